Context: an optimization exercise on an open-source flow, tuned for small area. The choices shown serve that exercise and are no tape-out recipe. The RTL was checked by simulation tests, not by an equivalence proof against the original design. The runs stand in the order in which they began. Some may have run side by side, so a run need not build on the results above it, and the first need not be the original design. Some runs may be left out. An edit can pass the tests and still lose a function that they never use. No activity file was given, so power comes from the tool's default toggle rates.

File: flow/constraint.sdc
create_clock -name core_clock -period 5.5 [get_ports {clk}]
set_input_delay 1.1000 -clock core_clock [delete_from_list [all_inputs] [get_ports {clk}]]
set_output_delay 1.1000 -clock core_clock [all_outputs]
set_load 0.01 [all_outputs]
File: flow/design.v
`timescale 1ns/1ps
package tpuPkg;
    localparam int ArraySize  = 8;                       
    localparam int MemDepth   = ArraySize * ArraySize;   
    localparam int AddrWidth  = $clog2(MemDepth);
    localparam int IndexWidth = $clog2(ArraySize);       
    localparam int WeightWidth = 8;                      
    localparam int ActWidth    = 7;                      
    localparam int SumWidth    = WeightWidth + ActWidth + $clog2(ArraySize);
    localparam int ProdWidth   = WeightWidth + ActWidth + 1;
    localparam int ArrayLatency = 2 * ArraySize;
    localparam int WrReqWidth  = 2 + AddrWidth + WeightWidth;
    localparam int ResultWidth = 1 + IndexWidth + ArraySize * SumWidth;
    localparam logic WeightOperand = 1'b0;
    localparam logic ActOperand    = 1'b1;
    localparam logic [1:0] Idle          = 2'd0;
    localparam logic [1:0] PreloadWeight = 2'd1;
    localparam logic [1:0] Calc          = 2'd2;
    localparam logic [1:0] Drain         = 2'd3;
endpackage
`timescale 1ns/1ps
module colMac (
    input  logic [6:0]  a0,
    input  logic [6:0]  a1,
    input  logic [7:0]  s,
    input  logic [7:0]  w0,
    input  logic [7:0]  w1,
    input  logic [17:0] nAccIn,
    output logic [17:0] accNext
);
    logic [7:0] e0, e1, e2;
    logic [17:0] nSum;
    logic hs1;
    logic hc2;
    logic fs3;
    logic fc4;
    logic hs5;
    logic hc6;
    logic fs7;
    logic fc8;
    logic fs9;
    logic fc10;
    logic hs11;
    logic hc12;
    logic fs13;
    logic fc14;
    logic fs15;
    logic fc16;
    logic hs17;
    logic hc18;
    logic fs19;
    logic fc20;
    logic fs21;
    logic fc22;
    logic fs23;
    logic fc24;
    logic hs25;
    logic hc26;
    logic fs27;
    logic fc28;
    logic hs29;
    logic hc30;
    logic fs31;
    logic fc32;
    logic fs33;
    logic fc34;
    logic fs35;
    logic fc36;
    logic fs37;
    logic fc38;
    logic fs39;
    logic fc40;
    logic fs41;
    logic fc42;
    logic fs43;
    logic fc44;
    logic fs45;
    logic fc46;
    logic fs47;
    logic fc48;
    logic fs49;
    logic fc50;
    logic fs51;
    logic fc52;
    logic fs53;
    logic fc54;
    logic fs55;
    logic fc56;
    logic fs57;
    logic fc58;
    logic fs59;
    logic fc60;
    logic hs61;
    logic hc62;
    logic fs63;
    logic fc64;
    logic fs65;
    logic fc66;
    logic fs67;
    logic fc68;
    logic fs69;
    logic fc70;
    logic fs71;
    logic fc72;
    logic fs73;
    logic fc74;
    logic fs75;
    logic fc76;
    logic fs77;
    logic fc78;
    logic fs79;
    logic fc80;
    logic fs81;
    logic fc82;
    logic fs83;
    logic fc84;
    logic hs85;
    logic hc86;
    logic fs87;
    logic fc88;
    logic fs89;
    logic fc90;
    logic fs91;
    logic fc92;
    logic fs93;
    logic fc94;
    logic fs95;
    logic fc96;
    logic fs97;
    logic fc98;
    logic fs99;
    logic fc100;
    logic fs101;
    logic fc102;
    logic fs103;
    logic fc104;
    logic fs105;
    logic fc106;
    logic fs107;
    logic fc108;
    logic fs109;
    logic fc110;
    logic fs111;
    logic fc112;
    assign e0[0] = w0[0] & ~w1[0];
    assign e1[0] = ~w0[0] & w1[0];
    assign e2[0] = w0[0] & w1[0];
    assign e0[1] = w0[1] & ~w1[1];
    assign e1[1] = ~w0[1] & w1[1];
    assign e2[1] = w0[1] & w1[1];
    assign e0[2] = w0[2] & ~w1[2];
    assign e1[2] = ~w0[2] & w1[2];
    assign e2[2] = w0[2] & w1[2];
    assign e0[3] = w0[3] & ~w1[3];
    assign e1[3] = ~w0[3] & w1[3];
    assign e2[3] = w0[3] & w1[3];
    assign e0[4] = w0[4] & ~w1[4];
    assign e1[4] = ~w0[4] & w1[4];
    assign e2[4] = w0[4] & w1[4];
    assign e0[5] = w0[5] & ~w1[5];
    assign e1[5] = ~w0[5] & w1[5];
    assign e2[5] = w0[5] & w1[5];
    assign e0[6] = w0[6] & ~w1[6];
    assign e1[6] = ~w0[6] & w1[6];
    assign e2[6] = w0[6] & w1[6];
    assign e0[7] = w0[7] & ~w1[7];
    assign e1[7] = ~w0[7] & w1[7];
    assign e2[7] = w0[7] & w1[7];
    logic [7:0] nppv0;
    ppSel #(.Inv(1)) ppSel_0 (.e0(e0[0]), .e1(e1[0]), .e2(e2[0]), .a0(a0), .a1(a1), .s(s), .y(nppv0));
    logic [7:0] nppv1;
    ppSel #(.Inv(1)) ppSel_1 (.e0(e0[1]), .e1(e1[1]), .e2(e2[1]), .a0(a0), .a1(a1), .s(s), .y(nppv1));
    logic [7:0] nppv2;
    ppSel #(.Inv(1)) ppSel_2 (.e0(e0[2]), .e1(e1[2]), .e2(e2[2]), .a0(a0), .a1(a1), .s(s), .y(nppv2));
    logic [7:0] nppv3;
    ppSel #(.Inv(1)) ppSel_3 (.e0(e0[3]), .e1(e1[3]), .e2(e2[3]), .a0(a0), .a1(a1), .s(s), .y(nppv3));
    logic [7:0] nppv4;
    ppSel #(.Inv(1)) ppSel_4 (.e0(e0[4]), .e1(e1[4]), .e2(e2[4]), .a0(a0), .a1(a1), .s(s), .y(nppv4));
    logic [7:0] nppv5;
    ppSel #(.Inv(1)) ppSel_5 (.e0(e0[5]), .e1(e1[5]), .e2(e2[5]), .a0(a0), .a1(a1), .s(s), .y(nppv5));
    logic [7:0] nppv6;
    ppSel #(.Inv(1)) ppSel_6 (.e0(e0[6]), .e1(e1[6]), .e2(e2[6]), .a0(a0), .a1(a1), .s(s), .y(nppv6));
    logic [7:0] nppv7;
    ppSel #(.Inv(0)) ppSel_7 (.e0(e0[7]), .e1(e1[7]), .e2(e2[7]), .a0(a0), .a1(a1), .s(s), .y(nppv7));
    assign hs1 = ~(nAccIn[5] ^ nppv0[5]);
    assign hc2 = nAccIn[5] | nppv0[5];
    assign fs3 = nAccIn[6] ^ nppv0[6] ^ nppv1[5];
    assign fc4 = (nAccIn[6] & nppv0[6]) | (nAccIn[6] & nppv1[5]) | (nppv0[6] & nppv1[5]);
    assign hs5 = ~(nppv2[4] ^ nppv3[3]);
    assign hc6 = nppv2[4] | nppv3[3];
    assign fs7 = nAccIn[7] ^ nppv0[7] ^ nppv1[6];
    assign fc8 = (nAccIn[7] & nppv0[7]) | (nAccIn[7] & nppv1[6]) | (nppv0[7] & nppv1[6]);
    assign fs9 = nppv2[5] ^ nppv3[4] ^ nppv4[3];
    assign fc10 = (nppv2[5] & nppv3[4]) | (nppv2[5] & nppv4[3]) | (nppv3[4] & nppv4[3]);
    assign hs11 = ~(nppv5[2] ^ nppv6[1]);
    assign hc12 = nppv5[2] | nppv6[1];
    assign fs13 = nAccIn[8] ^ nppv1[7] ^ nppv2[6];
    assign fc14 = (nAccIn[8] & nppv1[7]) | (nAccIn[8] & nppv2[6]) | (nppv1[7] & nppv2[6]);
    assign fs15 = nppv3[5] ^ nppv4[4] ^ nppv5[3];
    assign fc16 = (nppv3[5] & nppv4[4]) | (nppv3[5] & nppv5[3]) | (nppv4[4] & nppv5[3]);
    assign hs17 = ~(nppv6[2] ^ nppv7[1]);
    assign hc18 = nppv6[2] | nppv7[1];
    assign fs19 = nAccIn[9] ^ nppv2[7] ^ nppv3[6];
    assign fc20 = (nAccIn[9] & nppv2[7]) | (nAccIn[9] & nppv3[6]) | (nppv2[7] & nppv3[6]);
    assign fs21 = nppv4[5] ^ nppv5[4] ^ nppv6[3];
    assign fc22 = (nppv4[5] & nppv5[4]) | (nppv4[5] & nppv6[3]) | (nppv5[4] & nppv6[3]);
    assign fs23 = nAccIn[10] ^ nppv3[7] ^ nppv4[6];
    assign fc24 = (nAccIn[10] & nppv3[7]) | (nAccIn[10] & nppv4[6]) | (nppv3[7] & nppv4[6]);
    assign hs25 = ~(nAccIn[3] ^ nppv0[3]);
    assign hc26 = nAccIn[3] | nppv0[3];
    assign fs27 = nAccIn[4] ^ nppv0[4] ^ nppv1[3];
    assign fc28 = (nAccIn[4] & nppv0[4]) | (nAccIn[4] & nppv1[3]) | (nppv0[4] & nppv1[3]);
    assign hs29 = ~(nppv2[2] ^ nppv3[1]);
    assign hc30 = nppv2[2] | nppv3[1];
    assign fs31 = nppv1[4] ^ nppv2[3] ^ nppv3[2];
    assign fc32 = (nppv1[4] & nppv2[3]) | (nppv1[4] & nppv3[2]) | (nppv2[3] & nppv3[2]);
    assign fs33 = nppv4[1] ^ nppv5[0] ^ hs1;
    assign fc34 = (nppv4[1] & nppv5[0]) | (nppv4[1] & hs1) | (nppv5[0] & hs1);
    assign fs35 = nppv4[2] ^ nppv5[1] ^ nppv6[0];
    assign fc36 = (nppv4[2] & nppv5[1]) | (nppv4[2] & nppv6[0]) | (nppv5[1] & nppv6[0]);
    assign fs37 = hc2 ^ fs3 ^ hs5;
    assign fc38 = (hc2 & fs3) | (hc2 & hs5) | (fs3 & hs5);
    assign fs39 = nppv7[0] ^ fc4 ^ hc6;
    assign fc40 = (nppv7[0] & fc4) | (nppv7[0] & hc6) | (fc4 & hc6);
    assign fs41 = fs7 ^ fs9 ^ hs11;
    assign fc42 = (fs7 & fs9) | (fs7 & hs11) | (fs9 & hs11);
    assign fs43 = fc10 ^ fc8 ^ hc12;
    assign fc44 = (fc10 & fc8) | (fc10 & hc12) | (fc8 & hc12);
    assign fs45 = fs13 ^ fs15 ^ hs17;
    assign fc46 = (fs13 & fs15) | (fs13 & hs17) | (fs15 & hs17);
    assign fs47 = nppv7[2] ^ fc14 ^ fc16;
    assign fc48 = (nppv7[2] & fc14) | (nppv7[2] & fc16) | (fc14 & fc16);
    assign fs49 = hc18 ^ fs19 ^ fs21;
    assign fc50 = (hc18 & fs19) | (hc18 & fs21) | (fs19 & fs21);
    assign fs51 = nppv5[5] ^ nppv6[4] ^ nppv7[3];
    assign fc52 = (nppv5[5] & nppv6[4]) | (nppv5[5] & nppv7[3]) | (nppv6[4] & nppv7[3]);
    assign fs53 = fc20 ^ fc22 ^ fs23;
    assign fc54 = (fc20 & fc22) | (fc20 & fs23) | (fc22 & fs23);
    assign fs55 = nAccIn[11] ^ nppv4[7] ^ nppv5[6];
    assign fc56 = (nAccIn[11] & nppv4[7]) | (nAccIn[11] & nppv5[6]) | (nppv4[7] & nppv5[6]);
    assign fs57 = nppv6[5] ^ nppv7[4] ^ fc24;
    assign fc58 = (nppv6[5] & nppv7[4]) | (nppv6[5] & fc24) | (nppv7[4] & fc24);
    assign fs59 = nAccIn[12] ^ nppv5[7] ^ nppv6[6];
    assign fc60 = (nAccIn[12] & nppv5[7]) | (nAccIn[12] & nppv6[6]) | (nppv5[7] & nppv6[6]);
    assign hs61 = ~(nAccIn[2] ^ nppv0[2]);
    assign hc62 = nAccIn[2] | nppv0[2];
    assign fs63 = nppv1[2] ^ nppv2[1] ^ nppv3[0];
    assign fc64 = (nppv1[2] & nppv2[1]) | (nppv1[2] & nppv3[0]) | (nppv2[1] & nppv3[0]);
    assign fs65 = nppv4[0] ^ hc26 ^ fs27;
    assign fc66 = (nppv4[0] & hc26) | (nppv4[0] & fs27) | (hc26 & fs27);
    assign fs67 = fc28 ^ hc30 ^ fs31;
    assign fc68 = (fc28 & hc30) | (fc28 & fs31) | (hc30 & fs31);
    assign fs69 = fc32 ^ fs35 ^ fc34;
    assign fc70 = (fc32 & fs35) | (fc32 & fc34) | (fs35 & fc34);
    assign fs71 = fc36 ^ fs39 ^ fc38;
    assign fc72 = (fc36 & fs39) | (fc36 & fc38) | (fs39 & fc38);
    assign fs73 = fc40 ^ fs43 ^ fc42;
    assign fc74 = (fc40 & fs43) | (fc40 & fc42) | (fs43 & fc42);
    assign fs75 = fc44 ^ fs47 ^ fc46;
    assign fc76 = (fc44 & fs47) | (fc44 & fc46) | (fs47 & fc46);
    assign fs77 = fs51 ^ fc48 ^ fc50;
    assign fc78 = (fs51 & fc48) | (fs51 & fc50) | (fc48 & fc50);
    assign fs79 = fc52 ^ fs55 ^ fs57;
    assign fc80 = (fc52 & fs55) | (fc52 & fs57) | (fs55 & fs57);
    assign fs81 = nppv7[5] ^ fc56 ^ fs59;
    assign fc82 = (nppv7[5] & fc56) | (nppv7[5] & fs59) | (fc56 & fs59);
    assign fs83 = nAccIn[13] ^ nppv6[7] ^ nppv7[6];
    assign fc84 = (nAccIn[13] & nppv6[7]) | (nAccIn[13] & nppv7[6]) | (nppv6[7] & nppv7[6]);
    assign hs85 = ~(nAccIn[1] ^ nppv0[1]);
    assign hc86 = nAccIn[1] | nppv0[1];
    assign fs87 = nppv1[1] ^ nppv2[0] ^ hs61;
    assign fc88 = (nppv1[1] & nppv2[0]) | (nppv1[1] & hs61) | (nppv2[0] & hs61);
    assign fs89 = hc62 ^ fs63 ^ hs25;
    assign fc90 = (hc62 & fs63) | (hc62 & hs25) | (fs63 & hs25);
    assign fs91 = fc64 ^ hs29 ^ fs65;
    assign fc92 = (fc64 & hs29) | (fc64 & fs65) | (hs29 & fs65);
    assign fs93 = fc66 ^ fs33 ^ fs67;
    assign fc94 = (fc66 & fs33) | (fc66 & fs67) | (fs33 & fs67);
    assign fs95 = fc68 ^ fs37 ^ fs69;
    assign fc96 = (fc68 & fs37) | (fc68 & fs69) | (fs37 & fs69);
    assign fs97 = fs41 ^ fc70 ^ fs71;
    assign fc98 = (fs41 & fc70) | (fs41 & fs71) | (fc70 & fs71);
    assign fs99 = fs45 ^ fc72 ^ fs73;
    assign fc100 = (fs45 & fc72) | (fs45 & fs73) | (fc72 & fs73);
    assign fs101 = fs49 ^ fc74 ^ fs75;
    assign fc102 = (fs49 & fc74) | (fs49 & fs75) | (fc74 & fs75);
    assign fs103 = fs53 ^ fc76 ^ fs77;
    assign fc104 = (fs53 & fc76) | (fs53 & fs77) | (fc76 & fs77);
    assign fs105 = fc54 ^ fc78 ^ fs79;
    assign fc106 = (fc54 & fc78) | (fc54 & fs79) | (fc78 & fs79);
    assign fs107 = fc58 ^ fs81 ^ fc80;
    assign fc108 = (fc58 & fs81) | (fc58 & fc80) | (fs81 & fc80);
    assign fs109 = fc60 ^ fs83 ^ fc82;
    assign fc110 = (fc60 & fs83) | (fc60 & fc82) | (fs83 & fc82);
    assign fs111 = nAccIn[14] ^ nppv7[7] ^ fc84;
    assign fc112 = (nAccIn[14] & nppv7[7]) | (nAccIn[14] & fc84) | (nppv7[7] & fc84);
    assign nSum[17:0] = {nAccIn[17], nAccIn[16], nAccIn[15], fs111, fs109, fc106, fc104, fc102, fc100, fc98, fc96, fc94, fc92, fc90, fc88, hc86, nppv1[0], nAccIn[0]} + {1'b1, 1'b1, fc112, fc110, fc108, fs107, fs105, fs103, fs101, fs99, fs97, fs95, fs93, fs91, fs89, fs87, hs85, nppv0[0]} + 1'b1;
    assign accNext = ~nSum;
endmodule
module ppSel #(parameter bit Inv = 1'b1) (
    input  logic       e0,
    input  logic       e1,
    input  logic       e2,
    input  logic [6:0] a0,
    input  logic [6:0] a1,
    input  logic [7:0] s,
    output logic [7:0] y
);
    logic [7:0] p;
    assign p = ({8{e0}} & {1'b0, a0}) | ({8{e1}} & {1'b0, a1}) | ({8{e2}} & s);
    assign y = Inv ? ~p : p;
endmodule
`timescale 1ns/1ps
module matrixTpu (
    input  logic                            clk,
    input  logic                            rst,
    input  logic [tpuPkg::WrReqWidth-1:0]   wrReq,     
    input  logic                            start,
    output logic                            busy,
    output logic [tpuPkg::ResultWidth-1:0]  result,    
    output logic                            done
);
    localparam int N  = 8;
    localparam int WW = 8;
    localparam int XW = 7;
    localparam int SW = 18;
    logic       wrEn;
    logic       wrSel;
    logic [5:0] wrAddr;
    logic [7:0] wrData;
    assign wrData = wrReq[7:0];
    assign wrAddr = wrReq[13:8];
    assign wrSel  = wrReq[14];
    assign wrEn   = wrReq[15];
    logic [4:0] phase;         
    logic       run;           
    logic       go;            
    logic [2:0] rowCnt;        
    logic       rowStart;
    logic       valid;
    assign rowStart = (phase[1:0] == 2'd0);
    assign valid    = run && go && rowStart;
    assign done     = valid && (rowCnt == 3'd7);
    assign busy     = run && !done;
    always_ff @(posedge clk or posedge rst) begin
        if (rst) begin
            phase  <= '0;
            run    <= 1'b0;
            go     <= 1'b0;
            rowCnt <= '0;
        end else begin
            phase <= phase + 5'd1;
            if (start && !busy) begin
                run    <= 1'b1;
                go     <= 1'b0;
                rowCnt <= '0;
            end else begin
                if (done) begin
                    run <= 1'b0;
                end
                if (run && rowStart) begin
                    go <= 1'b1;
                end
                if (valid) begin
                    rowCnt <= rowCnt + 3'd1;
                end
            end
        end
    end
    logic       wrOk;
    logic [5:0] actPos;        
    logic [2:0] wPos;
    assign wrOk   = wrEn && !busy;
    assign actPos = wrAddr - {phase, 1'b0} - 6'd2;
    assign wPos   = wrAddr[5:3] - {phase[1:0], 1'b0} - 3'd2;
    logic [64*XW-1:0] actRing;
    logic [64*WW-1:0] wRing;   
    logic [7:0] wrDataN;
    assign wrDataN = ~wrData;
    logic [64*XW-1:0] actNext;
    for (genvar p = 0; p < 64; p++) begin : gAct
        localparam bit Inv = p[1];
        assign actNext[p*XW +: XW] = (wrOk && wrSel && actPos == p)
                                   ? (Inv ? wrDataN[XW-1:0] : wrData[XW-1:0])
                                   : ~actRing[((p+2)%64)*XW +: XW];
    end
    always_ff @(posedge clk) begin
        actRing <= actNext;
    end
    for (genvar c = 0; c < N; c++) begin : gWCol
        for (genvar p = 0; p < N; p++) begin : gWPos
            localparam bit Inv = p[1];
            always_ff @(posedge clk) begin
                if (wrOk && !wrSel && wrAddr[2:0] == c && wPos == p) begin
                    wRing[(c*N+p)*WW +: WW] <= Inv ? wrDataN : wrData;
                end else begin
                    wRing[(c*N+p)*WW +: WW] <= ~wRing[(c*N+(p+2)%N)*WW +: WW];
                end
            end
        end
    end
    logic [XW-1:0] a0, a1;
    logic [XW:0]   aSum;
    assign a0 = actRing[0 +: XW];
    assign a1 = actRing[XW +: XW];
    always_ff @(posedge clk) begin
        aSum <= actNext[0 +: XW] + actNext[XW +: XW];
    end
    logic [N*SW-1:0] acc;
    for (genvar c = 0; c < N; c++) begin : gCol
        logic [SW-1:0] nAccIn;
        logic [SW-1:0] accNext;
        assign nAccIn = ~(rowStart ? 18'h20200 : acc[c*SW +: SW]);
        colMac colMac_inst (
            .a0      (a0),
            .a1      (a1),
            .s       (aSum),
            .w0      (wRing[(c*N)*WW +: WW]),
            .w1      (wRing[(c*N+1)*WW +: WW]),
            .nAccIn  (nAccIn),
            .accNext (accNext)
        );
        always_ff @(posedge clk) begin
            acc[c*SW +: SW] <= accNext;
        end
    end
    logic [N*SW-1:0] rowData;
    for (genvar c = 0; c < N; c++) begin : gRelu
        assign rowData[c*SW +: SW] = acc[c*SW+SW-1] ? '0 : acc[c*SW +: SW];
    end
    assign result = {valid, phase[4:2] - 3'd1, rowData};
endmodule
File: flow/run.sh
#!/bin/bash
# synth_recipe.tcl (not shown) runs the flow's synth.tcl, then flattens the netlist and writes it again
# the make line also repeats each setting of config.mk as NAME=value (left out here)
make -C /OpenROAD-flow-scripts/flow DESIGN_CONFIG=/design/flow/config.mk WORK_HOME=/design/flow/orfs CLKGATE_MAP_FILE= SYNTH_SCRIPT=/design/flow/synth_recipe.tcl finish
File: flow/config.mk
export PLATFORM = sky130hd
export DESIGN_NAME = matrixTpu
export DESIGN_NICKNAME = matrixTpu
export VERILOG_FILES = /design/flow/design.v
export SDC_FILE = /design/flow/constraint.sdc
export NUM_CORES = 4
export LEC_CHECK = 0
export CAP_MARGIN = 20
export CORE_MARGIN = 2
export CORE_UTILIZATION = 55
export SLEW_MARGIN = 20
export SYNTH_HIERARCHICAL = 1
export SYNTH_MINIMUM_KEEP_SIZE = 0
==> results of run 1 <==
-- per-layer routing --
metal | wire length, µm | vias to the layer above | global-route usage [%]
met5 | 0 | - | 0
met4 | 4990 | 0 | 9.241
met3 | 13160 | 357 | 5.232
met2 | 79410 | 2082 | 47.48
met1 | 73960 | 23061 | 39.68
li1 | - | 21529 | -
-- how the worst min path moves through the flow --
stage          startpoint         end  slack [ps]  cells after the start
2_1_floorplan   wRing[23]    wRing[7]         380                      1
3_3_place_gp   wRing[380]  wRing[364]         390                      1
3_5_place_dp   wRing[304]  wRing[288]         390                      1
4_1_cts        wRing[188]  wRing[172]         340                      1
5_1_grt        wRing[180]  wRing[164]         350                      1
6_report       wRing[188]  wRing[172]         350                      1
-- stage by stage --
step	setup WS, ps	util [%]	instances	hold slack [ps]	area, µm²
after detailed placement	124.9	58.41	7510	390.1	64730
after global routing	240.0	62.18	7732	345.7	68900
after global placement	169.3	58.41	7510	385.9	64730
after floorplan	471.9	-	6043	384.6	61640
after CTS	534.3	62.17	7730	337.2	68900
final	542.6	62.18	7733	352.1	68910
-- cell usage after synthesis (9+ instances only) --
master    count
and3_1       20
nand3_2      12
o21ai_1      41
a21o_1       20
ha_1        213
nand3_1      44
buf_6        60
nor3_1      272
nand2_1     194
o211ai_1     28
buf_4        18
dfxtp_1    1112
or3_1        13
nor2b_1     275
a31oi_1      24
dfrtp_1      10
xor2_1       55
mux2i_1     707
buf_1        13
o21ai_0      48
nor2_2       16
fa_1        394
nand2b_1    179
a211oi_1     24
o21ai_2      13
inv_1       774
nor2_1       87
a21oi_1     383
clkbuf_1    191
a222oi_1    448
nand4_1      22
o21a_1        9
xnor2_1      66
and2_1       92
a21oi_2      15
buf_2        22
-- where the power goes --
part	internal, mW	leakage, nW	switching (mW)
Clock	4.89	2.03	3.52
Sequential	8.88	10.2	0.357
Combinational	4.29	18.4	5.82
Total	18.1	30.6	9.70
-- per-module statistics from Yosys (local to each module, per instance), a selection --
module	cells	cell area, µm²	copies in the design	flip-flops and latches
colMac	278	2341	8	0
matrixTpu	3188	37300	1	1122
-- state kept, by name, indices dropped and copies added (netlist names) --
signal,cells
go,1
wRing,512
run,1
aSum,8
acc,144
actRing,448
phase,5
rowCnt,3
-- cell families (layout without fill, tap and decap cells) --
kind of cell | Yosys count | count (layout)
and+or+nand+nor | 1279 | 1279
DFF | 1122 | 1122
AOI/OAI and AO/OA | 1113 | 1113
buffers and inverters | 1078 | 1277
muxes | 715 | 715
adders and majority gates | 607 | 607
xor gates and xnor gates | 121 | 121
other | 1 | 11
-- final cells by class --
class | instances | area (µm²)
Clock buffer | 168 | 3422
Timing Repair Buffer | 283 | 2828
Fill cell | 9477 | 41910
Clock inverter | 52 | 749.5
Tap cell | 1488 | 1862
Sequential cell | 1122 | 22540
Inverter | 774 | 2905
Antenna cell | 3 | 7.507
Multi-Input combinational cell | 3843 | 34590
==> flow_metrics.env, run 1 <==
export IMPL_hold_buffers=0
export IMPL_grt_max_degree=85
export IMPL_path_clk_slew_ps=60
export IMPL_async_reset_ff_share_pct=0.8913
export IMPL_fin_crit_sh_pct=90.14
export IMPL_grt_pass1_wl_um=268200
export IMPL_crit_path_frequent_cell="fa_1"
export IMPL_reg2reg_setup_slack_ps=540
export IMPL_cp_startpoint="phase[0]"
export IMPL_hold_viol_final=0
export IMPL_cpLargestDelayFamily="adder cells"
export IMPL_first_pass_iters=17
export IMPL_irDropWorstVdd_v=0.0004117
export IMPL_layout_drive_gt1_share_pct=7.770
export IMPL_reg2reg_depth=15
export IMPL_viasPerCell=6.082
export IMPL_required_ps=6090
export IMPL_ys_seq_area_share_pct=36.53
export IMPL_initial_core_util_pct=55.60
export IMPL_core_um2=110800
export IMPL_tightestPinTransition_ps=1152
export IMPL_start_kind="register"
export IMPL_p_per_area_nw_per_um2=402.9
export IMPL_crit_chain="inv_1, ha_4, buf_12, buf_4, nor2_1, fa_1, fa_1, fa_1, fa_1, ha_1, nand4_1, a211oi_1, o211ai_1, a21oi_1, and4b_1"
export IMPL_reg2reg_to="acc[53]"
export IMPL_synth_adder_area_share_pct=17.13
export IMPL_total_power_mw=27.76
export IMPL_synth_area_mux_share_pct=11.63
export IMPL_r2r_start="phase[0]"
export IMPL_status="finished clean"
export IMPL_setup_viol=0
export IMPL_drtIter0Drc=6625
export IMPL_place_congestion=0.8565
export IMPL_crit_slowest_cell="fa_1"
export IMPL_cts_sinks=1122
export IMPL_hp_class="register to register"
export IMPL_htreeDepth=3
export IMPL_rows=122
export IMPL_cts_resized=0
export IMPL_dp_hpwl_um=114600
export IMPL_yosysWarnings=7
export IMPL_clockRootBuffer="clkbuf_16"
export IMPL_synth_ff_type="dfxtp_1"
export IMPL_finalCriticalPeriod_ps=4957
export IMPL_maxSlewHeadroom_pct=23.19
export IMPL_die_x_um=338.7
export IMPL_path_depth=15
export IMPL_cts_setup_buffers=0
export IMPL_ys_types=63
export IMPL_synth_cells=6036
export IMPL_synth_area_leaders="dfxtp_1 36%, fa_1 13%, mux2i_1 11%"
export IMPL_mostFrequentLayoutCells="1090 x dfxtp_1, 774 x inv_1, 707 x mux2i_1"
export IMPL_synth_simple_area_share_pct=11.58
export IMPL_area_growth_pct=11.83
export IMPL_max_cap_viol_count=0
export IMPL_path_buf_inv=3
export IMPL_final_common_cell="dfxtp_1"
export IMPL_endpoint_kind="register"
export IMPL_slowest_delay_ps=520
export IMPL_routed_wl_um=171500
export IMPL_grt_overflow=0
export IMPL_layout_nets=6768
export IMPL_synth_compound_area_share_pct=13.95
export IMPL_synth_top_area_share_pct=36.13
export IMPL_synth_xor_area_share_pct=1.720
export IMPL_crit_path_max_fanout=24
export IMPL_cp_arrival_ps=5550
export IMPL_die_h_um=338.7
export IMPL_synth_area_um2=61620
export IMPL_cp_endpoint="acc[53]"
export IMPL_clockBufferDepth=3
export IMPL_synth_area_per_cell_um2=10.21
export IMPL_timing_fmax_mhz=201.7
export IMPL_synth_edf_count=0
export IMPL_ant_nets=0
export IMPL_yosys_area_top_type="dfxtp_1"
export IMPL_fin_worst_skew_ps=95.38
export IMPL_grt_pass1_vias=46874
export IMPL_synth_comb_area_leader="adder cells"
export IMPL_crit_type="register to register"
export IMPL_avgRoutedWirePerCell_um=22.18
export IMPL_p_leak_nw=30.59
export IMPL_ys_ff_latch=1122
export IMPL_cts_buffers=118
export IMPL_cts_tree="built"
export IMPL_clk_latency_ps=760
export IMPL_dieArea_um2=114700
export IMPL_slew_viol_final=0
export IMPL_drc=0
export IMPL_antenna_found_initial=5
export IMPL_track_usage_pct=29.26
export IMPL_setup_tns_ps=0
export IMPL_rsz0062_at_grt="false"
export IMPL_port_buffers=160
export IMPL_ios=169
export IMPL_vias=47029
==> run 2: changes to the inputs <==
==> flow/design.v (replaced) <==
`timescale 1ns/1ps
package tpuPkg;
    localparam int ArraySize  = 8;                       
    localparam int MemDepth   = ArraySize * ArraySize;   
    localparam int AddrWidth  = $clog2(MemDepth);
    localparam int IndexWidth = $clog2(ArraySize);       
    localparam int WeightWidth = 8;                      
    localparam int ActWidth    = 7;                      
    localparam int SumWidth    = WeightWidth + ActWidth + $clog2(ArraySize);
    localparam int ProdWidth   = WeightWidth + ActWidth + 1;
    localparam int ArrayLatency = 2 * ArraySize;
    localparam int WrReqWidth  = 2 + AddrWidth + WeightWidth;
    localparam int ResultWidth = 1 + IndexWidth + ArraySize * SumWidth;
    localparam logic WeightOperand = 1'b0;
    localparam logic ActOperand    = 1'b1;
    localparam logic [1:0] Idle          = 2'd0;
    localparam logic [1:0] PreloadWeight = 2'd1;
    localparam logic [1:0] Calc          = 2'd2;
    localparam logic [1:0] Drain         = 2'd3;
endpackage
`timescale 1ns/1ps
module colMac (
    input  logic [6:0]  a0,
    input  logic [6:0]  a1,
    input  logic [7:0]  s,
    input  logic [7:0]  w0,
    input  logic [7:0]  w1,
    input  logic [17:0] nAccIn,
    output logic [17:0] accNext
);
    logic [7:0] e0, e1, e2;
    logic [17:0] nSum;
    logic p7_1;
    logic p7_2;
    logic p7_3;
    logic p7_4;
    logic p7_5;
    logic p7_6;
    logic p7_7;
    logic p7_8;
    logic hs9;
    logic hc10;
    logic fs11;
    logic fc12;
    logic hs13;
    logic hc14;
    logic fs15;
    logic fc16;
    logic fs17;
    logic fc18;
    logic hs19;
    logic hc20;
    logic fs21;
    logic fc22;
    logic fs23;
    logic fc24;
    logic hs25;
    logic hc26;
    logic fs27;
    logic fc28;
    logic fs29;
    logic fc30;
    logic fs31;
    logic fc32;
    logic hs33;
    logic hc34;
    logic fs35;
    logic fc36;
    logic hs37;
    logic hc38;
    logic fs39;
    logic fc40;
    logic fs41;
    logic fc42;
    logic fs43;
    logic fc44;
    logic fs45;
    logic fc46;
    logic fs47;
    logic fc48;
    logic fs49;
    logic fc50;
    logic fs51;
    logic fc52;
    logic fs53;
    logic fc54;
    logic fs55;
    logic fc56;
    logic fs57;
    logic fc58;
    logic fs59;
    logic fc60;
    logic fs61;
    logic fc62;
    logic fs63;
    logic fc64;
    logic fs65;
    logic fc66;
    logic fs67;
    logic fc68;
    logic hs69;
    logic hc70;
    logic fs71;
    logic fc72;
    logic fs73;
    logic fc74;
    logic fs75;
    logic fc76;
    logic fs77;
    logic fc78;
    logic fs79;
    logic fc80;
    logic fs81;
    logic fc82;
    logic fs83;
    logic fc84;
    logic fs85;
    logic fc86;
    logic fs87;
    logic fc88;
    logic fs89;
    logic fc90;
    logic fs91;
    logic fc92;
    logic hs93;
    logic hc94;
    logic fs95;
    logic fc96;
    logic fs97;
    logic fc98;
    logic fs99;
    logic fc100;
    logic fs101;
    logic fc102;
    logic fs103;
    logic fc104;
    logic fs105;
    logic fc106;
    logic fs107;
    logic fc108;
    logic fs109;
    logic fc110;
    logic fs111;
    logic fc112;
    logic fs113;
    logic fc114;
    logic fs115;
    logic fc116;
    logic fs117;
    logic fc118;
    logic fs119;
    logic fc120;
    logic rs121;
    logic rc122;
    logic rs123;
    logic rc124;
    logic rs125;
    logic rc126;
    logic rs127;
    logic rc128;
    logic g129;
    logic p130;
    logic g131;
    logic p132;
    logic g133;
    logic p134;
    logic g135;
    logic p136;
    logic g137;
    logic p138;
    logic g139;
    logic p140;
    logic g141;
    logic p142;
    logic g143;
    logic p144;
    logic g145;
    logic p146;
    logic g147;
    logic p148;
    logic g149;
    logic p150;
    logic g151;
    logic p152;
    logic g153;
    logic p154;
    logic g155;
    logic p156;
    logic g157;
    logic G158;
    logic P159;
    logic G160;
    logic P161;
    logic G162;
    logic P163;
    logic G164;
    logic P165;
    logic G166;
    logic P167;
    logic G168;
    logic P169;
    logic G170;
    logic P171;
    logic G172;
    logic P173;
    logic G174;
    logic P175;
    logic G176;
    logic P177;
    logic G178;
    logic P179;
    logic G180;
    logic P181;
    logic G182;
    logic P183;
    logic G184;
    logic P185;
    logic G186;
    logic P187;
    logic G188;
    logic P189;
    logic G190;
    logic P191;
    logic G192;
    logic P193;
    logic G194;
    logic P195;
    logic G196;
    logic P197;
    logic G198;
    logic P199;
    assign e0 = w0 & ~w1;
    assign e1 = ~w0 & w1;
    assign e2 = w0 & w1;
    logic [7:0] npp0;
    ppSel ppSel_0 (.e0(e0[0]), .e1(e1[0]), .e2(e2[0]), .a0(a0), .a1(a1), .s(s), .y(npp0));
    logic [7:0] npp1;
    ppSel ppSel_1 (.e0(e0[1]), .e1(e1[1]), .e2(e2[1]), .a0(a0), .a1(a1), .s(s), .y(npp1));
    logic [7:0] npp2;
    ppSel ppSel_2 (.e0(e0[2]), .e1(e1[2]), .e2(e2[2]), .a0(a0), .a1(a1), .s(s), .y(npp2));
    logic [7:0] npp3;
    ppSel ppSel_3 (.e0(e0[3]), .e1(e1[3]), .e2(e2[3]), .a0(a0), .a1(a1), .s(s), .y(npp3));
    logic [7:0] npp4;
    ppSel ppSel_4 (.e0(e0[4]), .e1(e1[4]), .e2(e2[4]), .a0(a0), .a1(a1), .s(s), .y(npp4));
    logic [7:0] npp5;
    ppSel ppSel_5 (.e0(e0[5]), .e1(e1[5]), .e2(e2[5]), .a0(a0), .a1(a1), .s(s), .y(npp5));
    logic [7:0] npp6;
    ppSel ppSel_6 (.e0(e0[6]), .e1(e1[6]), .e2(e2[6]), .a0(a0), .a1(a1), .s(s), .y(npp6));
    logic [7:0] npp7;
    ppSel ppSel_7 (.e0(e0[7]), .e1(e1[7]), .e2(e2[7]), .a0(a0), .a1(a1), .s(s), .y(npp7));
    assign p7_1 = ~npp7[0];
    assign p7_2 = ~npp7[1];
    assign p7_3 = ~npp7[2];
    assign p7_4 = ~npp7[3];
    assign p7_5 = ~npp7[4];
    assign p7_6 = ~npp7[5];
    assign p7_7 = ~npp7[6];
    assign p7_8 = ~npp7[7];
    halfAddN ha1 (.a(nAccIn[5]), .b(npp0[5]), .s(hs9), .co(hc10));
    fullAdd fa1 (.a(nAccIn[6]), .b(npp0[6]), .c(npp1[5]), .s(fs11), .co(fc12));
    halfAddN ha2 (.a(npp2[4]), .b(npp3[3]), .s(hs13), .co(hc14));
    fullAdd fa2 (.a(nAccIn[7]), .b(npp0[7]), .c(npp1[6]), .s(fs15), .co(fc16));
    fullAdd fa3 (.a(npp2[5]), .b(npp3[4]), .c(npp4[3]), .s(fs17), .co(fc18));
    halfAddN ha3 (.a(npp5[2]), .b(npp6[1]), .s(hs19), .co(hc20));
    fullAdd fa4 (.a(nAccIn[8]), .b(npp1[7]), .c(npp2[6]), .s(fs21), .co(fc22));
    fullAdd fa5 (.a(npp3[5]), .b(npp4[4]), .c(npp5[3]), .s(fs23), .co(fc24));
    halfAddN ha4 (.a(npp6[2]), .b(p7_2), .s(hs25), .co(hc26));
    fullAdd fa6 (.a(nAccIn[9]), .b(npp2[7]), .c(npp3[6]), .s(fs27), .co(fc28));
    fullAdd fa7 (.a(npp4[5]), .b(npp5[4]), .c(npp6[3]), .s(fs29), .co(fc30));
    fullAdd fa8 (.a(nAccIn[10]), .b(npp3[7]), .c(npp4[6]), .s(fs31), .co(fc32));
    halfAddN ha5 (.a(nAccIn[3]), .b(npp0[3]), .s(hs33), .co(hc34));
    fullAdd fa9 (.a(nAccIn[4]), .b(npp0[4]), .c(npp1[3]), .s(fs35), .co(fc36));
    halfAddN ha6 (.a(npp2[2]), .b(npp3[1]), .s(hs37), .co(hc38));
    fullAdd fa10 (.a(npp1[4]), .b(npp2[3]), .c(npp3[2]), .s(fs39), .co(fc40));
    fullAdd fa11 (.a(npp4[1]), .b(npp5[0]), .c(hs9), .s(fs41), .co(fc42));
    fullAdd fa12 (.a(npp4[2]), .b(npp5[1]), .c(npp6[0]), .s(fs43), .co(fc44));
    fullAdd fa13 (.a(hc10), .b(fs11), .c(hs13), .s(fs45), .co(fc46));
    fullAdd fa14 (.a(p7_1), .b(fc12), .c(hc14), .s(fs47), .co(fc48));
    fullAdd fa15 (.a(fs15), .b(fs17), .c(hs19), .s(fs49), .co(fc50));
    fullAdd fa16 (.a(fc16), .b(fc18), .c(hc20), .s(fs51), .co(fc52));
    fullAdd fa17 (.a(fs21), .b(fs23), .c(hs25), .s(fs53), .co(fc54));
    fullAdd fa18 (.a(p7_3), .b(fc22), .c(fc24), .s(fs55), .co(fc56));
    fullAdd fa19 (.a(fs27), .b(fs29), .c(hc26), .s(fs57), .co(fc58));
    fullAdd fa20 (.a(npp5[5]), .b(npp6[4]), .c(p7_4), .s(fs59), .co(fc60));
    fullAdd fa21 (.a(fc28), .b(fc30), .c(fs31), .s(fs61), .co(fc62));
    fullAdd fa22 (.a(nAccIn[11]), .b(npp4[7]), .c(npp5[6]), .s(fs63), .co(fc64));
    fullAdd fa23 (.a(npp6[5]), .b(p7_5), .c(fc32), .s(fs65), .co(fc66));
    fullAdd fa24 (.a(nAccIn[12]), .b(npp5[7]), .c(npp6[6]), .s(fs67), .co(fc68));
    halfAddN ha7 (.a(nAccIn[2]), .b(npp0[2]), .s(hs69), .co(hc70));
    fullAdd fa25 (.a(npp1[2]), .b(npp2[1]), .c(npp3[0]), .s(fs71), .co(fc72));
    fullAdd fa26 (.a(npp4[0]), .b(hc34), .c(fs35), .s(fs73), .co(fc74));
    fullAdd fa27 (.a(fc36), .b(hc38), .c(fs39), .s(fs75), .co(fc76));
    fullAdd fa28 (.a(fc40), .b(fs43), .c(fc42), .s(fs77), .co(fc78));
    fullAdd fa29 (.a(fc44), .b(fs47), .c(fc46), .s(fs79), .co(fc80));
    fullAdd fa30 (.a(fc48), .b(fs51), .c(fc50), .s(fs81), .co(fc82));
    fullAdd fa31 (.a(fc52), .b(fs55), .c(fs57), .s(fs83), .co(fc84));
    fullAdd fa32 (.a(fs59), .b(fc56), .c(fc58), .s(fs85), .co(fc86));
    fullAdd fa33 (.a(fs63), .b(fc60), .c(fs65), .s(fs87), .co(fc88));
    fullAdd fa34 (.a(p7_6), .b(fc64), .c(fs67), .s(fs89), .co(fc90));
    fullAdd fa35 (.a(nAccIn[13]), .b(npp6[7]), .c(p7_7), .s(fs91), .co(fc92));
    halfAddN ha8 (.a(nAccIn[1]), .b(npp0[1]), .s(hs93), .co(hc94));
    fullAdd fa36 (.a(npp1[1]), .b(npp2[0]), .c(hs69), .s(fs95), .co(fc96));
    fullAdd fa37 (.a(hc70), .b(fs71), .c(hs33), .s(fs97), .co(fc98));
    fullAdd fa38 (.a(fc72), .b(hs37), .c(fs73), .s(fs99), .co(fc100));
    fullAdd fa39 (.a(fc74), .b(fs41), .c(fs75), .s(fs101), .co(fc102));
    fullAdd fa40 (.a(fc76), .b(fs45), .c(fs77), .s(fs103), .co(fc104));
    fullAdd fa41 (.a(fs49), .b(fc78), .c(fs79), .s(fs105), .co(fc106));
    fullAdd fa42 (.a(fs53), .b(fc80), .c(fs81), .s(fs107), .co(fc108));
    fullAdd fa43 (.a(fc54), .b(fc82), .c(fs83), .s(fs109), .co(fc110));
    fullAdd fa44 (.a(fs61), .b(fc84), .c(fs85), .s(fs111), .co(fc112));
    fullAdd fa45 (.a(fc62), .b(fc86), .c(fs87), .s(fs113), .co(fc114));
    fullAdd fa46 (.a(fc66), .b(fs89), .c(fc88), .s(fs115), .co(fc116));
    fullAdd fa47 (.a(fc68), .b(fs91), .c(fc90), .s(fs117), .co(fc118));
    fullAdd fa48 (.a(nAccIn[14]), .b(p7_8), .c(fc92), .s(fs119), .co(fc120));
    fullAdd fa49 (.a(nAccIn[0]), .b(npp0[0]), .c(1'b1), .s(rs121), .co(rc122));
    assign nSum[0] = rs121;
    fullAdd fa50 (.a(npp1[0]), .b(hs93), .c(rc122), .s(rs123), .co(rc124));
    assign nSum[1] = rs123;
    fullAdd fa51 (.a(hc94), .b(fs95), .c(rc124), .s(rs125), .co(rc126));
    assign nSum[2] = rs125;
    fullAdd fa52 (.a(fc96), .b(fs97), .c(rc126), .s(rs127), .co(rc128));
    assign nSum[3] = rs127;
    assign g129 = fc98 & fs99;
    assign p130 = fc98 ^ fs99;
    assign g131 = fc100 & fs101;
    assign p132 = fc100 ^ fs101;
    assign g133 = fc102 & fs103;
    assign p134 = fc102 ^ fs103;
    assign g135 = fc104 & fs105;
    assign p136 = fc104 ^ fs105;
    assign g137 = fc106 & fs107;
    assign p138 = fc106 ^ fs107;
    assign g139 = fc108 & fs109;
    assign p140 = fc108 ^ fs109;
    assign g141 = fc110 & fs111;
    assign p142 = fc110 ^ fs111;
    assign g143 = fc112 & fs113;
    assign p144 = fc112 ^ fs113;
    assign g145 = fc114 & fs115;
    assign p146 = fc114 ^ fs115;
    assign g147 = fs117 & fc116;
    assign p148 = fs117 ^ fc116;
    assign g149 = fs119 & fc118;
    assign p150 = fs119 ^ fc118;
    assign g151 = nAccIn[15] & fc120;
    assign p152 = nAccIn[15] ^ fc120;
    assign g153 = nAccIn[16] & 1'b1;
    assign p154 = nAccIn[16] ^ 1'b1;
    assign g155 = nAccIn[17] & 1'b1;
    assign p156 = nAccIn[17] ^ 1'b1;
    assign g157 = g129 | (p130 & rc128);
    assign G158 = g131 | (p132 & g157);
    assign P159 = p132 & p130;
    assign G160 = g135 | (p136 & g133);
    assign P161 = p136 & p134;
    assign G162 = g139 | (p140 & g137);
    assign P163 = p140 & p138;
    assign G164 = g143 | (p144 & g141);
    assign P165 = p144 & p142;
    assign G166 = g147 | (p148 & g145);
    assign P167 = p148 & p146;
    assign G168 = g151 | (p152 & g149);
    assign P169 = p152 & p150;
    assign G170 = g155 | (p156 & g153);
    assign P171 = p156 & p154;
    assign G172 = G160 | (P161 & G158);
    assign P173 = P161 & P159;
    assign G174 = G164 | (P165 & G162);
    assign P175 = P165 & P163;
    assign G176 = G168 | (P169 & G166);
    assign P177 = P169 & P167;
    assign G178 = G174 | (P175 & G172);
    assign P179 = P175 & P173;
    assign G180 = G176 | (P177 & G178);
    assign P181 = P177 & P179;
    assign G182 = G162 | (P163 & G172);
    assign P183 = P163 & P173;
    assign G184 = G166 | (P167 & G178);
    assign P185 = P167 & P179;
    assign G186 = G170 | (P171 & G180);
    assign P187 = P171 & P181;
    assign G188 = g133 | (p134 & G158);
    assign P189 = p134 & P159;
    assign G190 = g137 | (p138 & G172);
    assign P191 = p138 & P173;
    assign G192 = g141 | (p142 & G182);
    assign P193 = p142 & P183;
    assign G194 = g145 | (p146 & G178);
    assign P195 = p146 & P179;
    assign G196 = g149 | (p150 & G184);
    assign P197 = p150 & P185;
    assign G198 = g153 | (p154 & G180);
    assign P199 = p154 & P181;
    assign nSum[4] = p130 ^ rc128;
    assign nSum[5] = p132 ^ g157;
    assign nSum[6] = p134 ^ G158;
    assign nSum[7] = p136 ^ G188;
    assign nSum[8] = p138 ^ G172;
    assign nSum[9] = p140 ^ G190;
    assign nSum[10] = p142 ^ G182;
    assign nSum[11] = p144 ^ G192;
    assign nSum[12] = p146 ^ G178;
    assign nSum[13] = p148 ^ G194;
    assign nSum[14] = p150 ^ G184;
    assign nSum[15] = p152 ^ G196;
    assign nSum[16] = p154 ^ G180;
    assign nSum[17] = p156 ^ G198;
    assign accNext = ~nSum;
endmodule
module ppSel (
    input  logic       e0,
    input  logic       e1,
    input  logic       e2,
    input  logic [6:0] a0,
    input  logic [6:0] a1,
    input  logic [7:0] s,
    output logic [7:0] y
);
    assign y = ~(({8{e0}} & {1'b0, a0}) | ({8{e1}} & {1'b0, a1}) | ({8{e2}} & s));
endmodule
module fullAdd (
    input  logic a,
    input  logic b,
    input  logic c,
    output logic s,
    output logic co
);
    assign s  = a ^ b ^ c;
    assign co = (a & b) | (a & c) | (b & c);
endmodule
module halfAddN (
    input  logic a,
    input  logic b,
    output logic s,
    output logic co
);
    xnorGate xnorGate_inst (.a(a), .b(b), .y(s));
    orGate   orGate_inst   (.a(a), .b(b), .y(co));
endmodule
module xnorGate (
    input  logic a,
    input  logic b,
    output logic y
);
    assign y = ~(a ^ b);
endmodule
module orGate (
    input  logic a,
    input  logic b,
    output logic y
);
    assign y = a | b;
endmodule
`timescale 1ns/1ps
module ringStage (
    input  logic wr,
    input  logic wrN,
    input  logic xn,
    input  logic prev,
    output logic d
);
    assign d = ~((prev & wrN) | (xn & wr));
endmodule
`timescale 1ns/1ps
module matrixTpu (
    input  logic                            clk,
    input  logic                            rst,
    input  logic [tpuPkg::WrReqWidth-1:0]   wrReq,     
    input  logic                            start,
    output logic                            busy,
    output logic [tpuPkg::ResultWidth-1:0]  result,    
    output logic                            done
);
    localparam int N  = 8;
    localparam int WW = 8;
    localparam int XW = 7;
    localparam int SW = 18;
    logic       wrEn;
    logic       wrSel;
    logic [5:0] wrAddr;
    logic [7:0] wrData;
    assign wrData = wrReq[7:0];
    assign wrAddr = wrReq[13:8];
    assign wrSel  = wrReq[14];
    assign wrEn   = wrReq[15];
    logic [4:0] phase;         
    logic       run;           
    logic       go;            
    logic [2:0] rowCnt;        
    logic       rowStart;
    logic       valid;
    assign valid    = run && go && rowStart;
    assign done     = valid && (rowCnt == 3'd7);
    assign busy     = run && !done;
    always_ff @(posedge clk or posedge rst) begin
        if (rst) begin
            phase    <= '0;
            rowStart <= 1'b1;
            run      <= 1'b0;
            go     <= 1'b0;
            rowCnt <= '0;
        end else begin
            phase    <= phase + 5'd1;
            rowStart <= (phase[1:0] == 2'd3);      
            if (start && !busy) begin
                run    <= 1'b1;
                go     <= 1'b0;
                rowCnt <= '0;
            end else begin
                if (done) begin
                    run <= 1'b0;
                end
                if (run && rowStart) begin
                    go <= 1'b1;
                end
                if (valid) begin
                    rowCnt <= rowCnt + 3'd1;
                end
            end
        end
    end
    logic       wrOk;
    logic [5:0] actPos;        
    logic [2:0] wPos;
    assign wrOk   = wrEn && !busy;
    assign actPos = wrAddr - {phase, 1'b0} - 6'd2;
    assign wPos   = wrAddr[5:3] - {phase[1:0], 1'b0} - 3'd2;
    logic [63:0] actWr, actWrN;
    logic [63:0] wWr, wWrN;        
    for (genvar p = 0; p < 64; p++) begin : gActDec
        assign actWr[p]  = wrOk && wrSel && actPos == p;
        assign actWrN[p] = !actWr[p];
    end
    for (genvar c = 0; c < N; c++) begin : gWDecC
        for (genvar p = 0; p < N; p++) begin : gWDecP
            assign wWr[c*N+p]  = wrOk && !wrSel && wrAddr[2:0] == c && wPos == p;
            assign wWrN[c*N+p] = !wWr[c*N+p];
        end
    end
    logic [64*XW-1:0] actRing;
    logic [64*WW-1:0] wRing;   
    logic [7:0] wrDataN;
    assign wrDataN = ~wrData;
    logic [64*XW-1:0] actNext;
    logic [64*WW-1:0] wNext;
    for (genvar p = 0; p < 64; p++) begin : gAct
        localparam bit Inv = p[1];
        for (genvar i = 0; i < XW; i++) begin : gBit
            ringStage ringStage_inst (
                .wr   (actWr[p]),
                .wrN  (actWrN[p]),
                .xn   (Inv ? wrData[i] : wrDataN[i]),
                .prev (actRing[((p+2)%64)*XW + i]),
                .d    (actNext[p*XW + i])
            );
        end
    end
    for (genvar c = 0; c < N; c++) begin : gWCol
        for (genvar p = 0; p < N; p++) begin : gWPos
            localparam bit Inv = p[1];
            for (genvar i = 0; i < WW; i++) begin : gBit
                ringStage ringStage_inst (
                    .wr   (wWr[c*N+p]),
                    .wrN  (wWrN[c*N+p]),
                    .xn   (Inv ? wrData[i] : wrDataN[i]),
                    .prev (wRing[(c*N+(p+2)%N)*WW + i]),
                    .d    (wNext[(c*N+p)*WW + i])
                );
            end
        end
    end
    always_ff @(posedge clk) begin
        actRing <= actNext;
        wRing   <= wNext;
    end
    logic [XW-1:0] a0, a1;
    logic [XW:0]   aSum;
    assign a0 = actRing[0 +: XW];
    assign a1 = actRing[XW +: XW];
    always_ff @(posedge clk) begin
        aSum <= actNext[0 +: XW] + actNext[XW +: XW];
    end
    logic [N*SW-1:0] acc;
    for (genvar c = 0; c < N; c++) begin : gCol
        logic [SW-1:0] nAccIn;
        logic [SW-1:0] accNext;
        assign nAccIn = ~(rowStart ? 18'h20200 : acc[c*SW +: SW]);
        colMac colMac_inst (
            .a0      (a0),
            .a1      (a1),
            .s       (aSum),
            .w0      (wRing[(c*N)*WW +: WW]),
            .w1      (wRing[(c*N+1)*WW +: WW]),
            .nAccIn  (nAccIn),
            .accNext (accNext)
        );
        always_ff @(posedge clk) begin
            acc[c*SW +: SW] <= accNext;
        end
    end
    logic [N*SW-1:0] rowData;
    for (genvar c = 0; c < N; c++) begin : gRelu
        assign rowData[c*SW +: SW] = acc[c*SW+SW-1] ? '0 : acc[c*SW +: SW];
    end
    assign result = {valid, phase[4:2] - 3'd1, rowData};
endmodule
==> flow/flow/run.sh (new file) <==
#!/bin/bash
# The standard layout (standard.sh) with three changes:
#  - synthesis maps with flow/abc.script (area mapping; buffering and sizing
#    are left to the layout's repair steps), see flow/synth_recipe_area.tcl;
#  - clock tree from clkbuf_4/clkbuf_8 without dummy loads;
#  - port buffers are buf_2.
# Each tool's full output is in the ORFS logs under orfs/logs/; make's
# output is in flow_make.log.
set -euo pipefail
export FLOW_ABC_SCRIPT=$PWD/flow/abc.script
bash standard.sh \
  SYNTH_SCRIPT=$PWD/flow/synth_recipe_area.tcl \
  "CTS_ARGS=-sink_clustering_enable -repair_clock_nets -buf_list {sky130_fd_sc_hd__clkbuf_4 sky130_fd_sc_hd__clkbuf_8} -dont_use_dummy_load" \
  "BUFFER_PORTS_ARGS=-buffer_cell sky130_fd_sc_hd__buf_2" \
  finish > flow_make.log 2>&1
==> flow/flow/abc.script (new file) <==
&get -n
&st
&dch
&nf
&st
&syn2
&if -g -K 6
&synch2
&nf
&st
&syn2
&if -g -K 6
&synch2
&nf
&st
&syn2
&if -g -K 6
&synch2
&nf
&put
topo
stime -c
==> flow/flow/synth_recipe_area.tcl (new file) <==
# The standard flow's synthesis (synth_recipe.tcl), with ABC run on a script that maps
# for area and leaves buffering and sizing to the layout's repair steps.
proc synth {args} { yosys synth -nofsm -noshare {*}$args }
proc abc {args} {
  set i [lsearch -exact $args -script]
  if { $i >= 0 } {
    set args [lreplace $args [expr {$i + 1}] [expr {$i + 1}] $::env(FLOW_ABC_SCRIPT)]
  }
  yosys abc {*}$args
}
source $::env(SCRIPTS_DIR)/synth.tcl
# left out here: clear keep_hierarchy, flatten, clean up, hide names made inside functions, write 1_2_yosys.v
==> flow/standard.sh (new file) <==
#!/bin/bash
# synth_recipe.tcl (not shown) runs the flow's synth.tcl, then flattens the netlist and writes it again
# the make line also repeats each setting of config.mk as NAME=value (left out here)
make -C /OpenROAD-flow-scripts/flow DESIGN_CONFIG=/design/flow/config.mk WORK_HOME=/design/flow/orfs CLKGATE_MAP_FILE= SYNTH_SCRIPT=/design/flow/synth_recipe.tcl "${@:-finish}"
--- a/flow/config.mk
+++ b/flow/config.mk
@@ -8,6 +8,7 @@
 export CAP_MARGIN = 20
 export CORE_MARGIN = 2
 export CORE_UTILIZATION = 55
+export CTS_BUF_LIST = sky130_fd_sc_hd__clkbuf_4 sky130_fd_sc_hd__clkbuf_8
 export SLEW_MARGIN = 20
 export SYNTH_HIERARCHICAL = 1
 export SYNTH_MINIMUM_KEEP_SIZE = 0
removed: flow/run.sh
==> flow_metrics.env, run 2 <==
export IMPL_status="finished clean"
export IMPL_synth_top_area_share_pct=41.47
export IMPL_ys_ff_latch=1123
export IMPL_grt_util_met3_pct=6.959
export IMPL_cp_arrival_ps=5850
export IMPL_cts_setup_buffers=0
export IMPL_fin_worst_skew_ps=85.58
export IMPL_max_cap_viol_count=0
export IMPL_synth_cells=4667
export IMPL_port_buffers=160
export IMPL_crit_path_max_fanout=29
export IMPL_first_pass_iters=22
export IMPL_yosysWarnings=7
export IMPL_synth_edf_count=0
export IMPL_ant_nets=0
export IMPL_dieArea_um2=100100
export IMPL_area_growth_pct=12.88
export IMPL_cts_buffers=180
export IMPL_die_x_um=316.4
export IMPL_grt_overflow=0
export IMPL_grt_met2_usage_pct=53.89
export IMPL_p_per_area_nw_per_um2=368.4
export IMPL_viasPerCell=6.811
export IMPL_die_h_um=316.4
export IMPL_placed_cell_area_um2=58100
export IMPL_yosysMostFrequentCell="dfxtp_1"
export IMPL_fin_area_um2=60590
export IMPL_regMostFlops="wRing"
export IMPL_vias=44185
export IMPL_slew_viol_final=0
export IMPL_reg_top3="wRing (512), actRing (448), acc (144)"
export IMPL_start_kind="register"
export IMPL_grt_busiest_layer="met2"
export IMPL_synth_commonest_cells="1112 x dfxtp_1, 960 x a22oi_1, 474 x fa_1"
export IMPL_track_usage_pct=34.43
export IMPL_synth_ff_type="dfxtp_1"
export IMPL_avgRoutedWirePerCell_um=26.66
export IMPL_final_util_pct=62.65
export IMPL_fin_crit_sh_pct=93.90
export IMPL_setup_tns_ps=0
export IMPL_ios=169
export IMPL_synth_area_leaders="dfxtp_1 41%, fa_1 18%, a22oi_1 13%"
export IMPL_largest_register_ffs=512
export IMPL_cts_sinks=1123
export IMPL_timing_fmax_mhz=193.6
export IMPL_grt_max_degree=66
export IMPL_synth_area_um2=53680
export IMPL_total_power_mw=22.32
export IMPL_hp_class="primary input to asynchronous set/reset pin"
export IMPL_maxSlewHeadroom_pct=25.39
export IMPL_core_um2=96710
export IMPL_synth_area_per_cell_um2=11.50
export IMPL_rsz0062_at_grt="false"
export IMPL_clockBufferDepth=3
export IMPL_grt_pass1_wl_um=266600
export IMPL_initial_core_util_pct=55.50
export IMPL_clk_latency_ps=870
export IMPL_async_reset_ff_share_pct=0.9795
export IMPL_clockRootBuffer="clkbuf_8"
export IMPL_endpoint_kind="register"
export IMPL_drc=0
export IMPL_routed_wl_um=173000
export IMPL_dp_hpwl_um=113100
export IMPL_p_leak_nw=20.29
export IMPL_grt_pass1_vias=44780
export IMPL_place_congestion=0.8957
export IMPL_finalCriticalPeriod_ps=5165
export IMPL_tightestPinTransition_ps=1119
export IMPL_yosys_area_top_type="dfxtp_1"
export IMPL_rows=114
export IMPL_mostFrequentLayoutCells="1090 x dfxtp_1, 959 x a22oi_1, 474 x fa_1"
export IMPL_antenna_found_initial=5
export IMPL_hold_viol_final=0
export IMPL_final_common_cell="dfxtp_1"
export IMPL_crit_type="register to register"
export IMPL_ys_types=37
export IMPL_layout_nets=5812
export IMPL_path_clk_slew_ps=60
export IMPL_layout_drive_gt1_share_pct=11.25
export IMPL_ys_seq_area_share_pct=41.99
export IMPL_grt_met1_usage_pct=47.59
export IMPL_drtIter0Drc=7243
export IMPL_irDropWorstVdd_v=0.0002393
export IMPL_htreeDepth=4
export IMPL_cts_tree="built"
export IMPL_setup_viol=0
export IMPL_required_ps=6190
==> run 2: cell types whose count changed in the layout (fill, tap and decap cells not counted), moves of 76 or more <==
cell,change
and2_1,-92
mux2i_1,-705
clkdlybuf4s50_1,-152
a22oi_1,+959
buf_2,+152
inv_1,-774
clkinv_1,+239
ha_1,-104
clkbuf_16,-119
a21oi_1,-344
clkbuf_8,+154
fa_1,+80
nor3_1,-203
buf_4,+76
==> run 2: critical path, cell delays in order (launching register included) <==
cell,delay (ps)
dfxtp_2,980
buf_12,310
a222oi_1,170
fa_1,560
fa_1,560
fa_1,190
fa_1,170
clkinv_1,80
fa_1,470
nand2b_1,200
a2111oi_0,440
buf_4,200
nor3_1,60
fa_1,440
xor2_1,150
==> run 2: what timing repair did <==
action,in CTS,in global routing
setup endpoints to repair,0,3
hold buffers,0,0
gates resized for setup,0,3
==> run 2: layout make-up <==
cell class              count  area [µm²]
clock buffers             180        2477
repair buffers            364        2738
inverters                 247       937.1
diodes                      2       5.005
flip-flops and latches   1123       22580
well taps                1276        1597
fillers                  8087       36120
multi-input cells        3295       30260
==> run 2: cell families (layout without fill, tap and decap cells) <==
group / after synthesis / in the layout / share of synthesized area [%]
AOI/OAI and AO/OA: 1516 / 1516 / 23.07
xor gates and xnor gates: 131 / 131 / 2.138
adders and majority gates: 582 / 582 / 20.20
buffers and inverters: 256 / 791 / 1.853
DFF: 1123 / 1123 / 41.99
muxes: 2 / 2 / 0.03730
other: 9 / 18 / 0.06293
and+or+nand+nor: 1048 / 1048 / 10.65
==> run 2: per-module statistics from Yosys (local to each module, per instance), excerpt <==
module / flops+latches / times used / cell area (µm²) / cells inside
colMac: 0 / 8 / 719.4 / 100
ringStage: 0 / 960 / 7.507 / 1
fullAdd: 0 / 416 / 20.02 / 1
matrixTpu: 1123 / 1 / 26700 / 1851
xnorGate: 0 / 64 / 8.758 / 1
orGate: 0 / 64 / 6.256 / 1
ppSel: 0 / 64 / 73.82 / 8
==> run 2: path summary, 6_finish.rpt <==
check | startpoint | end | slack, ps | depth (start not counted)
max | actRing[2] | acc[15] | 340 | 14
min | rst | rowCnt[2] | 230 | 2
max reg2reg | actRing[2] | acc[15] | 340 | 14
min reg2reg | wRing[46] | wRing[30] | 360 | 1
max in group asynchronous | rst | rowStart | 4940 | 2
min in group core_clock | wRing[46] | wRing[30] | 360 | 1
==> run 2: metrics by stage <==
| stage | hold WS [ps] | setup slack (ps) | instances |
|---|---|---|---|
| global placement | 414.0 | 299.1 | 6305 |
| global route | 226.5 | 7.123 | 6486 |
| CTS | 161.9 | 231.7 | 6485 |
| detailed placement | 418.0 | 297.7 | 6305 |
| floorplan | 410.4 | 84.56 | 4674 |
| finish | 233.9 | 335.5 | 6487 |
==> run 2: power by group <==
group / total (mW) / switching, mW / internal (mW)
registers: 9.33 / 0.385 / 8.95
logic: 7.16 / 4.05 / 3.12
clock network: 5.83 / 2.97 / 2.86
total: 22.3 / 7.40 / 14.9
==> run 2: layer usage <==
layer | vias up | part of all wire, % | wire length [µm]
met5 | - | 0 | 0
met4 | 0 | 3.4 | 5944
met3 | 498 | 9.9 | 17190
met2 | 2703 | 45 | 78630
met1 | 21763 | 41 | 71200
li1 | 19221 | - | -
==> run 3: changes to the inputs <==
--- a/flow/design.v
+++ b/flow/design.v
@@ -26,7 +26,7 @@
     input  logic [7:0]  w0,
     input  logic [7:0]  w1,
     input  logic [17:0] nAccIn,
-    output logic [17:0] accNext
+    output logic [17:0] nAccNext
 );
     logic [7:0] e0, e1, e2;
     logic [17:0] nSum;
@@ -186,49 +186,36 @@
     logic p154;
     logic g155;
     logic p156;
-    logic g157;
+    logic G157;
     logic G158;
-    logic P159;
-    logic G160;
-    logic P161;
-    logic G162;
-    logic P163;
-    logic G164;
-    logic P165;
-    logic G166;
-    logic P167;
-    logic G168;
-    logic P169;
-    logic G170;
-    logic P171;
+    logic G159;
+    logic P160;
+    logic G161;
+    logic P162;
+    logic G163;
+    logic P164;
+    logic G165;
+    logic P166;
+    logic G167;
+    logic P168;
+    logic G169;
+    logic P170;
+    logic G171;
     logic G172;
     logic P173;
     logic G174;
     logic P175;
     logic G176;
-    logic P177;
+    logic G177;
     logic G178;
-    logic P179;
+    logic G179;
     logic G180;
-    logic P181;
+    logic G181;
     logic G182;
-    logic P183;
+    logic G183;
     logic G184;
-    logic P185;
+    logic G185;
     logic G186;
-    logic P187;
-    logic G188;
-    logic P189;
-    logic G190;
-    logic P191;
-    logic G192;
-    logic P193;
-    logic G194;
-    logic P195;
-    logic G196;
-    logic P197;
-    logic G198;
-    logic P199;
     assign e0 = w0 & ~w1;
     assign e1 = ~w0 & w1;
     assign e2 = w0 & w1;
@@ -320,92 +307,57 @@
     assign nSum[2] = rs125;
     fullAdd fa52 (.a(fc96), .b(fs97), .c(rc126), .s(rs127), .co(rc128));
     assign nSum[3] = rs127;
-    assign g129 = fc98 & fs99;
-    assign p130 = fc98 ^ fs99;
-    assign g131 = fc100 & fs101;
-    assign p132 = fc100 ^ fs101;
-    assign g133 = fc102 & fs103;
-    assign p134 = fc102 ^ fs103;
-    assign g135 = fc104 & fs105;
-    assign p136 = fc104 ^ fs105;
-    assign g137 = fc106 & fs107;
-    assign p138 = fc106 ^ fs107;
-    assign g139 = fc108 & fs109;
-    assign p140 = fc108 ^ fs109;
-    assign g141 = fc110 & fs111;
-    assign p142 = fc110 ^ fs111;
-    assign g143 = fc112 & fs113;
-    assign p144 = fc112 ^ fs113;
-    assign g145 = fc114 & fs115;
-    assign p146 = fc114 ^ fs115;
-    assign g147 = fs117 & fc116;
-    assign p148 = fs117 ^ fc116;
-    assign g149 = fs119 & fc118;
-    assign p150 = fs119 ^ fc118;
-    assign g151 = nAccIn[15] & fc120;
-    assign p152 = nAccIn[15] ^ fc120;
-    assign g153 = nAccIn[16] & 1'b1;
-    assign p154 = nAccIn[16] ^ 1'b1;
-    assign g155 = nAccIn[17] & 1'b1;
-    assign p156 = nAccIn[17] ^ 1'b1;
-    assign g157 = g129 | (p130 & rc128);
-    assign G158 = g131 | (p132 & g157);
-    assign P159 = p132 & p130;
-    assign G160 = g135 | (p136 & g133);
-    assign P161 = p136 & p134;
-    assign G162 = g139 | (p140 & g137);
-    assign P163 = p140 & p138;
-    assign G164 = g143 | (p144 & g141);
-    assign P165 = p144 & p142;
-    assign G166 = g147 | (p148 & g145);
-    assign P167 = p148 & p146;
-    assign G168 = g151 | (p152 & g149);
-    assign P169 = p152 & p150;
-    assign G170 = g155 | (p156 & g153);
-    assign P171 = p156 & p154;
-    assign G172 = G160 | (P161 & G158);
-    assign P173 = P161 & P159;
-    assign G174 = G164 | (P165 & G162);
-    assign P175 = P165 & P163;
-    assign G176 = G168 | (P169 & G166);
-    assign P177 = P169 & P167;
-    assign G178 = G174 | (P175 & G172);
-    assign P179 = P175 & P173;
-    assign G180 = G176 | (P177 & G178);
-    assign P181 = P177 & P179;
-    assign G182 = G162 | (P163 & G172);
-    assign P183 = P163 & P173;
-    assign G184 = G166 | (P167 & G178);
-    assign P185 = P167 & P179;
-    assign G186 = G170 | (P171 & G180);
-    assign P187 = P171 & P181;
-    assign G188 = g133 | (p134 & G158);
-    assign P189 = p134 & P159;
-    assign G190 = g137 | (p138 & G172);
-    assign P191 = p138 & P173;
-    assign G192 = g141 | (p142 & G182);
-    assign P193 = p142 & P183;
-    assign G194 = g145 | (p146 & G178);
-    assign P195 = p146 & P179;
-    assign G196 = g149 | (p150 & G184);
-    assign P197 = p150 & P185;
-    assign G198 = g153 | (p154 & G180);
-    assign P199 = p154 & P181;
-    assign nSum[4] = p130 ^ rc128;
-    assign nSum[5] = p132 ^ g157;
-    assign nSum[6] = p134 ^ G158;
-    assign nSum[7] = p136 ^ G188;
-    assign nSum[8] = p138 ^ G172;
-    assign nSum[9] = p140 ^ G190;
-    assign nSum[10] = p142 ^ G182;
-    assign nSum[11] = p144 ^ G192;
-    assign nSum[12] = p146 ^ G178;
-    assign nSum[13] = p148 ^ G194;
-    assign nSum[14] = p150 ^ G184;
-    assign nSum[15] = p152 ^ G196;
-    assign nSum[16] = p154 ^ G180;
-    assign nSum[17] = p156 ^ G198;
-    assign accNext = ~nSum;
+    pgCell pg4 (.a(fc98), .b(fs99), .g(g129), .p(p130));
+    pgCell pg5 (.a(fc100), .b(fs101), .g(g131), .p(p132));
+    pgCell pg6 (.a(fc102), .b(fs103), .g(g133), .p(p134));
+    pgCell pg7 (.a(fc104), .b(fs105), .g(g135), .p(p136));
+    pgCell pg8 (.a(fc106), .b(fs107), .g(g137), .p(p138));
+    pgCell pg9 (.a(fc108), .b(fs109), .g(g139), .p(p140));
+    pgCell pg10 (.a(fc110), .b(fs111), .g(g141), .p(p142));
+    pgCell pg11 (.a(fc112), .b(fs113), .g(g143), .p(p144));
+    pgCell pg12 (.a(fc114), .b(fs115), .g(g145), .p(p146));
+    pgCell pg13 (.a(fs117), .b(fc116), .g(g147), .p(p148));
+    pgCell pg14 (.a(fs119), .b(fc118), .g(g149), .p(p150));
+    pgCell pg15 (.a(nAccIn[15]), .b(fc120), .g(g151), .p(p152));
+    pgCell pg16 (.a(nAccIn[16]), .b(1'b1), .g(g153), .p(p154));
+    pgCell pg17 (.a(nAccIn[17]), .b(1'b1), .g(g155), .p(p156));
+    bkCellG bkc (.g1(g129), .p1(p130), .g0(rc128), .g(G157));
+    bkCellG bk1 (.g1(g131), .p1(p132), .g0(G157), .g(G158));
+    bkCell bk2 (.g1(g135), .p1(p136), .g0(g133), .p0(p134), .g(G159), .p(P160));
+    bkCell bk3 (.g1(g139), .p1(p140), .g0(g137), .p0(p138), .g(G161), .p(P162));
+    bkCell bk4 (.g1(g143), .p1(p144), .g0(g141), .p0(p142), .g(G163), .p(P164));
+    bkCell bk5 (.g1(g147), .p1(p148), .g0(g145), .p0(p146), .g(G165), .p(P166));
+    bkCell bk6 (.g1(g151), .p1(p152), .g0(g149), .p0(p150), .g(G167), .p(P168));
+    bkCell bk7 (.g1(g155), .p1(p156), .g0(g153), .p0(p154), .g(G169), .p(P170));
+    bkCellG bk8 (.g1(G159), .p1(P160), .g0(G158), .g(G171));
+    bkCell bk9 (.g1(G163), .p1(P164), .g0(G161), .p0(P162), .g(G172), .p(P173));
+    bkCell bk10 (.g1(G167), .p1(P168), .g0(G165), .p0(P166), .g(G174), .p(P175));
+    bkCellG bk11 (.g1(G172), .p1(P173), .g0(G171), .g(G176));
+    bkCellG bk12 (.g1(G174), .p1(P175), .g0(G176), .g(G177));
+    bkCellG bk13 (.g1(G161), .p1(P162), .g0(G171), .g(G178));
+    bkCellG bk14 (.g1(G165), .p1(P166), .g0(G176), .g(G179));
+    bkCellG bk15 (.g1(G169), .p1(P170), .g0(G177), .g(G180));
+    bkCellG bk16 (.g1(g133), .p1(p134), .g0(G158), .g(G181));
+    bkCellG bk17 (.g1(g137), .p1(p138), .g0(G171), .g(G182));
+    bkCellG bk18 (.g1(g141), .p1(p142), .g0(G178), .g(G183));
+    bkCellG bk19 (.g1(g145), .p1(p146), .g0(G176), .g(G184));
+    bkCellG bk20 (.g1(g149), .p1(p150), .g0(G179), .g(G185));
+    bkCellG bk21 (.g1(g153), .p1(p154), .g0(G177), .g(G186));
+    xorGate xs4 (.a(p130), .b(rc128), .y(nSum[4]));
+    xorGate xs5 (.a(p132), .b(G157), .y(nSum[5]));
+    xorGate xs6 (.a(p134), .b(G158), .y(nSum[6]));
+    xorGate xs7 (.a(p136), .b(G181), .y(nSum[7]));
+    xorGate xs8 (.a(p138), .b(G171), .y(nSum[8]));
+    xorGate xs9 (.a(p140), .b(G182), .y(nSum[9]));
+    xorGate xs10 (.a(p142), .b(G178), .y(nSum[10]));
+    xorGate xs11 (.a(p144), .b(G183), .y(nSum[11]));
+    xorGate xs12 (.a(p146), .b(G176), .y(nSum[12]));
+    xorGate xs13 (.a(p148), .b(G184), .y(nSum[13]));
+    xorGate xs14 (.a(p150), .b(G179), .y(nSum[14]));
+    xorGate xs15 (.a(p152), .b(G185), .y(nSum[15]));
+    xorGate xs16 (.a(p154), .b(G177), .y(nSum[16]));
+    xorGate xs17 (.a(p156), .b(G186), .y(nSum[17]));
+    assign nAccNext = nSum;
 endmodule
 module ppSel (
     input  logic       e0,
@@ -437,6 +389,41 @@
     xnorGate xnorGate_inst (.a(a), .b(b), .y(s));
     orGate   orGate_inst   (.a(a), .b(b), .y(co));
 endmodule
+module pgCell (
+    input  logic a,
+    input  logic b,
+    output logic g,
+    output logic p
+);
+    assign g = a & b;
+    assign p = a ^ b;
+endmodule
+module bkCell (
+    input  logic g1,
+    input  logic p1,
+    input  logic g0,
+    input  logic p0,
+    output logic g,
+    output logic p
+);
+    assign g = g1 | (p1 & g0);
+    assign p = p1 & p0;
+endmodule
+module bkCellG (
+    input  logic g1,
+    input  logic p1,
+    input  logic g0,
+    output logic g
+);
+    assign g = g1 | (p1 & g0);
+endmodule
+module xorGate (
+    input  logic a,
+    input  logic b,
+    output logic y
+);
+    assign y = a ^ b;
+endmodule
 module xnorGate (
     input  logic a,
     input  logic b,
@@ -461,6 +448,13 @@
 );
     assign d = ~((prev & wrN) | (xn & wr));
 endmodule
+module norGate (
+    input  logic a,
+    input  logic b,
+    output logic y
+);
+    assign y = ~(a | b);
+endmodule
 `timescale 1ns/1ps
 module matrixTpu (
     input  logic                            clk,
@@ -580,11 +574,11 @@
     always_ff @(posedge clk) begin
         aSum <= actNext[0 +: XW] + actNext[XW +: XW];
     end
-    logic [N*SW-1:0] acc;
+    logic [N*SW-1:0] nAcc;        
     for (genvar c = 0; c < N; c++) begin : gCol
         logic [SW-1:0] nAccIn;
-        logic [SW-1:0] accNext;
-        assign nAccIn = ~(rowStart ? 18'h20200 : acc[c*SW +: SW]);
+        logic [SW-1:0] nAccNext;
+        assign nAccIn = rowStart ? ~18'h20200 : nAcc[c*SW +: SW];
         colMac colMac_inst (
             .a0      (a0),
             .a1      (a1),
@@ -592,15 +586,20 @@
             .w0      (wRing[(c*N)*WW +: WW]),
             .w1      (wRing[(c*N+1)*WW +: WW]),
             .nAccIn  (nAccIn),
-            .accNext (accNext)
+            .nAccNext (nAccNext)
         );
         always_ff @(posedge clk) begin
-            acc[c*SW +: SW] <= accNext;
+            nAcc[c*SW +: SW] <= nAccNext;
         end
     end
     logic [N*SW-1:0] rowData;
     for (genvar c = 0; c < N; c++) begin : gRelu
-        assign rowData[c*SW +: SW] = acc[c*SW+SW-1] ? '0 : acc[c*SW +: SW];
+        logic sign;
+        assign sign = ~nAcc[c*SW+SW-1];
+        for (genvar j = 0; j < SW - 1; j++) begin : gBit
+            norGate norGate_inst (.a(nAcc[c*SW+j]), .b(sign), .y(rowData[c*SW+j]));
+        end
+        assign rowData[c*SW+SW-1] = 1'b0;
     end
     assign result = {valid, phase[4:2] - 3'd1, rowData};
 endmodule
==> flow/flow/run.sh (replaced) <==
#!/bin/bash
# The standard layout (standard.sh) with three changes:
#  - synthesis maps with flow/abc.script (area mapping; buffering and sizing
#    are left to the layout's repair steps), see flow/synth_recipe_area.tcl;
#  - clock tree from clkbuf_8 in clusters of up to 18 sinks, no dummy loads;
#  - port buffers are buf_2.
# Each tool's full output is in the ORFS logs under orfs/logs/; make's
# output is in flow_make.log.
set -euo pipefail
export FLOW_ABC_SCRIPT=$PWD/flow/abc.script
bash standard.sh \
  SYNTH_SCRIPT=$PWD/flow/synth_recipe_area.tcl \
  "CTS_ARGS=-sink_clustering_enable -repair_clock_nets -buf_list sky130_fd_sc_hd__clkbuf_8 -sink_clustering_size 18 -sink_clustering_max_diameter 70 -dont_use_dummy_load" \
  "BUFFER_PORTS_ARGS=-buffer_cell sky130_fd_sc_hd__buf_2" \
  finish > flow_make.log 2>&1
==> flow/config.mk (replaced) <==
export PLATFORM = sky130hd
export DESIGN_NAME = matrixTpu
export DESIGN_NICKNAME = matrixTpu
export VERILOG_FILES = /design/flow/design.v
export SDC_FILE = /design/flow/constraint.sdc
export NUM_CORES = 4
export LEC_CHECK = 0
export CAP_MARGIN = 10
export CORE_MARGIN = 2
export CORE_UTILIZATION = 55
export CTS_BUF_LIST = sky130_fd_sc_hd__clkbuf_8
export CTS_CLUSTER_DIAMETER = 70
export CTS_CLUSTER_SIZE = 18
export SLEW_MARGIN = 10
export SYNTH_HIERARCHICAL = 1
export SYNTH_MINIMUM_KEEP_SIZE = 0
==> flow_metrics.env, run 3 <==
export IMPL_drtIter0Drc=7085
export IMPL_first_pass_iters=19
export IMPL_path_buf_inv=1
export IMPL_pwr_share_clk_pct=19.0
export IMPL_crit_path_frequent_cell="fa_1"
export IMPL_pwr_share_comb_pct=37.0
export IMPL_initial_core_util_pct=55.33
export IMPL_dp_hpwl_um=111200
export IMPL_required_ps=6110
export IMPL_synth_area_leaders="dfxtp_1 42%, fa_1 16%, a22oi_1 14%"
export IMPL_antenna_found_initial=5
export IMPL_die_h_um=315.2
export IMPL_avgRoutedWirePerCell_um=27.24
export IMPL_cts_tree="built"
export IMPL_crit_path_max_fanout=33
export IMPL_hold_buffers=0
export IMPL_p_per_area_nw_per_um2=365.3
export IMPL_start_kind="register"
export IMPL_setup_tns_ps=0
export IMPL_clk_latency_ps=770
export IMPL_total_power_mw=21.25
export IMPL_yosysMostFrequentCell="dfxtp_1"
export IMPL_cp_arrival_ps=5800
export IMPL_yosysWarnings=7
export IMPL_final_util_pct=60.42
export IMPL_final_common_cell="dfxtp_1"
export IMPL_pwr_share_seq_pct=44.0
export IMPL_vias=43353
export IMPL_mostFrequentLayoutCells="1090 x dfxtp_1, 959 x a22oi_1, 448 x a222oi_1"
export IMPL_rows=114
export IMPL_switching_share_pct=33.88
export IMPL_rsz0062_at_grt="false"
export IMPL_cts_setup_buffers=0
export IMPL_async_reset_ff_share_pct=0.9795
export IMPL_max_cap_viol_count=0
export IMPL_slew_viol_final=0
export IMPL_fin_cells=6264
export IMPL_clockBufferDepth=3
export IMPL_fin_worst_skew_ps=90.91
export IMPL_crit_slowest_cell="dfxtp_2"
export IMPL_grt_overflow=0
export IMPL_tightestPinTransition_ps=1143
export IMPL_slowest_delay_ps=1080
export IMPL_port_buffers=160
export IMPL_drc=0
export IMPL_p_leak_nw=19.67
export IMPL_p_sw_mw=7.200
export IMPL_maxSlewHeadroom_pct=23.80
export IMPL_crit_type="register to register"
export IMPL_path_clk_slew_ps=120
export IMPL_timing_fmax_mhz=192.8
export IMPL_synth_cells=4611
export IMPL_layout_drive_gt1_share_pct=8.724
export IMPL_core_um2=96280
export IMPL_yosys_area_top_type="dfxtp_1"
export IMPL_viasPerCell=6.921
export IMPL_setup_viol=0
export IMPL_cts_buffers=88
export IMPL_regMostFlops="wRing"
export IMPL_synth_ff_type="dfxtp_1"
export IMPL_ios=169
export IMPL_ant_nets=0
export IMPL_largest_register_ffs=512
export IMPL_irDropWorstVdd_v=0.0003527
export IMPL_place_congestion=0.8568
export IMPL_ys_ff_latch=1123
export IMPL_grt_pass1_vias=43143
export IMPL_synth_top_area_share_pct=41.79
export IMPL_ys_seq_area_share_pct=42.30
export IMPL_htreeDepth=3
export IMPL_die_x_um=315.2
export IMPL_ys_types=34
export IMPL_cts_resized=0
export IMPL_finalCriticalPeriod_ps=5187
export IMPL_synth_area_um2=53270
export IMPL_status="finished clean"
export IMPL_crit_chain="buf_4, a222oi_1, fa_1, fa_1, fa_1, fa_1, ha_1, and2_0, and2_0, a21o_1, a21o_1, a21o_1, xor2_1"
export IMPL_layout_nets=5557
export IMPL_synth_area_per_cell_um2=11.55
export IMPL_clockRootBuffer="clkbuf_8"
export IMPL_dp_cells=6174
export IMPL_area_growth_pct=9.188
export IMPL_grt_pass1_wl_um=258800
export IMPL_reg_top3="wRing (512), actRing (448), nAcc (144)"
export IMPL_grt_max_degree=65
export IMPL_internal_power_mw=14.05
export IMPL_cts_sinks=1123
export IMPL_fin_crit_sh_pct=94.31
export IMPL_endpoint_kind="register"
export IMPL_hold_viol_final=0
export IMPL_hp_class="primary input to asynchronous set/reset pin"
export IMPL_synth_commonest_cells="1112 x dfxtp_1, 960 x a22oi_1, 448 x a222oi_1"
export IMPL_cpLargestDelayFamily="adder cells"
export IMPL_dieArea_um2=99370
export IMPL_holdWs_ps=327.6
export IMPL_synth_edf_count=0
export IMPL_track_usage_pct=33.60
export IMPL_routed_wl_um=170600
==> run 3: changes by cell type in the layout (fill, tap and decap cells not counted), sizes merged, moves of 59 or more <==
| cell | before | now |
|---|---|---|
| a21o | 10 | 162 |
| buf | 364 | 305 |
| nor2b | 268 | 140 |
| or2 | 64 | 192 |
| xor2 | 40 | 120 |
| nand2b | 147 | 3 |
| nor2 | 129 | 225 |
| clkbuf | 180 | 88 |
| clkinv | 247 | 96 |
==> run 3: area by class of cell <==
| type | count | area [µm²] |
|---|---|---|
| Timing Repair Buffer | 305 | 2182 |
| Fill cell | 8226 | 38110 |
| Clock buffer | 88 | 1211 |
| Multi-Input combinational cell | 3367 | 30220 |
| Inverter | 103 | 387.9 |
| Antenna cell | 2 | 5.005 |
| Tap cell | 1276 | 1597 |
| Sequential cell | 1123 | 22570 |
==> run 3: final timing paths <==
kind	cells past startpoint	slack (ps)	from	to
min	2	330	rst	phase[2]
max	13	310	aSum[6]	nAcc[107]
min reg2reg	1	340	actRing[81]	actRing[67]
min in group core_clock	1	340	actRing[81]	actRing[67]
max reg2reg	13	310	aSum[6]	nAcc[107]
max in group asynchronous	2	4830	rst	rowCnt[2]
==> run 3: power by group through the flow <==
stage / Combinational (mW) / Clock [mW] / Sequential (mW)
6_report: 7.86 / 4.04 / 9.35
5_1_grt: 8.93 / 4.41 / 9.42
4_1_cts: 7.96 / 4.11 / 9.35
3_5_place_dp: 7.88 / 0 / 9.52
3_3_place_gp: 7.77 / 0 / 9.51
2_1_floorplan: 6.20 / 0 / 9.41
==> run 3: worst reg2reg max path, cell delays in order (launching register included) <==
cell,delay [ps]
dfxtp_2,1080
buf_4,430
a222oi_1,160
fa_1,510
fa_1,580
fa_1,430
fa_1,450
ha_1,330
and2_0,190
and2_0,140
a21o_1,220
a21o_1,190
a21o_1,170
xor2_1,150
==> run 3: kinds of logic (layout without fill, tap and decap cells) <==
| family | count (synthesis) | count (layout) | synth area share (%) |
|---|---|---|---|
| AOI/OAI and AO/OA | 1588 | 1588 | 24.43 |
| xor gates and xnor gates | 195 | 195 | 3.206 |
| adders and majority gates | 550 | 550 | 18.81 |
| buffers and inverters | 144 | 496 | 1.303 |
| DFF | 1123 | 1123 | 42.30 |
| muxes | 2 | 2 | 0.03758 |
| other | 9 | 34 | 0.06341 |
| and+or+nand+nor | 1000 | 1000 | 9.850 |
==> run 3: layer usage <==
layer | GRT usage (%) | part of all wire (%) | routed length (µm) | up-vias
li1 | - | - | - | 18786
met1 | 45.90 | 41 | 69540 | 21394
met2 | 52.18 | 45 | 76650 | 2716
met3 | 7.749 | 11 | 18070 | 455
met4 | 12.28 | 3.7 | 6340 | 2
met5 | 0 | 0.0076 | 13 | -
==> run 3: through the flow <==
stage	cell area [µm²]	setup WS (ps)
after floorplan	53430	84.56
after global placement	56950	370.5
after detailed placement	56950	356.3
after CTS	58160	490.7
after global routing	58170	235.7
final	58170	312.7
==> run 3: modules after synthesis (local to each module, per instance), a selection <==
module     flip-flops and latches  times used  cells
fullAdd                         0         416      1
colMac                          0           8     37
pgCell                          0         112      1
bkCellG                         0         104      1
matrixTpu                    1123           1   1723
orGate                          0          64      1
ringStage                       0         960      1
norGate                         0         136      1
xnorGate                        0          64      1
bkCell                          0          56      2
xorGate                         0         112      1
ppSel                           0          64      8
==> run 4: changes to the inputs <==
--- a/flow/design.v
+++ b/flow/design.v
@@ -24,7 +24,7 @@
     input  logic [6:0]  a1,
     input  logic [7:0]  s,
     input  logic [7:0]  w0,
-    input  logic [7:0]  w1,
+    input  logic [7:0]  w1n,      
     input  logic [17:0] nAccIn,
     output logic [17:0] nAccNext
 );
@@ -216,9 +216,9 @@
     logic G184;
     logic G185;
     logic G186;
-    assign e0 = w0 & ~w1;
-    assign e1 = ~w0 & w1;
-    assign e2 = w0 & w1;
+    assign e0 = w0 & w1n;
+    assign e1 = ~(w0 | w1n);
+    assign e2 = w0 & ~w1n;
     logic [7:0] npp0;
     ppSel ppSel_0 (.e0(e0[0]), .e1(e1[0]), .e2(e2[0]), .a0(a0), .a1(a1), .s(s), .y(npp0));
     logic [7:0] npp1;
@@ -446,7 +446,7 @@
     input  logic prev,
     output logic d
 );
-    assign d = ~((prev & wrN) | (xn & wr));
+    assign d = ~((prev | wr) & (xn | wrN));
 endmodule
 module norGate (
     input  logic a,
@@ -551,7 +551,7 @@
     end
     for (genvar c = 0; c < N; c++) begin : gWCol
         for (genvar p = 0; p < N; p++) begin : gWPos
-            localparam bit Inv = p[1];
+            localparam bit Inv = p[0] ? !p[1] : p[1];
             for (genvar i = 0; i < WW; i++) begin : gBit
                 ringStage ringStage_inst (
                     .wr   (wWr[c*N+p]),
@@ -584,7 +584,7 @@
             .a1      (a1),
             .s       (aSum),
             .w0      (wRing[(c*N)*WW +: WW]),
-            .w1      (wRing[(c*N+1)*WW +: WW]),
+            .w1n     (wRing[(c*N+1)*WW +: WW]),
             .nAccIn  (nAccIn),
             .nAccNext (nAccNext)
         );
==> flow/flow/run.sh (replaced) <==
#!/bin/bash
# The standard layout (standard.sh) with three changes:
#  - synthesis maps with flow/abc.script (area mapping; buffering and sizing
#    are left to the layout's repair steps), see flow/synth_recipe_area.tcl;
#  - clock tree from clkbuf_8 in clusters of up to 16 sinks, no dummy loads;
#  - port buffers are buf_1.
# Each tool's full output is in the ORFS logs under orfs/logs/; make's
# output is in flow_make.log.
set -euo pipefail
export FLOW_ABC_SCRIPT=$PWD/flow/abc.script
bash standard.sh \
  SYNTH_SCRIPT=$PWD/flow/synth_recipe_area.tcl \
  "CTS_ARGS=-sink_clustering_enable -repair_clock_nets -buf_list sky130_fd_sc_hd__clkbuf_8 -sink_clustering_size 16 -sink_clustering_max_diameter 60 -dont_use_dummy_load" \
  "BUFFER_PORTS_ARGS=-buffer_cell sky130_fd_sc_hd__buf_1" \
  finish > flow_make.log 2>&1
--- a/flow/config.mk
+++ b/flow/config.mk
@@ -9,8 +9,8 @@
 export CORE_MARGIN = 2
 export CORE_UTILIZATION = 55
 export CTS_BUF_LIST = sky130_fd_sc_hd__clkbuf_8
-export CTS_CLUSTER_DIAMETER = 70
-export CTS_CLUSTER_SIZE = 18
+export CTS_CLUSTER_DIAMETER = 60
+export CTS_CLUSTER_SIZE = 16
 export SLEW_MARGIN = 10
 export SYNTH_HIERARCHICAL = 1
 export SYNTH_MINIMUM_KEEP_SIZE = 0
==> flow_metrics.env, run 4 <==
export IMPL_crit_path_frequent_cell="a21o_1"
export IMPL_path_buf_inv=0
export IMPL_dp_slack_ps=372.6
export IMPL_required_ps=6110
export IMPL_vias=42745
export IMPL_first_pass_iters=22
export IMPL_max_cap_viol_count=0
export IMPL_yosys_area_top_type="dfxtp_1"
export IMPL_crit_path_max_fanout=82
export IMPL_core_um2=93470
export IMPL_antenna_found_initial=3
export IMPL_avgRoutedWirePerCell_um=26.55
export IMPL_regMostFlops="wRing"
export IMPL_place_congestion=0.8634
export IMPL_start_kind="register"
export IMPL_cts_buffers=98
export IMPL_final_common_cell="dfxtp_1"
export IMPL_clk_latency_ps=820
export IMPL_yosysWarnings=7
export IMPL_layout_drive_gt1_share_pct=5.766
export IMPL_mostFrequentLayoutCells="1090 x dfxtp_1, 960 x o22ai_1, 448 x a222oi_1"
export IMPL_setup_viol=0
export IMPL_hp_class="primary input to asynchronous set/reset pin"
export IMPL_track_usage_pct=33.41
export IMPL_grt_overflow=0
export IMPL_timing_fmax_mhz=194.8
export IMPL_area_growth_pct=9.238
export IMPL_crit_chain="nor2b_1, fa_1, fa_1, fa_1, fa_1, ha_1, a21o_1, a21o_1, a21o_1, a21o_1, a21o_1, xor2_1"
export IMPL_async_reset_ff_share_pct=0.9795
export IMPL_ant_nets=0
export IMPL_grt_pass1_vias=42459
export IMPL_ys_types=34
export IMPL_total_power_mw=22.32
export IMPL_hold_viol_final=0
export IMPL_grt_pass1_wl_um=252400
export IMPL_ys_ff_latch=1123
export IMPL_cp_arrival_ps=5740
export IMPL_fin_worst_skew_ps=135.0
export IMPL_cts_sinks=1123
export IMPL_grt_max_degree=83
export IMPL_synth_ff_type="dfxtp_1"
export IMPL_cts_tree="built"
export IMPL_initial_core_util_pct=55.54
export IMPL_ys_seq_area_share_pct=43.41
export IMPL_fin_crit_sh_pct=93.35
export IMPL_endpoint_kind="register"
export IMPL_slowest_delay_ps=1210
export IMPL_rsz0062_at_grt="false"
export IMPL_synth_top_area_share_pct=42.88
export IMPL_synth_area_um2=51910
export IMPL_postLayoutSetupSlackWorst_ps=366.0
export IMPL_synth_edf_count=0
export IMPL_rows=112
export IMPL_synth_area_per_cell_um2=11.26
export IMPL_reg_top3="wRing (512), actRing (448), nAcc (144)"
export IMPL_crit_slowest_cell="dfstp_4"
export IMPL_hold_buffers=0
export IMPL_slew_viol_final=0
export IMPL_die_x_um=311.2
export IMPL_dieArea_um2=96860
export IMPL_cts_resized=0
export IMPL_maxSlewHeadroom_pct=16.79
export IMPL_finalCriticalPeriod_ps=5134
export IMPL_die_h_um=311.2
export IMPL_synth_cells=4611
export IMPL_cpLargestDelayFamily="adder cells"
export IMPL_drtIter0Drc=6523
export IMPL_path_clk_slew_ps=90
export IMPL_irDropWorstVdd_v=0.0004227
export IMPL_htreeDepth=3
export IMPL_p_per_area_nw_per_um2=393.6
export IMPL_ios=169
export IMPL_drc=0
export IMPL_crit_type="register to register"
export IMPL_layout_nets=5566
export IMPL_synth_area_leaders="dfxtp_1 43%, fa_1 16%, o22ai_1 12%"
export IMPL_status="finished clean"
export IMPL_viasPerCell=6.839
export IMPL_port_buffers=160
export IMPL_synth_commonest_cells="1112 x dfxtp_1, 960 x o22ai_1, 448 x a222oi_1"
export IMPL_cts_setup_buffers=0
export IMPL_dp_hpwl_um=106400
export IMPL_num_fill_cells=8001
export IMPL_setup_tns_ps=0
export IMPL_p_leak_nw=19.39
export IMPL_clockRootBuffer="clkbuf_8"
export IMPL_largest_register_ffs=512
export IMPL_tightestPinTransition_ps=1237
export IMPL_clockBufferDepth=3
export IMPL_yosysMostFrequentCell="dfxtp_1"
export IMPL_routed_wl_um=165900
[run 4: cell types whose count changed after synthesis, sizes merged]
cell	previous run	this run
nor2b	140	76
a22oi	960	0
nor2	225	289
o22ai	0	960
[run 4: stage by stage]
stage | utilization [%] | hold slack [ps] | instance area, µm² | std cells
after global routing | 60.67 | 259.6 | 56710 | 6250
after CTS | 60.67 | 238.1 | 56710 | 6249
after detailed placement | 59.23 | 404.6 | 55360 | 6151
after floorplan | - | 398.8 | 52050 | 4634
final | 60.67 | 291.1 | 56710 | 6250
after global placement | 59.23 | 399.9 | 55360 | 6151
[run 4: path summary, 6_finish.rpt]
check | cells past startpoint | to | startpoint | slack, ps
setup / recovery | 12 | nAcc[71] | rowStart | 370
hold / removal | 2 | phase[1] | rst | 290
setup reg to reg | 12 | nAcc[71] | rowStart | 370
hold reg to reg | 1 | wRing[159] | wRing[175] | 310
max in group asynchronous | 2 | phase[0] | rst | 4790
min in group core_clock | 1 | wRing[159] | wRing[175] | 310
[run 4: layer usage]
layer	routed length (µm)	track usage [%]
met1	68850	46.54
met2	74110	51.71
met3	17530	7.038
met4	5418	11.77
met5	13	0
[run 4: cells by family (layout without fill, tap and decap cells)]
family          Yosys count  count (layout)  synth area share [%]
fa+ha+maj               550             550                 19.30
flops                  1123            1123                 43.41
buf+inv                 144             505                 1.338
simple gates           1000            1000                 9.800
xor+xnor                195             195                 3.290
other cells               9              33               0.06507
compound gates         1588            1588                 22.75
mux                       2               2               0.03856
[run 4: per-module statistics from Yosys (local to each module, per instance), a selection]
module     flip-flops and latches  cell area (µm²)  times used
matrixTpu                    1123            25900           1
ppSel                           0            73.82          64
fullAdd                         0            20.02         416
bkCell                          0            13.76          56
xorGate                         0            8.758         112
xnorGate                        0            8.758          64
bkCellG                         0            7.507         104
norGate                         0            3.754         136
[run 4: layout make-up]
| cell class | count | area, µm² | share of cell area, % |
|---|---|---|---|
| Timing Repair Buffer | 304 | 1997 | 3.521 |
| Tap cell | 1254 | 1569 | 2.767 |
| Clock buffer | 98 | 1349 | 2.378 |
| Inverter | 103 | 389.1 | 0.6862 |
| Multi-Input combinational cell | 3367 | 28830 | 50.85 |
| Antenna cell | 1 | 2.502 | 0.004413 |
| Sequential cell | 1123 | 22570 | 39.80 |
[run 4: report_power, final]
part	switching (mW)	total (mW)	internal, mW
logic	4.74	8.88	4.14
registers	0.328	9.27	8.94
clock network	2.59	4.17	1.58
==> run 5: changes to the inputs <==
--- a/flow/config.mk
+++ b/flow/config.mk
@@ -7,7 +7,7 @@
 export LEC_CHECK = 0
 export CAP_MARGIN = 10
 export CORE_MARGIN = 2
-export CORE_UTILIZATION = 55
+export CORE_UTILIZATION = 60
 export CTS_BUF_LIST = sky130_fd_sc_hd__clkbuf_8
 export CTS_CLUSTER_DIAMETER = 60
 export CTS_CLUSTER_SIZE = 16
==> flow_metrics.env, run 5 <==
export IMPL_area_growth_pct=9.086
export IMPL_hold_viol_final=0
export IMPL_fin_cells=6148
export IMPL_cts_sinks=1123
export IMPL_mostFrequentLayoutCells="1090 x dfxtp_1, 960 x o22ai_1, 448 x a222oi_1"
export IMPL_routed_wl_um=164400
export IMPL_grt_pass1_vias=43368
export IMPL_crit_path_max_fanout=25
export IMPL_rows=107
export IMPL_required_ps=6110
export IMPL_yosysMostFrequentCell="dfxtp_1"
export IMPL_largest_register_ffs=512
export IMPL_synth_area_per_cell_um2=11.26
export IMPL_die_x_um=298.1
export IMPL_total_power_mw=22.35
export IMPL_setup_tns_ps=0
export IMPL_slew_viol_final=0
export IMPL_async_reset_ff_share_pct=0.9795
export IMPL_regMostFlops="wRing"
export IMPL_reg_top3="wRing (512), actRing (448), nAcc (144)"
export IMPL_die_h_um=298.1
export IMPL_synth_edf_count=0
export IMPL_crit_type="register to register"
export IMPL_r2r_start="actRing[10]"
export IMPL_grt_overflow=0
export IMPL_port_buffers=160
export IMPL_fin_crit_sh_pct=92.90
export IMPL_synth_ff_type="dfxtp_1"
export IMPL_ys_types=34
export IMPL_synth_area_leaders="dfxtp_1 43%, fa_1 16%, o22ai_1 12%"
export IMPL_antenna_found_initial=6
export IMPL_endpoint_kind="register"
export IMPL_hp_class="primary input to asynchronous set/reset pin"
export IMPL_yosys_area_top_type="dfxtp_1"
export IMPL_clockRootBuffer="clkbuf_8"
export IMPL_first_pass_iters=20
export IMPL_drtIter0Drc=7549
export IMPL_finalCriticalPeriod_ps=5110
export IMPL_vias=43391
export IMPL_timing_fmax_mhz=195.7
export IMPL_path_clk_slew_ps=100
export IMPL_dp_cells=6047
export IMPL_synth_area_um2=51910
export IMPL_ios=169
export IMPL_clockBufferDepth=3
export IMPL_maxSlewHeadroom_pct=9.303
export IMPL_viasPerCell=7.058
export IMPL_p_per_area_nw_per_um2=394.7
export IMPL_track_usage_pct=36.39
export IMPL_dp_hpwl_um=105100
export IMPL_setup_viol=0
export IMPL_final_common_cell="dfxtp_1"
export IMPL_grt_max_degree=78
export IMPL_synth_cells=4611
export IMPL_cts_resized=0
export IMPL_p_leak_nw=19.44
export IMPL_hold_buffers=0
export IMPL_layout_nets=5573
export IMPL_clk_latency_ps=830
export IMPL_fin_worst_skew_ps=143.3
export IMPL_cp_arrival_ps=5720
export IMPL_cts_buffers=99
export IMPL_rsz0062_at_grt="false"
export IMPL_cts_setup_buffers=0
export IMPL_core_um2=85410
export IMPL_ant_nets=0
export IMPL_yosysWarnings=7
export IMPL_fin_area_um2=56630
export IMPL_cts_tree="built"
export IMPL_dp_slack_ps=345.9
export IMPL_postLayoutSetupSlackWorst_ps=390.3
export IMPL_grt_pass1_wl_um=252800
export IMPL_initial_core_util_pct=60.78
export IMPL_place_congestion=0.8897
export IMPL_cp_startpoint="actRing[10]"
export IMPL_tightestPinTransition_ps=1355
export IMPL_status="finished clean"
export IMPL_dieArea_um2=88890
export IMPL_htreeDepth=3
export IMPL_max_cap_viol_count=0
export IMPL_layout_drive_gt1_share_pct=5.898
export IMPL_drc=0
export IMPL_synth_top_area_share_pct=42.88
export IMPL_synth_commonest_cells="1112 x dfxtp_1, 960 x o22ai_1, 448 x a222oi_1"
export IMPL_ys_ff_latch=1123
export IMPL_avgRoutedWirePerCell_um=26.75
export IMPL_ys_seq_area_share_pct=43.41
export IMPL_irDropWorstVdd_v=0.0003731
export IMPL_start_kind="register"
export IMPL_placed_cell_area_um2=55260
## run 5: cell counts after synthesis
No cell type changed its count.
## run 5: critical path, stage by stage, from the launching register on
cell and delay [ps]:
dfxtp_2 880, buf_4 490, a222oi_1 190, fa_1 560, fa_1 450, fa_1 510
fa_1 410, ha_1 320, a21o_1 180, a21o_1 170, a21o_1 210, a21o_1 200
a21o_1 170, xor2_1 150
## run 5: kinds of logic (layout without fill, tap and decap cells)
family	count (synthesis)	after routing	share of synthesized area [%]
multiplexers	2	2	0.03856
other	9	34	0.06507
adder cells (fa/ha/maj)	550	550	19.30
buffers and inverters	144	512	1.338
AND/OR/NAND/NOR	1000	1000	9.800
flip-flops	1123	1123	43.41
XOR/XNOR	195	195	3.290
AO/OA/AOI/OAI	1588	1588	22.75
## run 5: worst paths after layout
path	endpoint	cells past startpoint	slack, ps
min	run	2	340
max reg2reg	nAcc[15]	13	390
min reg2reg	wRing[278]	1	360
min in group core_clock	wRing[278]	1	360
max in group asynchronous	go	2	4810
max	nAcc[15]	13	390
## run 5: per-layer routing
metal,vias up,global-route usage (%),part of all wire [%]
met5,-,0,0.040
met4,10,13.80,4.3
met3,623,7.380,12
met2,2880,56.02,44
met1,20977,50.78,40
li1,18901,-,-
## run 5: report_power, final
group	internal, mW	total (mW)	switching, mW
clock	1.60	4.23	2.64
sequential	8.94	9.27	0.335
combinational	4.14	8.85	4.71
## run 5: Yosys stat by module (local to each module, per instance), excerpt
| module | copies in the design | cell area, µm² | cells inside | flops+latches |
|---|---|---|---|---|
| colMac | 8 | 193.9 | 37 | 0 |
| ppSel | 64 | 73.82 | 8 | 0 |
| fullAdd | 416 | 20.02 | 1 | 0 |
| bkCell | 56 | 13.76 | 2 | 0 |
| pgCell | 112 | 12.51 | 1 | 0 |
| xorGate | 112 | 8.758 | 1 | 0 |
| ringStage | 960 | 6.256 | 1 | 0 |
| norGate | 136 | 3.754 | 1 | 0 |
## run 5: final cells by class
type,instances,area (µm²)
diodes,2,5.005
clock buffers,99,1363
fillers,7011,28780
inverters,103,386.6
multi-input cells,3367,28830
flip-flops and latches,1123,22570
well taps,1144,1431
repair buffers,310,2042
## run 5: stage by stage
stage	utilization (%)	hold slack, ps
6_report	66.30	344.0
5_1_grt	66.30	322.9
4_1_cts	66.30	292.6
3_5_place_dp	64.70	404.6
3_3_place_gp	64.70	399.3
2_1_floorplan	-	398.8
==> run 6: changes to the inputs <==
--- a/flow/design.v
+++ b/flow/design.v
@@ -319,8 +319,10 @@
     pgCell pg13 (.a(fs117), .b(fc116), .g(g147), .p(p148));
     pgCell pg14 (.a(fs119), .b(fc118), .g(g149), .p(p150));
     pgCell pg15 (.a(nAccIn[15]), .b(fc120), .g(g151), .p(p152));
-    pgCell pg16 (.a(nAccIn[16]), .b(1'b1), .g(g153), .p(p154));
-    pgCell pg17 (.a(nAccIn[17]), .b(1'b1), .g(g155), .p(p156));
+    assign g153 = nAccIn[16];
+    assign p154 = ~nAccIn[16];
+    assign g155 = nAccIn[17];
+    assign p156 = ~nAccIn[17];
     bkCellG bkc (.g1(g129), .p1(p130), .g0(rc128), .g(G157));
     bkCellG bk1 (.g1(g131), .p1(p132), .g0(G157), .g(G158));
     bkCell bk2 (.g1(g135), .p1(p136), .g0(g133), .p0(p134), .g(G159), .p(P160));
==> flow_metrics.env, run 6 <==
export IMPL_regMostFlops="wRing"
export IMPL_clockBufferDepth=3
export IMPL_cp_arrival_ps=5770
export IMPL_setup_viol=0
export IMPL_grt_pass1_vias=43324
export IMPL_setup_tns_ps=0
export IMPL_total_power_mw=21.76
export IMPL_synth_cells=4611
export IMPL_fin_crit_sh_pct=92.84
export IMPL_synth_area_leaders="dfxtp_1 43%, fa_1 16%, o22ai_1 12%"
export IMPL_clk_latency_ps=800
export IMPL_reg2reg_to="nAcc[105]"
export IMPL_core_um2=85280
export IMPL_finalCriticalPeriod_ps=5106
export IMPL_dieArea_um2=88660
export IMPL_final_common_cell="dfxtp_1"
export IMPL_largest_register_ffs=512
export IMPL_drc=0
export IMPL_timing_fmax_mhz=195.8
export IMPL_cts_setup_buffers=0
export IMPL_status="finished clean"
export IMPL_rsz0062_at_grt="false"
export IMPL_synth_edf_count=0
export IMPL_grt_overflow=0
export IMPL_cts_tree="built"
export IMPL_final_util_pct=66.10
export IMPL_rows=107
export IMPL_drtIter0Drc=7641
export IMPL_grt_busiest_layer="met2"
export IMPL_clockRootBuffer="clkbuf_8"
export IMPL_crit_path_max_fanout=34
export IMPL_yosysWarnings=7
export IMPL_grt_met2_usage_pct=57.13
export IMPL_synth_commonest_cells="1112 x dfxtp_1, 960 x o22ai_1, 448 x a222oi_1"
export IMPL_die_h_um=297.8
export IMPL_max_cap_viol_count=0
export IMPL_async_reset_ff_share_pct=0.9795
export IMPL_irDropWorstVdd_v=0.0004473
export IMPL_htreeDepth=3
export IMPL_avgRoutedWirePerCell_um=26.56
export IMPL_endpoint_kind="register"
export IMPL_reg_top3="wRing (512), actRing (448), nAcc (144)"
export IMPL_crit_slowest_cell="dfxtp_2"
export IMPL_layout_nets=5540
export IMPL_tightestPinTransition_ps=1197
export IMPL_slowest_delay_ps=1020
export IMPL_required_ps=6160
export IMPL_crit_chain="buf_4, a222oi_1, fa_1, fa_1, fa_1, fa_1, ha_1, a21o_1, a21o_1, a21o_1, a21o_1, a21o_1, xor2_1"
export IMPL_fin_worst_skew_ps=102.7
export IMPL_grt_met1_usage_pct=49.10
export IMPL_crit_path_frequent_cell="a21o_1"
export IMPL_yosys_area_top_type="dfxtp_1"
export IMPL_crit_type="register to register"
export IMPL_ios=169
export IMPL_place_congestion=0.8828
export IMPL_mostFrequentLayoutCells="1090 x dfxtp_1, 960 x o22ai_1, 448 x a222oi_1"
export IMPL_ys_ff_latch=1123
export IMPL_synth_top_area_share_pct=43.00
export IMPL_grt_max_degree=65
export IMPL_hp_class="primary input to asynchronous set/reset pin"
export IMPL_synth_area_per_cell_um2=11.23
export IMPL_vias=43271
export IMPL_p_per_area_nw_per_um2=385.9
export IMPL_ys_types=34
export IMPL_area_growth_pct=8.881
export IMPL_ant_nets=0
export IMPL_initial_core_util_pct=60.71
export IMPL_track_usage_pct=36.21
export IMPL_cts_resized=0
export IMPL_maxSlewHeadroom_pct=19.89
export IMPL_hold_buffers=0
export IMPL_grt_pass1_wl_um=251900
export IMPL_first_pass_iters=22
export IMPL_die_x_um=297.8
export IMPL_port_buffers=160
export IMPL_dp_hpwl_um=105900
export IMPL_start_kind="register"
export IMPL_synth_area_um2=51770
export IMPL_yosysMostFrequentCell="dfxtp_1"
export IMPL_num_fill_cells=7052
export IMPL_ys_seq_area_share_pct=43.53
export IMPL_reg2reg_depth=13
export IMPL_layout_drive_gt1_share_pct=5.938
export IMPL_r2r_start="actRing[12]"
export IMPL_grt_util_met3_pct=7.343
export IMPL_antenna_found_initial=3
export IMPL_path_clk_slew_ps=100
export IMPL_p_leak_nw=19.11
export IMPL_synth_ff_type="dfxtp_1"
export IMPL_slew_viol_final=0
export IMPL_cts_sinks=1123
export IMPL_reg2reg_setup_slack_ps=390
export IMPL_routed_wl_um=162900
export IMPL_cpLargestDelayFamily="adder cells"
export IMPL_cts_buffers=95
export IMPL_viasPerCell=7.057
export IMPL_hold_viol_final=0
export IMPL_path_buf_inv=1
-- run 6: changes by cell type after synthesis --
cell | before | now
ha_1 | 132 | 116
clkinv_1 | 103 | 119
-- run 6: report_power, final --
group	internal [mW]	switching [mW]	leakage [nW]
sequential	8.92	0.337	10.2
combinational	3.96	4.39	8.22
clock	1.54	2.62	0.683
-- run 6: kinds of logic (layout without fill, tap and decap cells) --
logic type               count (synthesis)  after routing  share of synthesized area [%]
AO/OA/AOI/OAI                         1588           1588                          22.82
XOR/XNOR                               195            195                          3.299
adder cells (fa/ha/maj)                534            534                          18.97
buffers and inverters                  160            527                          1.457
flip-flops                            1123           1123                          43.53
multiplexers                             2              2                        0.03867
other                                    9             19                        0.06525
AND/OR/NAND/NOR                       1000           1000                          9.826
-- run 6: metrics by stage --
step / instances / setup slack [ps] / hold WS, ps / cell area, µm²
floorplan: 4618 / 19.05 / 398.8 / 51850
global placement: 6034 / 388.6 / 399.6 / 55050
detailed placement: 6034 / 271.6 / 404.6 / 55050
CTS: 6129 / 511.7 / 268.4 / 56360
global route: 6130 / 295.4 / 300.7 / 56370
finish: 6132 / 394.0 / 320.2 / 56370
-- run 6: layout make-up --
| class | count | area, µm² | area share (%) |
|---|---|---|---|
| Antenna cell | 3 | 7.507 | 0.01332 |
| Inverter | 119 | 446.7 | 0.7924 |
| Multi-Input combinational cell | 3335 | 28580 | 50.70 |
| Clock buffer | 95 | 1308 | 2.319 |
| Sequential cell | 1123 | 22570 | 40.04 |
| Tap cell | 1144 | 1431 | 2.539 |
| Timing Repair Buffer | 313 | 2027 | 3.596 |
-- run 6: worst register-to-register path: stages (launching register included) --
cell and delay, ps:
dfxtp_2 1020, buf_4 400, a222oi_1 150, fa_1 630, fa_1 450, fa_1 510, fa_1 410, ha_1 320
a21o_1 180, a21o_1 170, a21o_1 200, a21o_1 190, a21o_1 160, xor2_1 150
-- run 6: Yosys stat by module (local to each module, per instance), a selection --
| module | flip-flops and latches | cells inside |
|---|---|---|
| fullAdd | 0 | 1 |
| pgCell | 0 | 1 |
| xnorGate | 0 | 1 |
| norGate | 0 | 1 |
| orGate | 0 | 1 |
| xorGate | 0 | 1 |
| matrixTpu | 1123 | 1723 |
| bkCell | 0 | 2 |
| bkCellG | 0 | 1 |
| ppSel | 0 | 8 |
| ringStage | 0 | 1 |
-- run 6: how the worst max path moves through the flow --
stage / startpoint / endpoint / slack [ps] / cells past startpoint
after floorplan: wrReq[9] / aSum[7] / 20 / 14
after global placement: wrReq[10] / aSum[6] / 390 / 16
after detailed placement: wrReq[10] / aSum[6] / 270 / 16
after CTS: actRing[12] / nAcc[105] / 510 / 13
after global routing: actRing[12] / nAcc[105] / 300 / 13
final: actRing[12] / nAcc[105] / 390 / 13
-- run 6: per-layer routing --
metal | wire, µm | part of all wire [%]
met1 | 64960 | 40
met2 | 74230 | 46
met3 | 17050 | 10
met4 | 6666 | 4.1
met5 | 0 | 0

==> port drivers added, routing unchanged <==
In the flow no input, the clock included, has a driving cell. The finished layouts below were timed again as built, in two steps. Step 1 sets driving cells, clkbuf_16 on the clock port and buf_2 on the other inputs (assumed; they add their load-dependent delay and slew). Step 2, shift: input delay + t, output delay - t, t = (earliest + latest rising clock arrival at the registers) / 2. This alone moves slack from input paths to output paths. Three values: ideal ports, drivers, drivers and shift; two values: the first two.
run	shift t [ns]	setup WS [ns]	cell pins on the clock port's net
run 1	0.795	0.543 / 0.543 / -0.037	1
run 2	0.893	0.335 / 0.335 / 0.335	1
run 3	0.802	0.313 / 0.313 / 0.304	1
run 4	0.806	0.366 / 0.366 / 0.241	1
run 5	0.820	0.390 / 0.390 / 0.228	1
run 6	0.822	0.394 / 0.394 / 0.166	1
Met with ideal ports but missed after step 2: setup timing in run 1. For run 1, which loses most, drivers alone change the setup slack by 0.000 ns; drivers and shift together by -0.580 ns.
